From an optimization exercise on the open Yosys and OpenROAD flow, aimed at small area, a short achievable clock period and few clock cycles per item; shortcuts taken in it are not production practice. The RTL was checked by simulation tests, not by an equivalence proof against the original design. The runs stand in the order in which they began. Some may have run side by side, so a run need not build on the results above it, and the first need not be the original design. The series may have gaps, and a smaller design here may also do less where the tests do not look.

===== flow/config.mk =====
export PLATFORM = sky130hd
export DESIGN_NAME = table_factor_log10
export DESIGN_NICKNAME = table_factor_log10
export VERILOG_FILES = /design/flow/design.v
export SDC_FILE = /design/flow/constraint.sdc
export NUM_CORES = 4
export LEC_CHECK = 0
export CAP_MARGIN = 20
export CORE_MARGIN = 2
export CORE_UTILIZATION = 40
export SLEW_MARGIN = 20

===== flow/constraint.sdc =====
create_clock -name core_clock -period 12.0 [get_ports {clk}]
set_input_delay 2.4000 -clock core_clock [delete_from_list [all_inputs] [get_ports {clk}]]
set_output_delay 2.4000 -clock core_clock [all_outputs]
set_load 0.01 [all_outputs]

===== flow/design.v =====
package tfl_pkg;
	localparam int FACTOR_STAGES_DEF = 6;
	localparam int TABLE_LEN         = 8;
	localparam int STAGE_W           = $clog2(TABLE_LEN);
	localparam int ARG_W  = 64;
	localparam int LOG_W  = 32;
	localparam int C_W    = 36;    
	localparam int SLOG_W = 23;    
	localparam logic [ARG_W-1:0] ONE_Q32 = 64'h0000_0001_0000_0000;
	localparam logic [ARG_W-1:0] TEN_Q32 = 64'h0000_000A_0000_0000;
	localparam logic [LOG_W-1:0] DECADE_STEP = 32'h0100_0000;
	localparam logic [12:0] DIV10_RECIP = 13'd6554;
	localparam logic [11:0] DIV10_CONST = 12'd10;
	typedef enum logic [2:0] {
		ST_IDLE,
		ST_CHK,
		ST_DIV,
		ST_MLO,
		ST_MHI,
		ST_CMP,
		ST_OUT
	} state_t;
	function automatic logic [31:0] stage_factor(input logic [STAGE_W-1:0] idx);
		logic [31:0] f;
		case (idx)
			3'd0:    f = 32'd2147483648;
			3'd1:    f = 32'd1181116006;
			3'd2:    f = 32'd1084479242;
			3'd3:    f = 32'd1074815566;
			3'd4:    f = 32'd1073849198;
			3'd5:    f = 32'd1073752561;
			3'd6:    f = 32'd1073742898;
			default: f = 32'd1073741931;
		endcase
		stage_factor = f;
	endfunction
	function automatic logic [SLOG_W-1:0] stage_log(input logic [STAGE_W-1:0] idx);
		logic [SLOG_W-1:0] l;
		case (idx)
			3'd0:    l = 23'd5050445;
			3'd1:    l = 23'd694454;
			3'd2:    l = 23'd72501;
			3'd3:    l = 23'd7283;
			3'd4:    l = 23'd729;
			3'd5:    l = 23'd73;
			3'd6:    l = 23'd7;
			default: l = 23'd1;
		endcase
		stage_log = l;
	endfunction
endpackage
module tfl_mul (
	input  logic        clk,
	input  logic        en,
	input  logic [31:0] a,
	input  logic [31:0] b,
	output logic [63:0] p
);
	logic [63:0] p_q;
	always_ff @(posedge clk) begin
		if (en) begin
			p_q <= 64'(a) * 64'(b);
		end
	end
	assign p = p_q;
endmodule
module table_factor_log10 #(
	parameter int FACTOR_STAGES = tfl_pkg::FACTOR_STAGES_DEF
) (
	input  logic        clk,
	input  logic        arst_n,
	input  logic        s_axis_tvalid,
	output logic        s_axis_tready,
	input  logic [63:0] s_axis_tdata,    
	output logic        m_axis_tvalid,
	input  logic        m_axis_tready,
	output logic [31:0] m_axis_tdata,    
	output logic        m_axis_tuser     
);
	localparam int STAGE_N = (FACTOR_STAGES > tfl_pkg::TABLE_LEN) ?
		tfl_pkg::TABLE_LEN : FACTOR_STAGES;
	localparam logic [tfl_pkg::STAGE_W-1:0] STAGE_LAST = tfl_pkg::STAGE_W'(STAGE_N - 1);
	tfl_pkg::state_t state_q, state_d;
	logic [tfl_pkg::ARG_W-1:0]   m_q;        
	logic [tfl_pkg::LOG_W-1:0]   acc_q;      
	logic                        zero_q;     
	logic [3:0]                  rem_q;      
	logic [2:0]                  dcnt_q;     
	logic [tfl_pkg::C_W-1:0]     c_q;        
	logic [tfl_pkg::STAGE_W-1:0] stage_q;
	logic [33:0]                 pl_q;       
	logic [31:0] log_q;
	logic        stat_q;
	logic        ovalid_q;
	logic above_ten, below_one;
	assign above_ten = (m_q > tfl_pkg::TEN_Q32);
	assign below_one = (m_q < tfl_pkg::ONE_Q32);
	logic [11:0] dv_t;
	logic [24:0] dv_prod;
	logic [7:0]  dv_q8;
	logic [11:0] dv_rem;
	assign dv_t    = {rem_q, m_q[63:56]};
	assign dv_prod = 25'(dv_t) * 25'(tfl_pkg::DIV10_RECIP);
	assign dv_q8   = dv_prod[23:16];
	assign dv_rem  = dv_t - 12'(12'(dv_q8) * tfl_pkg::DIV10_CONST);
	logic        mul_en;
	logic [31:0] mul_a;
	logic [31:0] factor;
	logic [63:0] mul_p;
	assign factor = tfl_pkg::stage_factor(stage_q);
	assign mul_en = (state_q == tfl_pkg::ST_MLO) || (state_q == tfl_pkg::ST_MHI);
	assign mul_a  = (state_q == tfl_pkg::ST_MLO) ? c_q[31:0] : 32'(c_q[35:32]);
	tfl_mul u_mul (
		.clk (clk),
		.en  (mul_en),
		.a   (mul_a),
		.b   (factor),
		.p   (mul_p)
	);
	logic [37:0] trial;
	logic        trial_ok;
	assign trial    = 38'({mul_p[35:0], 2'b00}) + 38'(pl_q);
	assign trial_ok = (64'(trial) <= m_q);
	logic out_free;
	assign out_free = !ovalid_q || m_axis_tready;
	always_comb begin
		state_d = state_q;
		case (state_q)
			tfl_pkg::ST_IDLE: begin
				if (s_axis_tvalid) begin
					state_d = (s_axis_tdata == '0) ? tfl_pkg::ST_OUT : tfl_pkg::ST_CHK;
				end
			end
			tfl_pkg::ST_CHK: begin
				if (above_ten) begin
					state_d = tfl_pkg::ST_DIV;
				end else if (!below_one) begin
					state_d = tfl_pkg::ST_MLO;
				end
			end
			tfl_pkg::ST_DIV: begin
				if (dcnt_q == 3'd7) begin
					state_d = tfl_pkg::ST_CHK;
				end
			end
			tfl_pkg::ST_MLO: state_d = tfl_pkg::ST_MHI;
			tfl_pkg::ST_MHI: state_d = tfl_pkg::ST_CMP;
			tfl_pkg::ST_CMP: begin
				if (trial_ok || stage_q != STAGE_LAST) begin
					state_d = tfl_pkg::ST_MLO;
				end else begin
					state_d = tfl_pkg::ST_OUT;
				end
			end
			tfl_pkg::ST_OUT: begin
				if (out_free) begin
					state_d = tfl_pkg::ST_IDLE;
				end
			end
			default: state_d = tfl_pkg::ST_IDLE;
		endcase
	end
	always_ff @(posedge clk or negedge arst_n) begin
		if (!arst_n) begin
			state_q <= tfl_pkg::ST_IDLE;
		end else begin
			state_q <= state_d;
		end
	end
	always_ff @(posedge clk) begin
		case (state_q)
			tfl_pkg::ST_IDLE: begin
				m_q    <= s_axis_tdata;
				acc_q  <= '0;
				zero_q <= (s_axis_tdata == '0);
			end
			tfl_pkg::ST_CHK: begin
				if (above_ten) begin
					rem_q  <= '0;
					dcnt_q <= '0;
					acc_q  <= acc_q + tfl_pkg::DECADE_STEP;
				end else if (below_one) begin
					m_q   <= (m_q << 3) + (m_q << 1);
					acc_q <= acc_q - tfl_pkg::DECADE_STEP;
				end else begin
					c_q     <= tfl_pkg::C_W'(tfl_pkg::ONE_Q32);
					stage_q <= '0;
				end
			end
			tfl_pkg::ST_DIV: begin
				m_q    <= {m_q[55:0], dv_q8};
				rem_q  <= dv_rem[3:0];
				dcnt_q <= dcnt_q + 3'd1;
			end
			tfl_pkg::ST_MHI: begin
				pl_q <= mul_p[63:30];
			end
			tfl_pkg::ST_CMP: begin
				if (trial_ok) begin
					c_q   <= trial[tfl_pkg::C_W-1:0];
					acc_q <= acc_q + 32'(tfl_pkg::stage_log(stage_q));
				end else begin
					stage_q <= stage_q + 1'b1;
				end
			end
			default: begin
			end
		endcase
	end
	always_ff @(posedge clk or negedge arst_n) begin
		if (!arst_n) begin
			ovalid_q <= 1'b0;
		end else if (state_q == tfl_pkg::ST_OUT && out_free) begin
			ovalid_q <= 1'b1;
		end else if (m_axis_tready) begin
			ovalid_q <= 1'b0;
		end
	end
	always_ff @(posedge clk) begin
		if (state_q == tfl_pkg::ST_OUT && out_free) begin
			log_q  <= zero_q ? '0 : acc_q;
			stat_q <= zero_q;
		end
	end
	assign s_axis_tready = (state_q == tfl_pkg::ST_IDLE);
	assign m_axis_tvalid = ovalid_q;
	assign m_axis_tdata  = log_q;
	assign m_axis_tuser  = stat_q;
endmodule

===== flow/run.sh =====
#!/bin/bash
# synth_recipe.tcl (not shown) runs the flow's synth.tcl, then flattens the netlist and writes it again
# the make line also repeats each setting of config.mk as NAME=value (left out here)
make -C /OpenROAD-flow-scripts/flow DESIGN_CONFIG=/design/flow/config.mk WORK_HOME=/design/flow/orfs CLKGATE_MAP_FILE= SYNTH_SCRIPT=/design/flow/synth_recipe.tcl finish

==> out/results.txt, run 1 <==
outcome = complete, no violations
Area contributors post-synth = fa_1 31%, edfxtp_1 17%, ha_1 16%
Via density = 5.407
Avg WL per Cell = 22.69 um
Final setup viols = 0
Initial Utilization = 0.4016
Total GRT Usage = 0.2527
Seq cells post-synth = 278
sum of negative setup slack = 0 ps
share of layout cells above drive strength 1 = 0.03555
H-tree level count = 2
multi-input logic area = 36,450 um2
RSZ-0062 raised after global routing = no
I/O pin count = 103
met2 usage in global routing = 0.4174
largest net degree at the start of global routing = 65
Seq/Total Area, Yosys = 0.1684
Reg area = 8328 um2
met1 Use GR = 0.3454
Worst slew margin = 0.3521
grt met3 use = 0.03805
Detailed Route Iter0 Violations = 3,071
Worst-Margin Slew = 971.8 ps
Worst Path Required = 12,300 ps
Post-Synthesis Cell Area = 49,460 um2
Primary FF master, synth = edfxtp_1
Site Rows = 129
Fmax = 94.17 MHz
CTS root buffer = clkbuf_16
Worst-path clk slew = 60 ps
die area = 126,500 um2
initial antenna violation count = 2
Worst Path Class, Setup = reg -> reg
Min-Delay Path Class = reg -> reg
delay-heaviest family, CP = adder cells
Placer Congestion = 0.9761
min Tclk post-route = 10,620 ps
# Post-CTS Setup Buffers = 0
post_cts resized = 0
fin crit share = 0.8849
clk sinks = 278
Syn. warnings = 2
ys async rst share = 0.01439
slowest CP cell = and3_2
DR vias = 37,630
Netlist cell types = 92
Antenna Nets Post-Route = 0
Post-Route WL = 157.9 mm
Synth top cells by count = 1,082 x inv_1, 778 x fa_1, 629 x ha_1
CP Buf/Inv Count = 7
CP max stage delay = 850 ps
first-pass GRT wire length = 241.9 mm
DRC violations left = 0
Syn Nets = 6,747
Final nets = 6,767
post-synthesis area per instance = 9.381 um2
CP most frequent cell = fa_1
maximum root-to-sink buffer count = 3
Synth top area share = 0.3149
most frequent cell after synthesis = inv_1
vias in the first global route = 39,390
gr ovfl total = 0
Post-synth EDFFs = 274
Hold Buf Count CTS = 0
WP data arrival = 10,920 ps
Detail Placement HPWL = 132.1 mm
Pins Over Slew Limit = 0
CTS tree = built
Port Buf Inserts = 102
die width = 355.6 um
Area Growth Syn to Fin = 8.508%
Final Hold Viols = 0
Critical Path Fanout Max = 43
DR pass1 iterations = 6
FILL cells = 12,000
CTS buffer count = 35
CP Launch Type = register
GR peak layer = met2
core area = 123,200 um2
Critical Path Sink Type = register
Post-Syn Instances = 5,272
Max-Cap Viols = 0
post-synth top area cell = fa_1
Setup Skew = 25.07 ps
Skew-Pair Late Insertion Delay = 560 ps
Die Y = 355.6 um
-- layout make-up --
cell class | instances | area share
antenna | 4 | 0.0001865
clock buffer | 36 | 0.01639
clock inverter | 26 | 0.007764
inverter | 1083 | 0.07575
multi-input combinational | 3733 | 0.6791
sequential | 278 | 0.1552
tap | 1637 | 0.03817
timing repair buffer | 161 | 0.02742
-- registers in the layout (all words and copies together), names as in the netlist, 3 cells and up --
name       flops
acc_q         32
c_q           36
dcnt_q         3
log_q         32
m_q           64
pl_q          34
rem_q          4
stage_q        3
state_q        3
u_mul.p_q     64
-- worst paths after layout --
path	start	to	slack (ps)	depth (start not counted)
max in group asynchronous	arst_n	state_q[2]$_DFFE_PN0P_	9690	1
hold / removal	u_mul.p_q[39]$_DFFE_PP_	pl_q[9]$_DFFE_PP_	420	0
setup / recovery	state_q[2]$_DFFE_PN0P_	u_mul.p_q[61]$_DFFE_PP_	1380	28
hold reg to reg	u_mul.p_q[39]$_DFFE_PP_	pl_q[9]$_DFFE_PP_	420	0
min in group asynchronous	arst_n	state_q[1]$_DFFE_PN0P_	2080	1
setup reg to reg	state_q[2]$_DFFE_PN0P_	u_mul.p_q[61]$_DFFE_PP_	1380	28
-- cell usage in the layout, fill, tap and decap left out, types with 38 or more instances in the layout --
master / Yosys / final
inv_1: 1082 / 1082
and2_1: 76 / 76
clkdlybuf4s50_1: 0 / 102
a21o_1: 118 / 118
xor2_1: 78 / 78
a21oi_1: 222 / 219
edfxtp_1: 274 / 274
nand3_1: 50 / 50
nand2_1: 482 / 481
xnor2_1: 118 / 118
nor2_1: 444 / 441
fa_1: 778 / 778
ha_1: 629 / 628
and3_1: 43 / 42
nor2b_1: 67 / 67
nand4_1: 38 / 38
a22oi_1: 59 / 59
buf_4: 0 / 58
o21ai_0: 146 / 144
-- per-layer routing --
metal / vias up / part of all wire
met4: 0 / 0.030
met5: - / 0
li1: 17030 / -
met3: 211 / 0.070
met2: 1332 / 0.47
met1: 19050 / 0.43
-- cell families (layout without fill, tap and decap cells) --
family / count (synthesis) / count (layout) / synth area share
fa+ha+maj: 1407 / 1407 / 0.4740
simple gates: 1339 / 1339 / 0.1211
buf+inv: 1261 / 1306 / 0.09583
compound gates: 779 / 779 / 0.1034
flops: 278 / 278 / 0.1684
xor+xnor: 196 / 196 / 0.03471
mux: 12 / 12 / 0.002530
other cells: 0 / 4 / 0
-- per-stage QoR --
| stage | instance area (um2) | std cells | hold WS [ps] | utilization | setup WS [ps] |
|---|---|---|---|---|---|
| 2_1_floorplan | 49460 | 5272 | 400.3 | - | 3011 |
| 3_3_place_gp | 52340 | 6891 | 402.1 | 0.4250 | 1761 |
| 3_5_place_dp | 52340 | 6891 | 408.1 | 0.4250 | 1614 |
| 4_1_cts | 53640 | 6953 | 422.5 | 0.4356 | 1527 |
| 5_1_grt | 53660 | 6956 | 422.8 | 0.4357 | 1004 |
| 6_report | 53670 | 6958 | 420.1 | 0.4358 | 1381 |
Testbench counts, summed over its fixed seeds: cycles 206,636, items 1,920.
Power of run 1 is not shown: the default activity estimate is doubtful for this run.
--- run 2: outline of the changes from run 1 ---
flow/design.v: 229 -> 1297 lines; modules unchanged: 0
  tfl_mul: edited, 15 -> 1038 lines, shown in part
  table_factor_log10: edited, 163 -> 184 lines
  code outside the modules changed too, not shown
==> module tfl_mul, changes in run 2, first 38 of 1051 lines <==
@@ -1,15 +1,1038 @@
 module tfl_mul (
-	input  logic        clk,
-	input  logic        en,
-	input  logic [31:0] a,
-	input  logic [31:0] b,
-	output logic [63:0] p
+	input  logic [35:0] c,
+	input  logic [35:0] crow,
+	input  logic [3:0]  sel,
+	output logic [35:0] t
 );
-	logic [63:0] p_q;
-	always_ff @(posedge clk) begin
-		if (en) begin
-			p_q <= 64'(a) * 64'(b);
-		end
-	end
-	assign p = p_q;
+ wire pp_0 = ((sel[3]) & c[0]);
+ wire pp_1 = ((sel[3]) & c[1]);
+ wire pp_2 = ((sel[3]) & c[2]);
+ wire pp_3 = ((sel[3]) & c[3]);
+ wire pp_4 = ((sel[2]) & c[0]) | ((sel[3]) & c[4]);
+ wire pp_5 = ((sel[2]) & c[1]) | ((sel[3]) & c[5]);
+ wire pp_6 = ((sel[2]) & c[2]) | ((sel[3]) & c[6]);
+ wire pp_7 = ((sel[1]) & c[0]) | ((sel[2]) & c[3]) | ((sel[3]) & c[7]);
+ wire pp_8 = ((sel[1]) & c[1]) | ((sel[2]) & c[4]) | ((sel[3]) & c[8]);
+ wire pp_9 = ((sel[1]) & c[2]) | ((sel[2]) & c[5]) | ((sel[3]) & c[9]);
+ wire pp_10 = ((sel[0]) & c[0]) | ((sel[1]) & c[3]) | ((sel[2]) & c[6]) | ((sel[3]) & c[10]);
+ wire pp_11 = ((sel[0]) & c[1]) | ((sel[1]) & c[4]) | ((sel[2]) & c[7]) | ((sel[3]) & c[11]);
+ wire pp_12 = ((sel[0]) & c[2]) | ((sel[1]) & c[5]) | ((sel[2]) & c[8]) | ((sel[3]) & c[12]);
+ wire pp_13 = ((sel[0]) & c[3]) | ((sel[1]) & c[6]) | ((sel[2]) & c[9]) | ((sel[3]) & c[13]);
+ wire pp_14 = ((sel[0]) & c[4]) | ((sel[1]) & c[7]) | ((sel[2]) & c[10]) | ((sel[3]) & c[14]);
+ wire pp_15 = ((sel[0]) & c[5]) | ((sel[1]) & c[8]) | ((sel[2]) & c[11]) | ((sel[3]) & c[15]);
+ wire pp_16 = ((sel[0]) & c[6]) | ((sel[1]) & c[9]) | ((sel[2]) & c[12]) | ((sel[3]) & c[16]);
+ wire pp_17 = ((sel[0]) & c[7]) | ((sel[1]) & c[10]) | ((sel[2]) & c[13]) | ((sel[3]) & c[17]);
+ wire pp_18 = ((sel[0]) & c[8]) | ((sel[1]) & c[11]) | ((sel[2]) & c[14]) | ((sel[3]) & c[18]);
==> module table_factor_log10 as of run 2 <==
module table_factor_log10 #(
	parameter int FACTOR_STAGES = tfl_pkg::FACTOR_STAGES_DEF
) (
	input  logic        clk,
	input  logic        arst_n,
	input  logic        s_axis_tvalid,
	output logic        s_axis_tready,
	input  logic [63:0] s_axis_tdata,    
	output logic        m_axis_tvalid,
	input  logic        m_axis_tready,
	output logic [31:0] m_axis_tdata,    
	output logic        m_axis_tuser     
);
	typedef enum logic [2:0] {
		N_IDLE,
		N_CLS,
		N_BS,
		N_DIV,
		N_UP,
		N_RDY
	} nstate_t;
	nstate_t     ns_q;
	logic [63:0] a_q;       
	logic [1:0]  rx_q;      
	logic [4:0]  d_q;       
	logic        z_q;       
	logic [3:0]  kc_q;      
	logic [1:0]  bit_q;     
	logic [4:0]  cnt_q;     
	logic f_take;           
	logic a_zero, a_above_ten, a_below_one;
	assign a_zero      = (a_q == '0);
	assign a_above_ten = (a_q > tfl_pkg::TEN_Q32);
	assign a_below_one = (a_q[63:32] == '0);
	logic [3:0] kk;
	logic       kk_ge;
	assign kk    = kc_q | (4'd1 << bit_q);
	assign kk_ge = (kk <= 4'd8) && (a_q >= tfl_pkg::dec_thresh(kk));
	logic [29:0] dv_d;
	logic [30:0] dv_r1, dv_r2;
	logic [29:0] dv_s1, dv_s2;
	logic        dv_g1, dv_g2;
	assign dv_d  = tfl_pkg::dec_pow(kc_q);
	assign dv_r1 = {rx_q, a_q[63:35]};
	assign dv_g1 = (dv_r1 >= {1'b0, dv_d});
	assign dv_s1 = dv_g1 ? 30'(dv_r1 - {1'b0, dv_d}) : dv_r1[29:0];
	assign dv_r2 = {dv_s1, a_q[34]};
	assign dv_g2 = (dv_r2 >= {1'b0, dv_d});
	assign dv_s2 = dv_g2 ? 30'(dv_r2 - {1'b0, dv_d}) : dv_r2[29:0];
	logic [35:0] up_m;
	assign up_m = {a_q[32:0], 3'b000} + {a_q[34:0], 1'b0};
	always_ff @(posedge clk or negedge arst_n) begin
		if (!arst_n) begin
			ns_q <= N_IDLE;
		end else begin
			case (ns_q)
				N_IDLE: if (s_axis_tvalid) ns_q <= N_CLS;
				N_CLS: begin
					if (a_zero)           ns_q <= N_RDY;
					else if (a_above_ten) ns_q <= N_BS;
					else if (a_below_one) ns_q <= N_UP;
					else                  ns_q <= N_RDY;
				end
				N_BS:  if (bit_q == 2'd0) ns_q <= N_DIV;
				N_DIV: if (cnt_q == 5'd17) ns_q <= N_RDY;
				N_UP:  if (up_m[35:32] != '0) ns_q <= N_RDY;
				N_RDY: if (f_take) ns_q <= N_IDLE;
				default: ns_q <= N_IDLE;
			endcase
		end
	end
	always_ff @(posedge clk) begin
		case (ns_q)
			N_IDLE: begin
				a_q <= s_axis_tdata;
			end
			N_CLS: begin
				z_q   <= a_zero;
				d_q   <= '0;
				kc_q  <= '0;
				bit_q <= 2'd3;
				cnt_q <= '0;
				rx_q  <= '0;
			end
			N_BS: begin
				if (kk_ge) kc_q <= kk;
				bit_q <= bit_q - 2'd1;
			end
			N_DIV: begin
				d_q         <= 5'(kc_q) + 5'd1;
				{rx_q, a_q[63:36]} <= dv_s2;
				a_q[35:0]   <= {a_q[33:0], dv_g1, dv_g2};
				cnt_q       <= cnt_q + 5'd1;
			end
			N_UP: begin
				a_q[35:0] <= up_m;
				d_q       <= d_q - 5'd1;
			end
			default: begin
			end
		endcase
	end
	logic        f_busy_q;   
	logic        f_z_q;      
	logic        f_s1_q;     
	logic [3:0]  f_sel_q;    
	logic [2:0]  f_j_q;      
	logic [1:0]  f_n0_q;     
	logic [35:0] f_c_q;      
	logic [35:0] f_m_q;      
	logic [31:0] f_acc_q;    
	logic [35:0] f_crow, f_t;
	logic        f_ok;
	assign f_crow = f_s1_q ? tfl_pkg::stage1_prod(f_n0_q, f_j_q) : f_c_q;
	tfl_mul u_mul (
		.c    (f_c_q),
		.crow (f_crow),
		.sel  (f_sel_q),
		.t    (f_t)
	);
	assign f_ok = (f_t <= f_m_q);
	logic [19:0] f_log;
	assign f_log = tfl_pkg::stage_log({f_sel_q, f_s1_q});
	logic ovalid_q;
	logic out_free;
	logic f_last, f_fin;
	assign out_free = !ovalid_q || m_axis_tready;
	assign f_last   = f_busy_q && (f_z_q || (f_sel_q[3] && !f_ok));
	assign f_fin    = f_last && out_free;
	assign f_take   = (ns_q == N_RDY) && (!f_busy_q || f_fin);
	logic [1:0] ld_n0;
	assign ld_n0 = a_q[35] ? 2'd3 : a_q[34] ? 2'd2 : a_q[33] ? 2'd1 : 2'd0;
	always_ff @(posedge clk or negedge arst_n) begin
		if (!arst_n) begin
			f_busy_q <= 1'b0;
		end else if (f_take) begin
			f_busy_q <= 1'b1;
		end else if (f_fin) begin
			f_busy_q <= 1'b0;
		end
	end
	always_ff @(posedge clk) begin
		if (f_take) begin
			f_z_q   <= z_q;
			f_m_q   <= a_q[35:0];
			f_n0_q  <= ld_n0;
			f_c_q   <= 36'(tfl_pkg::ONE_Q32) << ld_n0;
			f_acc_q <= {{3{d_q[4]}}, d_q, 24'(ld_n0 * tfl_pkg::LOG_F0)};
			f_s1_q  <= 1'b1;
			f_sel_q <= '0;
			f_j_q   <= '0;
		end else if (f_busy_q && !f_z_q && !f_last) begin
			if (f_ok) begin
				f_c_q   <= f_t;
				f_acc_q <= f_acc_q + 32'(f_log);
				f_j_q   <= f_j_q + 3'd1;
			end else begin
				f_s1_q  <= 1'b0;
				f_sel_q <= {f_sel_q[2:0], f_s1_q};
			end
		end
	end
	logic [31:0] log_q;
	logic        stat_q;
	always_ff @(posedge clk or negedge arst_n) begin
		if (!arst_n) begin
			ovalid_q <= 1'b0;
		end else if (f_fin) begin
			ovalid_q <= 1'b1;
		end else if (m_axis_tready) begin
			ovalid_q <= 1'b0;
		end
	end
	always_ff @(posedge clk) begin
		if (f_fin) begin
			log_q  <= f_z_q ? '0 : f_acc_q;
			stat_q <= f_z_q;
		end
	end
	assign s_axis_tready = (ns_q == N_IDLE);
	assign m_axis_tvalid = ovalid_q;
	assign m_axis_tdata  = log_q;
	assign m_axis_tuser  = stat_q;
endmodule
==> out/results.txt, run 2 <==
Total GRT Usage = 0.2780
highest-count cells in the layout ignoring fill and taps = 480 x inv_1, 477 x nand2_1, 341 x ha_1
Pins Over Slew Limit = 0
Fmax = 91.84 MHz
Post-Route WL = 120.2 mm
die area = 87,070 um2
Final setup viols = 0
fin crit share = 0.9074
Netlist cell types = 89
clk sinks = 255
Hold Buf Count CTS = 0
mux share of post-synthesis cell area = 0.01167
Antenna Nets Post-Route = 0
most flop-heavy register = a_q
first-pass GRT wire length = 185.4 mm
CTS buffer count = 35
Worst-path clk slew = 60 ps
Via density = 5.862
I/O pin count = 103
Post-Synthesis Cell Area = 33,890 um2
Final Hold Viols = 0
worst reg2reg endpoint = f_acc_q[18]$_DFFE_PP_
max FFs per register = 64
Worst R2R Setup Slack = 1110 ps
gr ovfl total = 0
share of layout cells above drive strength 1 = 0.04443
CTS root buffer = clkbuf_16
min Tclk post-route = 10,890 ps
Area Growth Syn to Fin = 9.699%
CP max stage delay = 700 ps
Adder-Cell Fraction of Synth Area = 0.2937
R2R cell count = 35
Placer Congestion = 1.007
DR pass1 iterations = 9
Post-Syn Instances = 3,964
slowest CP cell = nor4_1
Skew-Pair Late Insertion Delay = 560 ps
# Post-CTS Setup Buffers = 0
Initial Utilization = 0.4043
H-tree level count = 2
RSZ-0062 raised after global routing = no
Simple-Gate Fraction of Synth Area = 0.1703
most common cell after layout, fill and taps aside = inv_1
Worst-Margin Slew = 938.6 ps
initial antenna violation count = 5
Worst slew margin = 0.3663
Detailed Route Iter0 Violations = 3,376
Primary FF master, synth = edfxtp_1
sum of negative setup slack = 0 ps
Worst Path Required = 12,280 ps
Min-Delay Path Class = reg -> reg
Compound-Gate Fraction of Synth Area = 0.1908
Die Y = 295.1 um
post-synth top area cell = edfxtp_1
WP data arrival = 11,170 ps
largest net degree at the start of global routing = 74
post_cts resized = 0
WHS Endpoint = f_z_q$_DFFE_PP_
Worst Hold Depth = 0
Synth top area share = 0.1976
core area = 83,820 um2
Seq/Total Area, Yosys = 0.2172
die width = 295.1 um
outcome = complete, no violations
Critical Path Sink Type = register
Detail Placement HPWL = 95.94 mm
Post-synth EDFFs = 223
DRC violations left = 0
largest family of logic cells by synthesized area = adder cells
Synth top cells by count = 480 x inv_1, 478 x nand2_1, 341 x ha_1
Setup Skew = 18.93 ps
Largest regs = a_q x64, f_c_q x36, f_m_q x36
Port Buf Inserts = 102
ys async rst share = 0.01961
Worst Path Class, Setup = reg -> reg
most frequent cell after synthesis = inv_1
CP Launch Type = register
Critical Path Fanout Max = 55
Final nets = 4,650
Avg WL per Cell = 23.48 um
Area contributors post-synth = edfxtp_1 20%, fa_1 17%, ha_1 13%
Syn Nets = 4,657
Syn. warnings = 1
post-synthesis area per instance = 8.549 um2
Seq cells post-synth = 255
DR vias = 30,010
min-delay src = z_q$_DFFE_PP_
CTS tree = built
post-synthesis share of cell area spent on xor and xnor gates = 0.03976
Max-Cap Viols = 0
Site Rows = 106
Reg-to-Reg Start = f_j_q[2]$_SDFFE_PP0P_
vias in the first global route = 29,860
maximum root-to-sink buffer count = 3
run 2: cell count changes after synthesis, sizes merged, moves of 31 or more:
| cell | previous run | this run |
|---|---|---|
| ha | 629 | 341 |
| buf | 8 | 39 |
| nor2 | 444 | 216 |
| nand4 | 38 | 90 |
| nand3 | 50 | 92 |
| edfxtp | 274 | 223 |
| inv | 1082 | 480 |
| o21ai | 171 | 286 |
| fa | 778 | 284 |
| xnor2 | 118 | 83 |
| a21oi | 227 | 266 |
run 2: area by class of cell:
class	instances	area (um2)
Timing Repair Buffer	146	1364
Inverter	484	1817
Tap cell	1134	1419
Multi-Input combinational cell	3035	23990
Clock buffer	40	934.6
Antenna cell	2	5.005
Fill cell	8471	46640
Clock inverter	24	285.3
Sequential cell	255	7367
run 2: cell families after synthesis:
family                   count (synthesis)
AND/OR/NAND/NOR                       1207
AO/OA/AOI/OAI                         1012
buffers and inverters                  674
adder cells (fa/ha/maj)                625
flip-flops                             255
XOR/XNOR                               153
multiplexers                            38
run 2: per-layer routing:
metal / part of all wire / vias up / wire length [um] / global-route usage
met2: 0.43 / 1421 / 52170 / 0.4267
li1: - / 13890 / - / -
met1: 0.43 / 14460 / 52240 / 0.3853
met3: 0.096 / 239 / 11530 / 0.06713
met4: 0.035 / 6 / 4258 / 0.08927
met5: 0.00031 / - / 37 / 0
run 2: worst max-delay path by stage:
stage               cells after the start  slack (ps)                    end                   from
global route                           36         580    f_c_q[34]$_DFFE_PP_  f_j_q[2]$_SDFFE_PP0P_
CTS                                    35        1220  f_acc_q[18]$_DFFE_PP_  f_j_q[2]$_SDFFE_PP0P_
floorplan                              37        2490     f_m_q[0]$_DFFE_PP_  f_j_q[0]$_SDFFE_PP0P_
detailed placement                     35        1230  f_acc_q[18]$_DFFE_PP_  f_j_q[2]$_SDFFE_PP0P_
finish                                 35        1110  f_acc_q[18]$_DFFE_PP_  f_j_q[2]$_SDFFE_PP0P_
global placement                       35        1310  f_acc_q[18]$_DFFE_PP_  f_j_q[2]$_SDFFE_PP0P_
run 2: through the flow:
stage / setup WS (ps) / utilization / cells / cell area (um2) / hold WS [ps]
after floorplan: 2494 / - / 3964 / 33890 / 400.3
after global placement: 1305 / 0.4289 / 5054 / 35950 / 405.7
after detailed placement: 1233 / 0.4289 / 5054 / 35950 / 405.6
after CTS: 1220 / 0.4434 / 5118 / 37170 / 418.8
after global routing: 580.0 / 0.4435 / 5119 / 37170 / 434.0
final: 1112 / 0.4435 / 5120 / 37180 / 421.5
run 2: critical path, delay by kind of cell, from the launching register on:
family	cells	cell delay (ps)
fa+ha+maj	7	3180
compound gates	10	2670
simple gates	11	2500
buf+inv	6	1680
flops	1	310
xor+xnor	1	200
Testbench counts for the RTL of run 2, summed over its fixed seeds: cycles 50,812, items 1,920.
Power of run 2 is not shown: default switching activity piles up to over one toggle a cycle in this logic, so the estimate is an artifact.
==> run 3: too many edits to list; what changed since run 2 <==
flow/design.v: 1297 -> 1389 lines; modules unchanged: 0
  tfl_mul: edited, 1038 -> 1050 lines, shown in part
  table_factor_log10: edited, 184 -> 222 lines
  code outside the modules changed too, not shown
==> module tfl_mul as of run 3, first 29 of 1050 lines <==
module tfl_mul (
	input  logic [35:0] c,
	input  logic [35:0] m,
	input  logic [3:0]  sel,
	output logic [35:0] t,
	output logic        ok
);
 wire pp_0 = ((sel[3]) & c[0]);
 wire pp_1 = ((sel[3]) & c[1]);
 wire pp_2 = ((sel[3]) & c[2]);
 wire pp_3 = ((sel[3]) & c[3]);
 wire pp_4 = ((sel[2]) & c[0]) | ((sel[3]) & c[4]);
 wire pp_5 = ((sel[2]) & c[1]) | ((sel[3]) & c[5]);
 wire pp_6 = ((sel[2]) & c[2]) | ((sel[3]) & c[6]);
 wire pp_7 = ((sel[1]) & c[0]) | ((sel[2]) & c[3]) | ((sel[3]) & c[7]);
 wire pp_8 = ((sel[1]) & c[1]) | ((sel[2]) & c[4]) | ((sel[3]) & c[8]);
 wire pp_9 = ((sel[1]) & c[2]) | ((sel[2]) & c[5]) | ((sel[3]) & c[9]);
 wire pp_10 = ((sel[0]) & c[0]) | ((sel[1]) & c[3]) | ((sel[2]) & c[6]) | ((sel[3]) & c[10]);
 wire pp_11 = ((sel[0]) & c[1]) | ((sel[1]) & c[4]) | ((sel[2]) & c[7]) | ((sel[3]) & c[11]);
 wire pp_12 = ((sel[0]) & c[2]) | ((sel[1]) & c[5]) | ((sel[2]) & c[8]) | ((sel[3]) & c[12]);
 wire pp_13 = ((sel[0]) & c[3]) | ((sel[1]) & c[6]) | ((sel[2]) & c[9]) | ((sel[3]) & c[13]);
 wire pp_14 = ((sel[0]) & c[4]) | ((sel[1]) & c[7]) | ((sel[2]) & c[10]) | ((sel[3]) & c[14]);
 wire pp_15 = ((sel[0]) & c[5]) | ((sel[1]) & c[8]) | ((sel[2]) & c[11]) | ((sel[3]) & c[15]);
 wire pp_16 = ((sel[0]) & c[6]) | ((sel[1]) & c[9]) | ((sel[2]) & c[12]) | ((sel[3]) & c[16]);
 wire pp_17 = ((sel[0]) & c[7]) | ((sel[1]) & c[10]) | ((sel[2]) & c[13]) | ((sel[3]) & c[17]);
 wire pp_18 = ((sel[0]) & c[8]) | ((sel[1]) & c[11]) | ((sel[2]) & c[14]) | ((sel[3]) & c[18]);
 wire pp_19 = ((sel[0]) & c[9]) | ((sel[1]) & c[12]) | ((sel[2]) & c[15]) | ((sel[3]) & c[19]);
 wire pp_20 = ((sel[0]) & c[10]) | ((sel[1]) & c[13]) | ((sel[2]) & c[16]) | ((sel[3]) & c[20]);
 wire pp_21 = ((sel[0]) & c[11]) | ((sel[1]) & c[14]) | ((sel[2]) & c[17]) | ((sel[3]) & c[21]);
==> module table_factor_log10 as of run 3 <==
module table_factor_log10 #(
	parameter int FACTOR_STAGES = tfl_pkg::FACTOR_STAGES_DEF
) (
	input  logic        clk,
	input  logic        arst_n,
	input  logic        s_axis_tvalid,
	output logic        s_axis_tready,
	input  logic [63:0] s_axis_tdata,    
	output logic        m_axis_tvalid,
	input  logic        m_axis_tready,
	output logic [31:0] m_axis_tdata,    
	output logic        m_axis_tuser     
);
	logic st_idle, st_bs, st_div, st_up, st_s1, st_rdy;
	logic [63:0] a_q;       
	logic [1:0]  rx_q;      
	logic [4:0]  d_q;       
	logic        z_q;       
	logic [3:0]  kc_q;      
	logic [2:0]  n1_q;      
	logic [1:0]  bit_q;     
	logic [4:0]  cnt_q;     
	logic q_load;           
	logic in_zero, in_above_ten, in_below_one;
	assign in_zero      = (s_axis_tdata == '0);
	assign in_above_ten = (s_axis_tdata > tfl_pkg::TEN_Q32);
	assign in_below_one = (s_axis_tdata[63:32] == '0);
	logic [1:0] n0;
	assign n0 = a_q[35] ? 2'd3 : a_q[34] ? 2'd2 : a_q[33] ? 2'd1 : 2'd0;
	logic [2:0]  jj;
	logic [35:0] s1p;
	assign jj  = n1_q | (3'd1 << bit_q);
	assign s1p = tfl_pkg::stage1_prod(n0, jj);
	logic [3:0]  kk;
	logic [29:0] p10;
	logic [31:0] dv_r4;
	logic [32:0] sa1, sb1, sa2, sb2, sd1, sd2, sd3;
	logic [1:0]  dv_q;
	logic [29:0] dv_rem;
	logic        cmp_ge;
	assign kk    = kc_q | (4'd1 << bit_q);
	assign p10   = tfl_pkg::pow10p1(st_div ? kc_q : kk);
	assign dv_r4 = {rx_q, a_q[63:34]};
	assign sa1 = st_div ? {1'b0, dv_r4} : {1'b0, a_q[63:32]};
	assign sb1 = st_div ? {3'b000, p10} : st_bs ? {3'b000, p10} : {29'd0, s1p[35:32]};
	assign sd1 = sa1 - sb1;
	assign sa2 = st_div ? {1'b0, dv_r4} : {1'b0, a_q[31:0]};
	assign sb2 = st_div ? {2'b00, p10, 1'b0} :
	             st_bs  ? {3'b000, tfl_pkg::pow10p1(kk - 4'd1)} : {1'b0, s1p[31:0]};
	assign sd2 = sa2 - sb2;
	assign sd3 = {1'b0, dv_r4} - {1'b0, tfl_pkg::pow10p1x3(kc_q)};
	assign dv_q   = !sd3[32] ? 2'd3 : !sd2[32] ? 2'd2 : !sd1[32] ? 2'd1 : 2'd0;
	assign dv_rem = !sd3[32] ? sd3[29:0] : !sd2[32] ? sd2[29:0] : !sd1[32] ? sd1[29:0] :
	                dv_r4[29:0];
	assign cmp_ge = !sd1[32] && ((sd1 != '0) || !sd2[32]) && (!st_bs || kk <= 4'd8);
	logic [35:0] up_m;
	assign up_m = {a_q[32:0], 3'b000} + {a_q[34:0], 1'b0};
	always_ff @(posedge clk or negedge arst_n) begin
		if (!arst_n) begin
			st_idle <= 1'b1;
			st_bs   <= 1'b0;
			st_div  <= 1'b0;
			st_up   <= 1'b0;
			st_s1   <= 1'b0;
			st_rdy  <= 1'b0;
		end else begin
			if (st_idle && s_axis_tvalid) begin
				st_idle <= 1'b0;
				st_rdy  <= in_zero;
				st_bs   <= !in_zero && in_above_ten;
				st_up   <= !in_zero && !in_above_ten && in_below_one;
				st_s1   <= !in_zero && !in_above_ten && !in_below_one;
			end
			if (st_bs && bit_q == 2'd0) begin
				st_bs  <= 1'b0;
				st_div <= 1'b1;
			end
			if (st_div && cnt_q == 5'd17) begin
				st_div <= 1'b0;
				st_s1  <= 1'b1;
			end
			if (st_up && up_m[35:32] != '0) begin
				st_up <= 1'b0;
				st_s1 <= 1'b1;
			end
			if (st_s1 && bit_q == 2'd0) begin
				st_s1  <= 1'b0;
				st_rdy <= 1'b1;
			end
			if (q_load) begin
				st_rdy  <= 1'b0;
				st_idle <= 1'b1;
			end
		end
	end
	always_ff @(posedge clk) begin
		if (st_idle) begin
			a_q   <= s_axis_tdata;
			z_q   <= in_zero;
			d_q   <= '0;
			kc_q  <= '0;
			n1_q  <= '0;
			bit_q <= in_above_ten ? 2'd3 : 2'd2;
			cnt_q <= '0;
			rx_q  <= '0;
		end
		if (st_bs) begin
			if (cmp_ge) kc_q <= kk;
			bit_q <= (bit_q == 2'd0) ? 2'd2 : bit_q - 2'd1;
		end
		if (st_div) begin
			d_q   <= 5'(kc_q) + 5'd1;
			{rx_q, a_q[63:36]} <= (cnt_q == 5'd17) ? '0 : dv_rem;
			a_q[35:0] <= {a_q[33:0], dv_q};
			cnt_q     <= cnt_q + 5'd1;
		end
		if (st_up) begin
			a_q[35:0] <= up_m;
			d_q       <= d_q - 5'd1;
		end
		if (st_s1) begin
			if (cmp_ge) n1_q <= jj;
			bit_q <= bit_q - 2'd1;
		end
	end
	logic        q_v;
	logic [35:0] q_m;
	logic [4:0]  q_d;
	logic        q_z;
	logic [2:0]  q_n1;
	logic        f_take;
	assign q_load = st_rdy && (!q_v || f_take);
	always_ff @(posedge clk or negedge arst_n) begin
		if (!arst_n) begin
			q_v <= 1'b0;
		end else if (q_load) begin
			q_v <= 1'b1;
		end else if (f_take) begin
			q_v <= 1'b0;
		end
	end
	always_ff @(posedge clk) begin
		if (q_load) begin
			q_m  <= a_q[35:0];
			q_d  <= d_q;
			q_z  <= z_q;
			q_n1 <= n1_q;
		end
	end
	logic        f_busy_q;   
	logic        f_z_q;      
	logic [3:0]  f_sel_q;    
	logic [35:0] f_c_q;      
	logic [35:0] f_m_q;      
	logic [31:0] f_acc_q;    
	logic [35:0] f_t;
	logic        f_ok;
	tfl_mul u_mul (
		.c   (f_c_q),
		.m   (f_m_q),
		.sel (f_sel_q),
		.t   (f_t),
		.ok  (f_ok)
	);
	logic [16:0] f_log;
	assign f_log = tfl_pkg::stage_log(f_sel_q);
	logic [1:0] q_n0;
	assign q_n0 = q_m[35] ? 2'd3 : q_m[34] ? 2'd2 : q_m[33] ? 2'd1 : 2'd0;
	logic ovalid_q;
	logic out_free;
	logic f_last, f_fin;
	assign out_free = !ovalid_q || m_axis_tready;
	assign f_last   = f_busy_q && (f_z_q || (f_sel_q[3] && !f_ok));
	assign f_fin    = f_last && out_free;
	assign f_take   = q_v && (!f_busy_q || f_fin);
	always_ff @(posedge clk or negedge arst_n) begin
		if (!arst_n) begin
			f_busy_q <= 1'b0;
		end else if (f_take) begin
			f_busy_q <= 1'b1;
		end else if (f_fin) begin
			f_busy_q <= 1'b0;
		end
	end
	always_ff @(posedge clk) begin
		if (f_take) begin
			f_z_q   <= q_z;
			f_m_q   <= q_m;
			f_c_q   <= tfl_pkg::stage1_prod(q_n0, q_n1);
			f_acc_q <= {{3{q_d[4]}}, q_d, tfl_pkg::stage01_log(q_n0, q_n1)};
			f_sel_q <= 4'b0001;
		end else if (f_busy_q && !f_z_q && !f_last) begin
			if (f_ok) begin
				f_c_q   <= f_t;
				f_acc_q <= f_acc_q + 32'(f_log);
			end else begin
				f_sel_q <= {f_sel_q[2:0], 1'b0};
			end
		end
	end
	logic [31:0] log_q;
	logic        stat_q;
	always_ff @(posedge clk or negedge arst_n) begin
		if (!arst_n) begin
			ovalid_q <= 1'b0;
		end else if (f_fin) begin
			ovalid_q <= 1'b1;
		end else if (m_axis_tready) begin
			ovalid_q <= 1'b0;
		end
	end
	always_ff @(posedge clk) begin
		if (f_fin) begin
			log_q  <= f_z_q ? '0 : f_acc_q;
			stat_q <= f_z_q;
		end
	end
	assign s_axis_tready = st_idle;
	assign m_axis_tvalid = ovalid_q;
	assign m_axis_tdata  = log_q;
	assign m_axis_tuser  = stat_q;
endmodule
==> out/results.txt, run 3 <==
Post-synth EDFFs = 262
CP Buf/Inv Count = 8
most frequent cell after synthesis = inv_1
max FFs per register = 64
fin cells = 6,027
Seq cells post-synth = 301
sum of negative setup slack = 0 ps
Synth top cells by count = 574 x inv_1, 564 x nand2_1, 381 x o21ai_0
Final setup viols = 0
maximum root-to-sink buffer count = 3
Syn Nets = 5,488
most flop-heavy register = a_q
delay-heaviest family, CP = adder cells
Netlist cell types = 98
Setup Skew = 18.72 ps
CTS buffer count = 37
Min-Delay Path Class = reg -> reg
Detailed Route Iter0 Violations = 3,968
DR pass1 iterations = 6
Total GRT Usage = 0.2802
Worst slew margin = 0.2632
Critical Path Sink Type = register
Initial Utilization = 0.4036
min Tclk post-route = 9509 ps
slowest CP cell = a31o_4
Finished Cell Area = 42,990 um2
die area = 101,700 um2
DR vias = 35,830
Pins Over Slew Limit = 0
Worst Path Class, Setup = reg -> reg
Post-Syn Instances = 4,765
Area Growth Syn to Fin = 8.392%
Post-Route WL = 143.7 mm
DP Area = 41,790 um2
Synth top area share = 0.1984
Worst-path clk slew = 60 ps
CP Launch Type = register
Avg WL per Cell = 23.84 um
number of diodes = 0
Max-Cap Viols = 0
Hold Buf Count CTS = 0
fin crit share = 0.7924
Seq/Total Area, Yosys = 0.2192
Die Y = 318.9 um
Final Hold Viols = 0
worst reg2reg endpoint = f_acc_q[17]$_DFFE_PP_
Post-Synthesis Cell Area = 39,660 um2
outcome = complete, no violations
vias in the first global route = 35,110
Worst-Margin Slew = 1104 ps
highest-count cells in the layout ignoring fill and taps = 573 x inv_1, 564 x nand2_1, 381 x o21ai_0
min-delay src = q_m[11]$_DFFE_PP_
Skew-Pair Late Insertion Delay = 580 ps
Fmax = 105.2 MHz
Reg-to-Reg Start = f_sel_q[2]$_SDFFE_PP0P_
RSZ-0062 raised after global routing = no
# Post-CTS Setup Buffers = 0
Port Buf Inserts = 102
most common cell after layout, fill and taps aside = inv_1
Final nets = 5,436
first-pass GRT wire length = 219.5 mm
largest net degree at the start of global routing = 85
Worst Hold Depth = 0
share of layout cells above drive strength 1 = 0.03418
Primary FF master, synth = edfxtp_1
post-synthesis area per instance = 8.323 um2
Site Rows = 115
CP max stage delay = 840 ps
ys async rst share = 0.02990
Worst Path Required = 12,180 ps
die width = 318.9 um
CTS tree = built
H-tree level count = 2
Syn. warnings = 1
Antenna Nets Post-Route = 0
CTS root buffer = clkbuf_16
I/O pin count = 103
core area = 98,280 um2
Via density = 5.945
Area contributors post-synth = edfxtp_1 20%, fa_1 16%, ha_1 11%
DRC violations left = 0
WHS Endpoint = f_m_q[11]$_DFFE_PP_
clk sinks = 301
# placed instances = 5,961
Placer Congestion = 1.042
initial antenna violation count = 1
WP data arrival = 9690 ps
gr ovfl total = 0
post_cts resized = 0
Worst R2R Setup Slack = 2490 ps
Detail Placement HPWL = 114.4 mm
R2R cell count = 27
Critical Path Fanout Max = 68
post-synth top area cell = edfxtp_1
==> run 3: cell types whose count changed after synthesis, moves of 31 or more <==
cell      change
nor2_1      +118
o21ai_0     +106
inv_1        +94
nand2_1      +86
a21oi_1      +80
clkbuf_1     +40
edfxtp_1     +39
a211oi_1     +38
fa_1         +37
and2_1       -35
a22oi_1      -34
mux2i_1      +34
o211ai_1     +31
==> run 3: metrics by stage <==
step	util	worst slack (ps)	hold WS, ps
2_1_floorplan	-	3671	400.3
3_3_place_gp	0.4251	2758	400.8
3_5_place_dp	0.4252	2609	404.5
4_1_cts	0.4374	2557	417.0
5_1_grt	0.4374	1874	423.7
6_report	0.4374	2491	416.6
==> run 3: logic make-up (layout without fill, tap and decap cells) <==
logic type / count (synthesis) / count (layout) / synth area share
AO/OA/AOI/OAI: 1324 / 1324 / 0.2138
XOR/XNOR: 163 / 163 / 0.03600
adder cells (fa/ha/maj): 655 / 655 / 0.2674
buffers and inverters: 818 / 793 / 0.07821
flip-flops: 301 / 301 / 0.2192
multiplexers: 65 / 65 / 0.01656
AND/OR/NAND/NOR: 1439 / 1439 / 0.1688
==> run 3: final cells by class <==
| cell class | instances | area [um2] |
|---|---|---|
| clock buffer | 55 | 1106 |
| tap | 1287 | 1610 |
| sequential | 301 | 8703 |
| timing repair buffer | 145 | 1344 |
| multi-input combinational | 3646 | 27950 |
| inverter | 582 | 2187 |
| clock inverter | 11 | 90.09 |
| fill | 9873 | 55290 |
==> run 3: worst max-delay path by stage <==
stage	start	end	slack, ps	cells after the start
after detailed placement	f_sel_q[2]$_SDFFE_PP0P_	f_acc_q[30]$_DFFE_PP_	2610	27
final	f_sel_q[2]$_SDFFE_PP0P_	f_acc_q[17]$_DFFE_PP_	2490	27
after global routing	f_sel_q[2]$_SDFFE_PP0P_	f_acc_q[11]$_DFFE_PP_	1870	27
after global placement	f_sel_q[2]$_SDFFE_PP0P_	f_acc_q[29]$_DFFE_PP_	2760	27
after floorplan	f_sel_q[2]$_SDFFE_PP0P_	f_acc_q[11]$_DFFE_PP_	3670	28
after CTS	f_sel_q[2]$_SDFFE_PP0P_	f_c_q[31]$_DFFE_PP_	2560	27
==> run 3: worst register-to-register path, cell delays in order, from the launching register on <==
cell	delay, ps
dfxtp_2	320
inv_2	460
nand2_1	440
inv_1	160
nand2_1	90
nor2_1	320
inv_1	520
fa_1	710
inv_1	50
fa_1	480
inv_1	60
fa_1	560
fa_1	470
fa_1	530
inv_1	50
ha_1	290
a21oi_1	160
nor2b_1	50
o21ai_0	160
nand2b_1	80
a2111oi_0	390
o21ai_0	150
or3_1	400
o311ai_1	530
nand2_1	120
buf_4	260
inv_4	430
a31o_4	870
==> run 3: routing by layer <==
| metal | track usage | vias to the layer above | share of wire |
|---|---|---|---|
| li1 | - | 16610 | - |
| met1 | 0.3852 | 17370 | 0.43 |
| met2 | 0.4421 | 1553 | 0.45 |
| met3 | 0.03645 | 298 | 0.072 |
| met4 | 0.1209 | 2 | 0.050 |
| met5 | 0 | - | 0.000077 |
Testbench counts for the RTL of run 3, summed over its fixed seeds: cycles 42,364, items 1,920.
Power of run 3 is left out for the same reason.
## Run 4: large edit since run 3, in outline
flow/design.v: 1389 -> 1326 lines; modules unchanged: 1
  tfl_mul: edited, 1050 -> 987 lines, shown in part
==> module tfl_mul as of run 4, first 28 of 987 lines <==
module tfl_mul (
	input  logic [35:0] c,
	input  logic [35:0] m,
	input  logic [3:0]  sel,
	output logic [35:0] t,
	output logic        ok
);
 wire pp_0 = ((sel[3]) & c[0]) | (sel[0] | sel[1]);
 wire pp_1 = ((sel[3]) & c[1]);
 wire pp_2 = ((sel[3]) & c[2]) | (sel[2]);
 wire pp_3 = ((sel[3]) & c[3]);
 wire pp_4 = ((sel[2]) & c[0]) | ((sel[3]) & c[4]);
 wire pp_5 = ((sel[2]) & c[1]) | ((sel[3]) & c[5]);
 wire pp_6 = ((sel[2]) & c[2]) | ((sel[3]) & c[6]);
 wire pp_7 = ((sel[1]) & c[0]) | ((sel[2]) & c[3]) | ((sel[3]) & c[7]);
 wire pp_8 = ((sel[1]) & c[1]) | ((sel[2]) & c[4]) | ((sel[3]) & c[8]);
 wire pp_9 = ((sel[1]) & c[2]) | ((sel[2]) & c[5]) | ((sel[3]) & c[9]);
 wire pp_10 = ((sel[0]) & c[0]) | ((sel[1]) & c[3]) | ((sel[2]) & c[6]) | ((sel[3]) & c[10]);
 wire pp_11 = ((sel[0]) & c[1]) | ((sel[1]) & c[4]) | ((sel[2]) & c[7]) | ((sel[3]) & c[11]);
 wire pp_12 = ((sel[0]) & c[2]) | ((sel[1]) & c[5]) | ((sel[2]) & c[8]) | ((sel[3]) & c[12]);
 wire pp_13 = ((sel[0]) & c[3]) | ((sel[1]) & c[6]) | ((sel[2]) & c[9]) | ((sel[3]) & c[13]);
 wire pp_14 = ((sel[0]) & c[4]) | ((sel[1]) & c[7]) | ((sel[2]) & c[10]) | ((sel[3]) & c[14]);
 wire pp_15 = ((sel[0]) & c[5]) | ((sel[1]) & c[8]) | ((sel[2]) & c[11]) | ((sel[3]) & c[15]);
 wire pp_16 = ((sel[0]) & c[6]) | ((sel[1]) & c[9]) | ((sel[2]) & c[12]) | ((sel[3]) & c[16]);
 wire pp_17 = ((sel[0]) & c[7]) | ((sel[1]) & c[10]) | ((sel[2]) & c[13]) | ((sel[3]) & c[17]);
 wire pp_18 = ((sel[0]) & c[8]) | ((sel[1]) & c[11]) | ((sel[2]) & c[14]) | ((sel[3]) & c[18]);
 wire pp_19 = ((sel[0]) & c[9]) | ((sel[1]) & c[12]) | ((sel[2]) & c[15]) | ((sel[3]) & c[19]);
 wire pp_20 = ((sel[0]) & c[10]) | ((sel[1]) & c[13]) | ((sel[2]) & c[16]) | ((sel[3]) & c[20]);
--- a/flow/config.mk
+++ b/flow/config.mk
@@ -8,4 +8,5 @@
 export CAP_MARGIN = 20
 export CORE_MARGIN = 2
 export CORE_UTILIZATION = 40
+export SETUP_SLACK_MARGIN = 5
 export SLEW_MARGIN = 20
==> out/results.txt, run 4 <==
outcome = complete, no violations
Placer Congestion = 1.003
DRC violations left = 0
Synth top cells by count = 562 x inv_1, 535 x nand2_1, 411 x a21oi_1
max FFs per register = 64
Port Buf Inserts = 102
Antenna Nets Post-Route = 0
CP Launch Type = register
Min-Delay Path Class = reg -> reg
Die Y = 317.9 um
sum of negative setup slack = 0 ps
Netlist cell types = 95
initial antenna violation count = 3
Pins Over Slew Limit = 0
WP data arrival = 7670 ps
Worst R2R Setup Slack = 4740 ps
Worst-Margin Slew = 1036 ps
Setup Skew = 33.70 ps
Worst-path clk slew = 60 ps
Detailed Route Iter0 Violations = 4,942
Final nets = 5,706
Worst Path Required = 12,400 ps
vias in the first global route = 37,170
Worst slew margin = 0.3092
Initial Utilization = 0.4022
die area = 101,000 um2
largest net degree at the start of global routing = 81
Primary FF master, synth = edfxtp_1
Max-Cap Viols = 0
Worst Path Class, Setup = reg -> reg
Avg WL per Cell = 26.14 um
ys async rst share = 0.02990
Fmax = 137.6 MHz
DR vias = 38,990
Seq cells post-synth = 301
first-pass GRT wire length = 237.4 mm
Post-synth EDFFs = 262
Final setup viols = 0
Hold Buf Count CTS = 0
Total GRT Usage = 0.3077
min Tclk post-route = 7265 ps
CP max stage delay = 580 ps
FILL cells = 9,288
Final Hold Viols = 0
Area Growth Syn to Fin = 21.71%
DR pass1 iterations = 8
CTS buffer count = 38
CTS root buffer = clkbuf_16
Critical Path Sink Type = register
Synth top area share = 0.1996
most flop-heavy register = a_q
Detail Placement HPWL = 116.5 mm
Post-Synthesis Cell Area = 39,410 um2
clk sinks = 301
fin crit share = 0.6054
Seq/Total Area, Yosys = 0.2206
I/O pin count = 103
Via density = 6.177
Critical Path Fanout Max = 5
slowest CP cell = fa_1
Site Rows = 115
most frequent cell after synthesis = inv_1
post-synth top area cell = edfxtp_1
core area = 97,990 um2
Skew-Pair Late Insertion Delay = 600 ps
share of layout cells above drive strength 1 = 0.1470
gr ovfl total = 0
most common cell after layout, fill and taps aside = inv_1
maximum root-to-sink buffer count = 3
RSZ-0062 raised after global routing = yes
highest-count cells in the layout ignoring fill and taps = 526 x inv_1, 496 x nand2_1, 364 x a21oi_1
die width = 317.9 um
H-tree level count = 2
Syn. warnings = 1
post-synthesis area per instance = 8.225 um2
CTS tree = built
Area contributors post-synth = edfxtp_1 20%, fa_1 16%, ha_1 11%
Post-Syn Instances = 4,791
Post-Route WL = 165.0 mm
Syn Nets = 5,505
==> run 4: worst max-delay path, delay by kind of cell (launching register included) <==
kind	cells	cell delay, ps
DFF	1	390
buffers and inverters	10	1400
and+or+nand+nor	3	530
adders and majority gates	6	2940
AOI/OAI and AO/OA	11	1840
==> run 4: through the flow <==
| stage | setup WS [ps] | util | instances | instance area, um2 | hold slack [ps] |
|---|---|---|---|---|---|
| after floorplan | 5005 | - | 4791 | 39460 | 400.3 |
| after global placement | 3348 | 0.4244 | 5986 | 41590 | 401.3 |
| after detailed placement | 3258 | 0.4244 | 5986 | 41590 | 404.5 |
| after CTS | 4931 | 0.4645 | 6217 | 45520 | 413.2 |
| after global routing | 4606 | 0.4894 | 6309 | 47960 | 419.0 |
| final | 4735 | 0.4895 | 6311 | 47960 | 416.1 |
==> run 4: layout make-up <==
cell class,count,area [um2],share of cell area
Multi-Input combinational cell,3680,29520,0.6155
Sequential cell,301,8715,0.1817
Clock inverter,23,261.5,0.005452
Tap cell,1287,1610,0.03357
Clock buffer,47,1056,0.02202
Antenna cell,2,5.005,0.0001043
Timing Repair Buffer,387,4369,0.09109
Inverter,575,2241,0.04672
Timing Repair inverter,9,185.2,0.003861
==> run 4: cells by family (layout without fill, tap and decap cells) <==
kind of cell / count (synthesis) / in the layout / share of synthesized area
DFF: 301 / 301 / 0.2206
other: 0 / 2 / 0
xor gates and xnor gates: 161 / 161 / 0.03578
muxes: 58 / 58 / 0.01527
adders and majority gates: 646 / 646 / 0.2642
and+or+nand+nor: 1404 / 1414 / 0.1639
buffers and inverters: 820 / 1041 / 0.07845
AOI/OAI and AO/OA: 1401 / 1401 / 0.2218
==> run 4: per-layer routing <==
metal / vias to the layer above / routed length (um) / share of wire / global-route usage
met5: - / 52 / 0.00032 / 0
met4: 4 / 12440 / 0.075 / 0.1674
met3: 693 / 15550 / 0.094 / 0.05560
met2: 2311 / 72160 / 0.44 / 0.4835
met1: 18740 / 64790 / 0.39 / 0.4017
li1: 17240 / - / - / -
==> run 4: what timing repair did <==
item	4_1_cts	5_1_grt
gates resized for setup	239	334
pin swaps	57	111
cloned	20	33
setup buffers	141	59
endpoints found under the setup margin	306	308
==> run 4: final timing paths <==
check	cells past startpoint	endpoint	startpoint
setup / recovery	30	f_c_q[7]$_DFFE_PP_	f_sel_q[1]$_SDFFE_PP0P_
hold / removal	0	f_z_q$_DFFE_PP_	q_z$_DFFE_PP_
setup reg to reg	30	f_c_q[7]$_DFFE_PP_	f_sel_q[1]$_SDFFE_PP0P_
hold reg to reg	0	f_z_q$_DFFE_PP_	q_z$_DFFE_PP_
max in group asynchronous	1	st_div$_DFFE_PN0P_	arst_n
min in group asynchronous	1	st_div$_DFFE_PN0P_	arst_n
Testbench counts for the RTL of run 4, summed over its fixed seeds: cycles 42,364, items 1,920.
Power of run 4 is left out for the same reason.
==> inputs of run 5 (changes only) <==
--- a/flow/design.v
+++ b/flow/design.v
@@ -1092,15 +1092,25 @@
  wire [67:0] rc = {1'b0, pp_965, pp_963, pp_961, pp_959, pp_957, pp_955, pp_953, pp_951, pp_949, pp_947, pp_945, pp_943, pp_941, pp_939, pp_937, pp_935, pp_933, pp_931, pp_929, pp_927, pp_925, pp_923, pp_921, pp_919, pp_917, pp_915, pp_913, pp_911, pp_909, pp_907, pp_905, pp_903, pp_901, pp_899, pp_897, pp_895, pp_893, pp_891, pp_889, pp_887, pp_885, pp_883, pp_881, pp_879, pp_877, pp_875, pp_873, pp_871, pp_869, pp_867, pp_865, pp_863, pp_861, pp_859, pp_857, pp_855, pp_853, pp_851, pp_849, pp_847, pp_845, pp_843, pp_841, pp_839, pp_837, pp_836, 1'b0};
  wire [30:0] lo = {1'b0, rs[29:0]} + {1'b0, rc[29:0]};
  wire        cin = lo[30];
- wire [36:0] th = {rs[65:30], 1'b1} + {rc[65:30], cin};
- assign t = th[36:1];
+ wire [35:0] th = rs[65:30] + rc[65:30];
+ wire [35:0] hp = rs[65:30] ^ rc[65:30];
+ wire [35:0] hpre;
+ assign hpre[0] = 1'b1;
+ genvar gi;
+ for (gi = 1; gi < 36; gi = gi + 1) begin : g_hpre
+  assign hpre[gi] = hpre[gi-1] & hp[gi-1];
+ end
+ assign t = th ^ (hpre & {36{cin}});
  wire [37:0] mm = {2'b00, m};
  wire [37:0] ns = ~rs[67:30];
  wire [37:0] nc = ~rc[67:30];
  wire [37:0] zp = mm ^ ns ^ nc;
  wire [37:0] zg = (mm & ns) | (mm & nc) | (ns & nc);
- wire [38:0] zsum = {zp, 1'b1} + {zg[36:0], 1'b1, ~cin};
- assign ok = ~zsum[38];
+ wire [38:0] za = {zp, 1'b1};
+ wire [38:0] zb = {zg[36:0], 1'b1, 1'b0};
+ wire [38:0] z0 = za + zb;
+ wire        zprop = &(za[37:1] ^ zb[37:1]);
+ assign ok = ~(z0[38] ^ (zprop & ~cin));
 endmodule
 module table_factor_log10 #(
 	parameter int FACTOR_STAGES = tfl_pkg::FACTOR_STAGES_DEF
@@ -1123,6 +1133,7 @@
 	logic [3:0]  kc_q;      
 	logic [2:0]  n1_q;      
 	logic [1:0]  bit_q;     
+	logic [3:0]  ix_q;      
 	logic [4:0]  cnt_q;     
 	logic q_load;           
 	logic in_zero, in_above_ten, in_below_one;
@@ -1133,32 +1144,36 @@
 	assign n0 = a_q[35] ? 2'd3 : a_q[34] ? 2'd2 : a_q[33] ? 2'd1 : 2'd0;
 	logic [2:0]  jj;
 	logic [35:0] s1p;
-	assign jj  = n1_q | (3'd1 << bit_q);
+	assign jj  = ix_q[2:0];
 	assign s1p = tfl_pkg::stage1_prod(n0, jj);
 	logic [3:0]  kk;
-	logic [29:0] p10;
+	logic [29:0] p10d, p10h, p10l;
 	logic [31:0] dv_r4;
 	logic [32:0] sa1, sb1, sa2, sb2, sd1, sd2, sd3;
 	logic [1:0]  dv_q;
 	logic [29:0] dv_rem;
 	logic        cmp_ge;
-	assign kk    = kc_q | (4'd1 << bit_q);
-	assign p10   = tfl_pkg::pow10p1(st_div ? kc_q : kk);
+	assign kk    = ix_q;
+	assign p10d  = tfl_pkg::pow10p1(kc_q);
+	assign p10h  = tfl_pkg::pow10p1(kk);
+	assign p10l  = tfl_pkg::pow10p1(kk - 4'd1);
 	assign dv_r4 = {rx_q, a_q[63:34]};
-	assign sa1 = st_div ? {1'b0, dv_r4} : {1'b0, a_q[63:32]};
-	assign sb1 = st_div ? {3'b000, p10} : st_bs ? {3'b000, p10} : {29'd0, s1p[35:32]};
+	assign sa1 = st_div ? {1'b0, dv_r4} : st_up ? {1'b0, a_q[28:0], 3'b000} : {1'b0, a_q[63:32]};
+	assign sb1 = st_div ? {3'b000, p10d} : st_bs ? {3'b000, p10h} :
+	             st_up  ? {1'b0, ~a_q[30:0], 1'b1} : {29'd0, s1p[35:32]};
 	assign sd1 = sa1 - sb1;
 	assign sa2 = st_div ? {1'b0, dv_r4} : {1'b0, a_q[31:0]};
-	assign sb2 = st_div ? {2'b00, p10, 1'b0} :
-	             st_bs  ? {3'b000, tfl_pkg::pow10p1(kk - 4'd1)} : {1'b0, s1p[31:0]};
+	assign sb2 = st_div ? {2'b00, p10d, 1'b0} : st_bs ? {3'b000, p10l} : {1'b0, s1p[31:0]};
 	assign sd2 = sa2 - sb2;
 	assign sd3 = {1'b0, dv_r4} - {1'b0, tfl_pkg::pow10p1x3(kc_q)};
 	assign dv_q   = !sd3[32] ? 2'd3 : !sd2[32] ? 2'd2 : !sd1[32] ? 2'd1 : 2'd0;
 	assign dv_rem = !sd3[32] ? sd3[29:0] : !sd2[32] ? sd2[29:0] : !sd1[32] ? sd1[29:0] :
 	                dv_r4[29:0];
 	assign cmp_ge = !sd1[32] && ((sd1 != '0) || !sd2[32]) && (!st_bs || kk <= 4'd8);
+	logic [3:0]  up_hi;
 	logic [35:0] up_m;
-	assign up_m = {a_q[32:0], 3'b000} + {a_q[34:0], 1'b0};
+	assign up_hi = a_q[32:29] - {3'b111, ~a_q[31]} - {3'b000, sd1[32]};
+	assign up_m  = {up_hi, sd1[31:1], 1'b0};
 	always_ff @(posedge clk or negedge arst_n) begin
 		if (!arst_n) begin
 			st_idle <= 1'b1;
@@ -1205,12 +1220,14 @@
 			kc_q  <= '0;
 			n1_q  <= '0;
 			bit_q <= in_above_ten ? 2'd3 : 2'd2;
+			ix_q  <= in_above_ten ? 4'd8 : 4'd4;
 			cnt_q <= '0;
 			rx_q  <= '0;
 		end
 		if (st_bs) begin
 			if (cmp_ge) kc_q <= kk;
 			bit_q <= (bit_q == 2'd0) ? 2'd2 : bit_q - 2'd1;
+			ix_q  <= (bit_q == 2'd0) ? 4'd4 : ((cmp_ge ? kk : kc_q) | (4'd1 << (bit_q - 2'd1)));
 		end
 		if (st_div) begin
 			d_q   <= 5'(kc_q) + 5'd1;
@@ -1225,6 +1242,7 @@
 		if (st_s1) begin
 			if (cmp_ge) n1_q <= jj;
 			bit_q <= bit_q - 2'd1;
+			ix_q  <= {1'b0, (cmp_ge ? jj : n1_q) | (3'd1 << (bit_q - 2'd1))};
 		end
 	end
 	logic        q_v;
@@ -1233,7 +1251,7 @@
 	logic        q_z;
 	logic [2:0]  q_n1;
 	logic        f_take;
-	assign q_load = st_rdy && (!q_v || f_take);
+	assign q_load = st_rdy && !q_v;
 	always_ff @(posedge clk or negedge arst_n) begin
 		if (!arst_n) begin
 			q_v <= 1'b0;
@@ -1314,7 +1332,7 @@
 		end
 	end
 	always_ff @(posedge clk) begin
-		if (f_fin) begin
+		if (out_free) begin
 			log_q  <= f_z_q ? '0 : f_acc_q;
 			stat_q <= f_z_q;
 		end
--- a/flow/config.mk
+++ b/flow/config.mk
@@ -7,6 +7,7 @@
 export LEC_CHECK = 0
 export CAP_MARGIN = 20
 export CORE_MARGIN = 2
-export CORE_UTILIZATION = 40
+export CORE_UTILIZATION = 55
+export PLACE_DENSITY = 0.7
 export SETUP_SLACK_MARGIN = 5
 export SLEW_MARGIN = 20
==> out/results.txt, run 5 <==
DR pass1 iterations = 7
Seq cells post-synth = 337
Synth top cells by count = 570 x inv_1, 530 x nand2_1, 379 x o21ai_0
Placer Congestion = 1.078
CTS buffer count = 40
Seq/Total Area, Yosys = 0.2360
cell count along the critical path = 30
most frequent cell after synthesis = inv_1
Worst Path Required = 12,340 ps
clk sinks = 337
initial antenna violation count = 1
Worst Path Class, Setup = reg -> reg
slowest CP cell = fa_2
post-synthesis area per instance = 8.390 um2
Die Y = 273.6 um
Post-Syn Instances = 4,766
Syn. warnings = 1
Skew-Pair Late Insertion Delay = 620 ps
Critical Path Fanout Max = 8
Post-Synthesis Cell Area = 39,980 um2
RSZ-0062 raised after global routing = yes
largest net degree at the start of global routing = 88
post-synth top area cell = edfxtp_1
Area contributors post-synth = edfxtp_1 20%, fa_1 16%, ha_1 9.7%
highest-count cells in the layout ignoring fill and taps = 548 x inv_1, 492 x nand2_1, 361 x o21ai_0
WP data arrival = 7310 ps
Setup Skew = 47.31 ps
Post-Route WL = 163.9 mm
R2R cell count = 30
CP Launch Type = register
Max-Cap Viols = 0
Primary FF master, synth = edfxtp_1
share of layout cells above drive strength 1 = 0.1239
Worst-Margin Slew = 1209 ps
vias in the first global route = 37,840
Syn Nets = 5,454
die width = 273.6 um
Worst-path clk slew = 60 ps
Min-Delay Path Class = reg -> reg
Detail Placement HPWL = 119.6 mm
Synth top area share = 0.1983
Port Buf Inserts = 102
Initial Utilization = 0.5574
Netlist cell types = 99
maximum root-to-sink buffer count = 3
sum of negative setup slack = 0 ps
DRC violations left = 0
CP most frequent cell = a21o_1
Avg WL per Cell = 27.70 um
Worst Hold Depth = 0
Total GRT Usage = 0.4310
Detailed Route Iter0 Violations = 4,419
Worst slew margin = 0.1838
Via density = 6.558
fin crit share = 0.5806
Post-synth EDFFs = 264
Final nets = 5,620
first-pass GRT wire length = 240.5 mm
H-tree level count = 2
outcome = complete, no violations
DR vias = 38,790
Pins Over Slew Limit = 0
CTS root buffer = clkbuf_16
core area = 71,730 um2
CTS tree = built
min Tclk post-route = 6967 ps
Antenna Nets Post-Route = 0
Final Hold Viols = 0
ys async rst share = 0.02671
Final setup viols = 0
CP Buf/Inv Count = 10
Area Growth Syn to Fin = 17.26%
I/O pin count = 103
delay-heaviest family, CP = adder cells
Fmax = 143.5 MHz
most common cell after layout, fill and taps aside = inv_1
CP max stage delay = 570 ps
gr ovfl total = 0
Site Rows = 98
die area = 74,870 um2
Critical Path Sink Type = register
==> run 5: what timing repair did <==
action,4_1_cts,5_1_grt
setup endpoints to repair,244,229
pin swaps,28,37
hold buffers,0,0
setup buffers,105,72
resized for setup,196,183
cloned,13,7
==> run 5: stage by stage <==
stage	setup slack, ps	utilization	instance area [um2]	hold WS, ps	std cells
5_1_grt	4825	0.6536	46880	393.0	5913
3_5_place_dp	3048	0.5849	41960	404.5	5643
6_report	5033	0.6536	46890	384.8	5915
3_3_place_gp	3149	0.5849	41960	400.9	5643
2_1_floorplan	5002	-	40270	400.3	4766
4_1_cts	4991	0.6324	45360	388.4	5834
==> run 5: cells by family (layout without fill, tap and decap cells) <==
logic type | after synthesis | after routing | synth area share
multiplexers | 108 | 108 | 0.02776
flip-flops | 337 | 337 | 0.2360
other | 0 | 2 | 0
XOR/XNOR | 165 | 165 | 0.03614
adder cells (fa/ha/maj) | 620 | 620 | 0.2522
buffers and inverters | 817 | 1014 | 0.07713
AO/OA/AOI/OAI | 1296 | 1296 | 0.2041
AND/OR/NAND/NOR | 1423 | 1423 | 0.1667
==> run 5: worst paths after layout <==
path | startpoint | end | slack [ps]
max in group asynchronous | arst_n | st_div$_DFFE_PN0P_ | 9170
worst max-delay path | f_c_q[22]$_DFFE_PP_ | f_acc_q[13]$_DFFE_PP_ | 5030
worst min-delay path | q_z$_DFFE_PP_ | f_z_q$_DFFE_PP_ | 380
worst max register to register | f_c_q[22]$_DFFE_PP_ | f_acc_q[13]$_DFFE_PP_ | 5030
min in group asynchronous | arst_n | q_v$_DFFE_PN0P_ | 2230
worst min register to register | q_z$_DFFE_PP_ | f_z_q$_DFFE_PP_ | 380
==> run 5: final cells by class <==
type / count / area [um2]
Multi-Input combinational cell: 3612 / 28750
Tap cell: 950 / 1189
Fill cell: 6087 / 24850
Timing Repair Buffer: 361 / 3831
Clock inverter: 23 / 254.0
Clock buffer: 50 / 1101
Sequential cell: 337 / 9458
Antenna cell: 2 / 5.005
Timing Repair inverter: 1 / 16.27
Inverter: 579 / 2282
==> run 5: per-layer routing <==
| layer | GRT usage | wire, um |
|---|---|---|
| met1 | 0.4972 | 57720 |
| met2 | 0.7053 | 74780 |
| met3 | 0.09333 | 15960 |
| met4 | 0.3191 | 15390 |
| met5 | 0 | 13 |
Testbench counts for the RTL of run 5, summed over its fixed seeds: cycles 42,445, items 1,920.
Power of run 5 is left out for the same reason.
==> inputs of run 6 (changes only) <==
--- a/flow/config.mk
+++ b/flow/config.mk
@@ -5,9 +5,9 @@
 export SDC_FILE = /design/flow/constraint.sdc
 export NUM_CORES = 4
 export LEC_CHECK = 0
-export CAP_MARGIN = 20
+export CAP_MARGIN = 10
 export CORE_MARGIN = 2
 export CORE_UTILIZATION = 55
 export PLACE_DENSITY = 0.7
 export SETUP_SLACK_MARGIN = 5
-export SLEW_MARGIN = 20
+export SLEW_MARGIN = 10
==> out/results.txt, run 6 <==
outcome = complete, no violations
GR peak layer = met2
Via density = 6.558
Critical Path Sink Type = register
Critical Path Fanout Max = 8
Worst-Margin Slew = 1209 ps
RSZ-0062 raised after global routing = yes
Netlist cell types = 99
Initial Utilization = 0.5574
mux share of post-synthesis cell area = 0.02776
Fmax = 143.5 MHz
Worst Path Class, Setup = reg -> reg
CTS tree = built
first-pass GRT wire length = 240.5 mm
DR vias = 38,790
Detail Placement HPWL = 119.6 mm
FILL cells = 6,087
Simple-Gate Fraction of Synth Area = 0.1667
Avg WL per Cell = 27.70 um
largest net degree at the start of global routing = 88
core area = 71,730 um2
DRC violations left = 0
clk sinks = 337
Seq cells post-synth = 337
Seq/Total Area, Yosys = 0.2360
most frequent cell after synthesis = inv_1
Die Y = 273.6 um
met2 usage in global routing = 0.7053
Final nets = 5,620
WP data arrival = 7310 ps
Total GRT Usage = 0.4310
Max-Cap Viols = 0
Area contributors post-synth = edfxtp_1 20%, fa_1 16%, ha_1 9.7%
post-synth top area cell = edfxtp_1
share of layout cells above drive strength 1 = 0.1239
Pins Over Slew Limit = 0
Worst-path clk slew = 60 ps
Min-Delay Path Class = reg -> reg
CP max stage delay = 570 ps
Adder-Cell Fraction of Synth Area = 0.2522
Antenna Nets Post-Route = 0
maximum root-to-sink buffer count = 3
initial antenna violation count = 1
die width = 273.6 um
Post-Synthesis Cell Area = 39,980 um2
Primary FF master, synth = edfxtp_1
Post-synth EDFFs = 264
Area Growth Syn to Fin = 17.26%
Skew-Pair Late Insertion Delay = 620 ps
highest-count cells in the layout ignoring fill and taps = 548 x inv_1, 492 x nand2_1, 361 x o21ai_0
I/O pin count = 103
post-synthesis share of cell area spent on xor and xnor gates = 0.03614
DR pass1 iterations = 7
min Tclk post-route = 6967 ps
slowest CP cell = fa_2
Compound-Gate Fraction of Synth Area = 0.2041
Detailed Route Iter0 Violations = 4,419
CP Launch Type = register
Post-Syn Instances = 4,766
vias in the first global route = 37,840
Synth top area share = 0.1983
ys async rst share = 0.02671
die area = 74,870 um2
Hold Buf Count CTS = 0
Setup Skew = 47.31 ps
Post-Route WL = 163.9 mm
post-synthesis area per instance = 8.390 um2
Site Rows = 98
Port Buf Inserts = 102
Placer Congestion = 1.078
grt met3 use = 0.09333
CTS buffer count = 40
Worst slew margin = 0.1838
Final Hold Viols = 0
Syn. warnings = 1
most common cell after layout, fill and taps aside = inv_1
largest family of logic cells by synthesized area = adder cells
CP most frequent cell = a21o_1
Worst Path Required = 12,340 ps
gr ovfl total = 0
CTS root buffer = clkbuf_16
sum of negative setup slack = 0 ps
Syn Nets = 5,454
fin crit share = 0.5806
met1 Use GR = 0.4972
Synth top cells by count = 570 x inv_1, 530 x nand2_1, 379 x o21ai_0
Final setup viols = 0
H-tree level count = 2
## run 6: cell counts in the layout (fill, tap and decap cells not counted)
No cell type changed its count.
## run 6: path summary, 6_finish.rpt
kind	from	to	slack [ps]	cells after the start
min in group asynchronous	arst_n	q_v$_DFFE_PN0P_	2230	1
min reg2reg	q_z$_DFFE_PP_	f_z_q$_DFFE_PP_	380	0
max reg2reg	f_c_q[22]$_DFFE_PP_	f_acc_q[13]$_DFFE_PP_	5030	30
max in group asynchronous	arst_n	st_div$_DFFE_PN0P_	9170	1
min	q_z$_DFFE_PP_	f_z_q$_DFFE_PP_	380	0
max	f_c_q[22]$_DFFE_PP_	f_acc_q[13]$_DFFE_PP_	5030	30
## run 6: layout make-up
type	count	area, um2	share of cell area
tap	950	1189	0.02535
timing repair inverter	1	16.27	0.0003469
timing repair buffer	361	3831	0.08171
antenna	2	5.005	0.0001067
inverter	579	2282	0.04868
clock buffer	50	1101	0.02348
multi-input combinational	3612	28750	0.6132
clock inverter	23	254.0	0.005417
sequential	337	9458	0.2017
## run 6: what timing repair did
| item | 4_1_cts | 5_1_grt |
|---|---|---|
| endpoints found under the setup margin | 244 | 229 |
| gates cloned | 13 | 7 |
| gates resized for setup | 196 | 183 |
| setup buffers | 105 | 72 |
| hold endpoints to repair | 0 | 0 |
| pin swaps | 28 | 37 |
## run 6: routing by layer
metal | vias to the layer above | share of wire
met4 | 2 | 0.094
met5 | - | 0.000079
met2 | 2528 | 0.46
met1 | 18500 | 0.35
met3 | 739 | 0.097
li1 | 17020 | -
## run 6: cells by family after synthesis
group	Yosys count
and+or+nand+nor	1423
xor gates and xnor gates	165
adders and majority gates	620
AOI/OAI and AO/OA	1296
buffers and inverters	817
DFF	337
muxes	108
## run 6: through the flow
step | instances | utilization | area (um2) | setup WS, ps | hold slack, ps
global placement | 5643 | 0.5849 | 41960 | 3149 | 400.9
floorplan | 4766 | - | 40270 | 5002 | 400.3
finish | 5915 | 0.6536 | 46890 | 5033 | 384.8
detailed placement | 5643 | 0.5849 | 41960 | 3048 | 404.5
CTS | 5834 | 0.6324 | 45360 | 4991 | 388.4
global route | 5913 | 0.6536 | 46880 | 4825 | 393.0
## run 6: critical path, delay by kind of cell, from the launching register on
kind                       cells  cell delay [ps]
AOI/OAI and AO/OA              8             1520
xor gates and xnor gates       1              140
buffers and inverters         10             1250
and+or+nand+nor                5              580
adders and majority gates      6             2770
DFF                            1              360
Power of run 6 is left out for the same reason.
==> inputs of run 7 (changes only) <==
--- a/flow/design.v
+++ b/flow/design.v
@@ -1277,15 +1277,22 @@
 	logic [31:0] f_acc_q;    
 	logic [35:0] f_t;
 	logic        f_ok;
+	logic        f_new_q;    
+	logic        f_add_q;    
+	logic [3:0]  f_lsel_q;   
+	logic [35:0] f_m;
+	assign f_m = f_new_q ? q_m : f_m_q;
 	tfl_mul u_mul (
 		.c   (f_c_q),
-		.m   (f_m_q),
+		.m   (f_m),
 		.sel (f_sel_q),
 		.t   (f_t),
 		.ok  (f_ok)
 	);
 	logic [16:0] f_log;
-	assign f_log = tfl_pkg::stage_log(f_sel_q);
+	logic [31:0] f_acc;
+	assign f_log = tfl_pkg::stage_log(f_lsel_q);
+	assign f_acc = f_acc_q + (f_add_q ? 32'(f_log) : 32'd0);
 	logic [1:0] q_n0;
 	assign q_n0 = q_m[35] ? 2'd3 : q_m[34] ? 2'd2 : q_m[33] ? 2'd1 : 2'd0;
 	logic ovalid_q;
@@ -1304,21 +1311,33 @@
 			f_busy_q <= 1'b0;
 		end
 	end
+	always_ff @(posedge clk or negedge arst_n) begin
+		if (!arst_n) begin
+			f_new_q <= 1'b0;
+		end else begin
+			f_new_q <= f_take;
+		end
+	end
 	always_ff @(posedge clk) begin
 		if (f_take) begin
 			f_z_q   <= q_z;
-			f_m_q   <= q_m;
 			f_c_q   <= tfl_pkg::stage1_prod(q_n0, q_n1);
-			f_acc_q <= {{3{q_d[4]}}, q_d, tfl_pkg::stage01_log(q_n0, q_n1)};
 			f_sel_q <= 4'b0001;
 		end else if (f_busy_q && !f_z_q && !f_last) begin
 			if (f_ok) begin
 				f_c_q   <= f_t;
-				f_acc_q <= f_acc_q + 32'(f_log);
 			end else begin
 				f_sel_q <= {f_sel_q[2:0], 1'b0};
 			end
 		end
+		f_add_q  <= f_busy_q && !f_z_q && !f_last && f_ok;
+		f_lsel_q <= f_sel_q;
+		if (f_new_q) begin
+			f_m_q   <= q_m;
+			f_acc_q <= {{3{q_d[4]}}, q_d, tfl_pkg::stage01_log(q_n0, q_n1)};
+		end else begin
+			f_acc_q <= f_acc;
+		end
 	end
 	logic [31:0] log_q;
 	logic        stat_q;
@@ -1333,7 +1352,7 @@
 	end
 	always_ff @(posedge clk) begin
 		if (out_free) begin
-			log_q  <= f_z_q ? '0 : f_acc_q;
+			log_q  <= f_z_q ? '0 : f_acc;
 			stat_q <= f_z_q;
 		end
 	end
--- a/flow/config.mk
+++ b/flow/config.mk
@@ -5,9 +5,9 @@
 export SDC_FILE = /design/flow/constraint.sdc
 export NUM_CORES = 4
 export LEC_CHECK = 0
-export CAP_MARGIN = 10
+export CAP_MARGIN = 20
 export CORE_MARGIN = 2
 export CORE_UTILIZATION = 55
 export PLACE_DENSITY = 0.7
 export SETUP_SLACK_MARGIN = 5
-export SLEW_MARGIN = 10
+export SLEW_MARGIN = 20
==> out/results.txt, run 7 <==
Antenna Nets Post-Route = 0
Initial Utilization = 0.5579
slowest CP cell = or4_4
CTS tree = built
Fmax = 137.8 MHz
critical path endpoint = f_c_q[20]$_DFFE_PP_
fin crit share = 0.6049
Syn Nets = 5,542
Detailed Route Iter0 Violations = 5,117
dpl ws = 2828 ps
Final nets = 5,665
WP data arrival = 7590 ps
first-pass GRT wire length = 237.1 mm
CP Launch Type = register
H-tree level count = 2
Worst Path Required = 12,330 ps
outcome = complete, no violations
Final WS setup = 4741 ps
largest net degree at the start of global routing = 77
Setup Skew = 39.11 ps
Final setup viols = 0
CP max stage delay = 590 ps
sum of negative setup slack = 0 ps
CTS root buffer = clkbuf_16
Die Y = 273.7 um
Worst-Margin Slew = 1132 ps
initial antenna violation count = 2
DR pass1 iterations = 7
most frequent cell after synthesis = inv_1
Port Buf Inserts = 102
Worst-path clk slew = 60 ps
Reg-to-Reg Start = f_sel_q[0]$_SDFFE_PP1P_
Worst R2R Setup Slack = 4740 ps
maximum root-to-sink buffer count = 3
post-synthesis area per instance = 8.245 um2
Worst Path Class, Setup = reg -> reg
DR vias = 39,380
gr ovfl total = 0
Final Hold Viols = 0
Worst slew margin = 0.2260
Critical Path Sink Type = register
Seq cells post-synth = 343
Area contributors post-synth = fa_1 16%, edfxtp_1 15%, ha_1 9.7%
vias in the first global route = 38,270
CTS buffer count = 41
Area Growth Syn to Fin = 15.34%
post-synth top area cell = fa_1
Skew-Pair Late Insertion Delay = 590 ps
Critical Path Fanout Max = 8
Site Rows = 98
highest-count cells in the layout ignoring fill and taps = 555 x inv_1, 546 x nand2_1, 332 x nor2_1
Netlist cell types = 103
Placer Congestion = 1.084
crit path from = f_sel_q[0]$_SDFFE_PP1P_
Post-Syn Instances = 4,854
core area = 71,730 um2
most common cell after layout, fill and taps aside = inv_1
Max-Cap Viols = 0
Via density = 6.606
RSZ-0062 raised after global routing = yes
Post-Synthesis Cell Area = 40,020 um2
die width = 273.7 um
CP most frequent cell = fa_1
Detail Placement HPWL = 118.1 mm
ys async rst share = 0.02915
Avg WL per Cell = 26.88 um
clk sinks = 343
I/O pin count = 103
Syn. warnings = 1
min Tclk post-route = 7259 ps
die area = 74,940 um2
worst reg2reg endpoint = f_c_q[20]$_DFFE_PP_
R2R cell count = 30
Synth top cells by count = 580 x inv_1, 568 x nand2_1, 359 x a21oi_1
Min-Delay Path Class = reg -> reg
Hold Buf Count CTS = 0
DRC violations left = 0
Pins Over Slew Limit = 0
Synth top area share = 0.1551
Seq/Total Area, Yosys = 0.2219
Post-synth EDFFs = 196
Primary FF master, synth = edfxtp_1
Post-Route WL = 160.3 mm
share of layout cells above drive strength 1 = 0.1190
Total GRT Usage = 0.4219
[run 7: what timing repair did]
| item | in CTS | in global routing |
|---|---|---|
| setup buffers | 127 | 45 |
| setup endpoints to repair | 180 | 133 |
| gates cloned | 13 | 4 |
| pin swaps | 73 | 56 |
| resized for setup | 200 | 157 |
[run 7: kinds of logic after synthesis]
group | share of synthesized area
xor+xnor | 0.03545
simple gates | 0.1639
compound gates | 0.2097
buf+inv | 0.08079
flops | 0.2219
fa+ha+maj | 0.2520
mux | 0.03633
[run 7: stage by stage]
stage,cells,hold WS [ps],area (um2),util
6_report,5961,443.8,46160,0.6435
5_1_grt,5960,456.8,46160,0.6435
4_1_cts,5911,444.9,45070,0.6283
3_5_place_dp,5695,429.2,41710,0.5814
3_3_place_gp,5695,440.9,41710,0.5814
2_1_floorplan,4854,325.8,40030,-
[run 7: critical path, delay by kind of cell, from the launching register on]
kind                       cells  cell delay, ps
adders and majority gates      7            2980
DFF                            1             420
xor gates and xnor gates       1             160
buffers and inverters          9            1080
and+or+nand+nor                6            1410
AOI/OAI and AO/OA              7             900
[run 7: final cells by class]
class	instances	area, um2
inverters	589	2280
clock inverters	18	165.2
repair inverters	1	8.758
clock buffers	58	1151
fillers	6207	25570
repair buffers	339	3366
multi-input cells	3662	29090
well taps	950	1189
flip-flops and latches	343	8904
diodes	1	2.502
[run 7: worst min-delay path by stage]
stage                               end  slack (ps)  cells after the start                     from
floorplan           f_lsel_q[3]$_DFF_P_         330                      0  f_sel_q[3]$_SDFFE_PP0P_
global placement          q_z$_DFFE_PP_         440                      0            z_q$_DFFE_PP_
detailed placement        q_z$_DFFE_PP_         430                      0            z_q$_DFFE_PP_
CTS                       q_z$_DFFE_PP_         440                      0            z_q$_DFFE_PP_
global route              q_z$_DFFE_PP_         460                      0            z_q$_DFFE_PP_
finish                    q_z$_DFFE_PP_         440                      0            z_q$_DFFE_PP_
[run 7: routing by layer]
metal	part of all wire	GRT usage	wire length (um)
met1	0.35	0.4805	55450
met2	0.45	0.6784	72500
met3	0.099	0.09947	15860
met4	0.10	0.3401	16440
met5	0.00011	0	17
Testbench counts for the RTL of run 7, summed over its fixed seeds: cycles 42,445, items 1,920.
Power of run 7 is left out for the same reason.
==> inputs of run 8 (changes only) <==
--- a/flow/design.v
+++ b/flow/design.v
@@ -1277,22 +1277,15 @@
 	logic [31:0] f_acc_q;    
 	logic [35:0] f_t;
 	logic        f_ok;
-	logic        f_new_q;    
-	logic        f_add_q;    
-	logic [3:0]  f_lsel_q;   
-	logic [35:0] f_m;
-	assign f_m = f_new_q ? q_m : f_m_q;
 	tfl_mul u_mul (
 		.c   (f_c_q),
-		.m   (f_m),
+		.m   (f_m_q),
 		.sel (f_sel_q),
 		.t   (f_t),
 		.ok  (f_ok)
 	);
 	logic [16:0] f_log;
-	logic [31:0] f_acc;
-	assign f_log = tfl_pkg::stage_log(f_lsel_q);
-	assign f_acc = f_acc_q + (f_add_q ? 32'(f_log) : 32'd0);
+	assign f_log = tfl_pkg::stage_log(f_sel_q);
 	logic [1:0] q_n0;
 	assign q_n0 = q_m[35] ? 2'd3 : q_m[34] ? 2'd2 : q_m[33] ? 2'd1 : 2'd0;
 	logic ovalid_q;
@@ -1311,33 +1304,21 @@
 			f_busy_q <= 1'b0;
 		end
 	end
-	always_ff @(posedge clk or negedge arst_n) begin
-		if (!arst_n) begin
-			f_new_q <= 1'b0;
-		end else begin
-			f_new_q <= f_take;
-		end
-	end
 	always_ff @(posedge clk) begin
 		if (f_take) begin
 			f_z_q   <= q_z;
+			f_m_q   <= q_m;
 			f_c_q   <= tfl_pkg::stage1_prod(q_n0, q_n1);
+			f_acc_q <= {{3{q_d[4]}}, q_d, tfl_pkg::stage01_log(q_n0, q_n1)};
 			f_sel_q <= 4'b0001;
 		end else if (f_busy_q && !f_z_q && !f_last) begin
 			if (f_ok) begin
 				f_c_q   <= f_t;
+				f_acc_q <= f_acc_q + 32'(f_log);
 			end else begin
 				f_sel_q <= {f_sel_q[2:0], 1'b0};
 			end
 		end
-		f_add_q  <= f_busy_q && !f_z_q && !f_last && f_ok;
-		f_lsel_q <= f_sel_q;
-		if (f_new_q) begin
-			f_m_q   <= q_m;
-			f_acc_q <= {{3{q_d[4]}}, q_d, tfl_pkg::stage01_log(q_n0, q_n1)};
-		end else begin
-			f_acc_q <= f_acc;
-		end
 	end
 	logic [31:0] log_q;
 	logic        stat_q;
@@ -1352,7 +1333,7 @@
 	end
 	always_ff @(posedge clk) begin
 		if (out_free) begin
-			log_q  <= f_z_q ? '0 : f_acc;
+			log_q  <= f_z_q ? '0 : f_acc_q;
 			stat_q <= f_z_q;
 		end
 	end
--- a/flow/config.mk
+++ b/flow/config.mk
@@ -7,7 +7,7 @@
 export LEC_CHECK = 0
 export CAP_MARGIN = 20
 export CORE_MARGIN = 2
-export CORE_UTILIZATION = 55
-export PLACE_DENSITY = 0.7
+export CORE_UTILIZATION = 50
+export PLACE_DENSITY = 0.65
 export SETUP_SLACK_MARGIN = 5
 export SLEW_MARGIN = 20
==> out/results.txt, run 8 <==
outcome = complete, no violations
highest-count cells in the layout ignoring fill and taps = 543 x inv_1, 498 x nand2_1, 353 x o21ai_0
Primary FF master, synth = edfxtp_1
maximum root-to-sink buffer count = 3
core area = 79,130 um2
Site Rows = 103
Synth top cells by count = 570 x inv_1, 530 x nand2_1, 379 x o21ai_0
DR pass1 iterations = 7
Placer Congestion = 1.098
Worst-path clk slew = 70 ps
Netlist cell types = 99
vias in the first global route = 37,360
CTS tree = built
Port Buf Inserts = 102
Critical Path Sink Type = register
Critical Path Fanout Max = 8
met1 Use GR = 0.4705
H-tree level count = 2
DR vias = 38,980
Worst Path Class, Setup = reg -> reg
FILL cells = 7,016
post-synth top area cell = edfxtp_1
Post-Route WL = 168.1 mm
Worst slew margin = 0.1840
Fmax = 140.6 MHz
DRC violations left = 0
fin crit share = 0.5927
Detailed Route Iter0 Violations = 4,705
first-pass GRT wire length = 241.2 mm
die width = 286.8 um
initial antenna violation count = 3
grt met3 use = 0.06056
Final setup viols = 0
Final nets = 5,664
share of layout cells above drive strength 1 = 0.1411
Syn. warnings = 1
GR peak layer = met2
clk sinks = 337
Total GRT Usage = 0.3921
most frequent cell after synthesis = inv_1
Seq cells post-synth = 337
Area contributors post-synth = edfxtp_1 20%, fa_1 16%, ha_1 9.7%
RSZ-0062 raised after global routing = yes
Synth top area share = 0.1983
CP Launch Type = register
Die Y = 286.8 um
CTS buffer count = 42
Antenna Nets Post-Route = 0
Via density = 6.431
met2 usage in global routing = 0.6515
Worst-Margin Slew = 1209 ps
Final Hold Viols = 0
min-delay src = q_m[15]$_DFFE_PP_
Detail Placement HPWL = 120.2 mm
Skew-Pair Late Insertion Delay = 620 ps
Post-Synthesis Cell Area = 39,980 um2
Worst Path Required = 12,410 ps
Pins Over Slew Limit = 0
most common cell after layout, fill and taps aside = inv_1
Seq/Total Area, Yosys = 0.2360
I/O pin count = 103
sum of negative setup slack = 0 ps
Reg-to-Reg Start = f_sel_q[1]$_SDFFE_PP0P_
crit path from = f_sel_q[1]$_SDFFE_PP0P_
Syn Nets = 5,454
post-synthesis area per instance = 8.390 um2
Post-synth EDFFs = 264
Post-Syn Instances = 4,766
Area Growth Syn to Fin = 20.92%
largest net degree at the start of global routing = 86
Setup Skew = 55.93 ps
Initial Utilization = 0.5053
Max-Cap Viols = 0
ys async rst share = 0.02671
Avg WL per Cell = 27.74 um
CTS root buffer = clkbuf_16
min Tclk post-route = 7112 ps
gr ovfl total = 0
die area = 82,250 um2
Min-Delay Path Class = reg -> reg
WP data arrival = 7520 ps
## run 8: cell count changes in the layout (fill, tap and decap cells not counted), sizes merged, moves of 25 or more
cell,previous run,this run
nand4,73,48
o21ai,352,380
clkbuf,61,91
nand2,570,531
mux2,45,20
edfxtp,196,264
dfxtp,137,64
nor2b,41,95
nor2,347,318
buf,231,271
## run 8: cells by family (layout without fill, tap and decap cells)
group / count (synthesis) / after routing / share of synthesized area
AND/OR/NAND/NOR: 1423 / 1423 / 0.1667
AO/OA/AOI/OAI: 1296 / 1296 / 0.2041
buffers and inverters: 817 / 1061 / 0.07713
adder cells (fa/ha/maj): 620 / 620 / 0.2522
flip-flops: 337 / 337 / 0.2360
XOR/XNOR: 165 / 165 / 0.03614
multiplexers: 108 / 108 / 0.02776
other: 0 / 1 / 0
## run 8: repair_timing
action | 4_1_cts | 5_1_grt
setup buffers | 97 | 98
setup endpoints to repair | 246 | 232
hold buffers | 0 | 0
cloned | 13 | 31
pin swaps | 19 | 46
resized for setup | 166 | 327
## run 8: critical path, cell delays in order (launching register included)
cell	delay (ps)
dfxtp_4	420
buf_8	170
buf_4	150
nand2_2	120
a21boi_2	230
nand2_1	120
fa_1	550
fa_1	570
inv_1	70
fa_1	540
inv_1	50
fa_1	570
inv_2	50
fa_1	490
ha_4	290
nand4_1	160
or4_4	570
nor4_4	350
a41o_1	320
nor2_4	60
a41oi_4	250
buf_12	220
buf_12	150
clkinv_16	80
buf_16	160
o21ai_0	190
## run 8: final timing paths
path                                         to  slack [ps]  cells past startpoint
setup / recovery            f_c_q[27]$_DFFE_PP_        4890                     25
max in group asynchronous     st_up$_DFFE_PN0P_        9290                      1
setup reg to reg            f_c_q[27]$_DFFE_PP_        4890                     25
min in group asynchronous  ovalid_q$_DFFE_PN0P_        2190                      1
hold / removal              f_m_q[15]$_DFFE_PP_         410                      0
hold reg to reg             f_m_q[15]$_DFFE_PP_         410                      0
## run 8: cell type report
| type | count | area, um2 | area share |
|---|---|---|---|
| flip-flops and latches | 337 | 9458 | 0.1956 |
| multi-input cells | 3612 | 29090 | 0.6017 |
| clock buffers | 64 | 1205 | 0.02492 |
| well taps | 1050 | 1314 | 0.02717 |
| diodes | 1 | 2.502 | 0.00005176 |
| clock inverters | 14 | 265.3 | 0.005486 |
| repair inverters | 2 | 16.27 | 0.0003364 |
| repair buffers | 402 | 4682 | 0.09684 |
| inverters | 579 | 2313 | 0.04785 |
## run 8: per-layer routing
metal / vias up / part of all wire
met4: 0 / 0.091
li1: 17130 / -
met5: - / 0
met3: 716 / 0.085
met2: 2339 / 0.46
met1: 18790 / 0.36
## run 8: stage by stage
stage          std cells  area [um2]  hold WS (ps)    util  setup WS (ps)
3_5_place_dp        5743       42070         404.5  0.5317           3047
5_1_grt             6060       48350         427.4  0.6110           4746
6_report            6061       48350         413.4  0.6110           4888
2_1_floorplan       4766       40270         400.3       -           5002
3_3_place_gp        5743       42070         402.4  0.5317           3152
4_1_cts             5931       45450         415.1  0.5743           4955
Testbench counts for the RTL of run 8, summed over its fixed seeds: cycles 42,445, items 1,920.
Power of run 8 is left out for the same reason.
==> inputs of run 9 (changes only) <==
--- a/flow/config.mk
+++ b/flow/config.mk
@@ -7,7 +7,7 @@
 export LEC_CHECK = 0
 export CAP_MARGIN = 20
 export CORE_MARGIN = 2
-export CORE_UTILIZATION = 50
-export PLACE_DENSITY = 0.65
+export CORE_UTILIZATION = 60
+export PLACE_DENSITY = 0.72
 export SETUP_SLACK_MARGIN = 5
 export SLEW_MARGIN = 20
==> out/results.txt, run 9 <==
Netlist cell types = 99
Detail Placement HPWL = 116.2 mm
Seq cells post-synth = 337
Compound-Gate Fraction of Synth Area = 0.2041
post-synth top area cell = edfxtp_1
Adder-Cell Fraction of Synth Area = 0.2522
mux share of post-synthesis cell area = 0.02776
share of layout cells above drive strength 1 = 0.1321
Hold Buf Count CTS = 0
vias in the first global route = 38,040
maximum root-to-sink buffer count = 3
Blocking Checks = capacitance limit, slew limit
Simple-Gate Fraction of Synth Area = 0.1667
DR vias = 39,910
largest family of logic cells by synthesized area = adder cells
die width = 262.2 um
post-synthesis share of cell area spent on xor and xnor gates = 0.03614
DRC violations left = 0
multi-input logic area = 28,950 um2
Initial Utilization = 0.6071
CTS buffer count = 40
Critical Path Sink Type = register
Avg WL per Cell = 28.71 um
Via density = 6.815
Min-Delay Path Class = reg -> reg
Seq/Total Area, Yosys = 0.2360
CTS tree = built
Post-Synthesis Cell Area = 39,980 um2
FILL cells = 5,078
min Tclk post-route = 7099 ps
I/O pin count = 103
Placer Congestion = 1.088
highest-count cells in the layout ignoring fill and taps = 539 x inv_1, 498 x nand2_1, 360 x o21ai_0
CP Launch Type = register
Setup Skew = 57.35 ps
CP Buf/Inv Count = 10
dpl ws = 2460 ps
Worst slew margin = -0.1182
Final setup viols = 0
Area contributors post-synth = edfxtp_1 20%, fa_1 16%, ha_1 9.7%
Area Growth Syn to Fin = 18.58%
Worst-Margin Slew = 1660 ps
most common cell after layout, fill and taps aside = inv_1
Synth top cells by count = 570 x inv_1, 530 x nand2_1, 379 x o21ai_0
first-pass GRT wire length = 237.5 mm
die area = 68,720 um2
Final Hold Viols = 0
most frequent cell after synthesis = inv_1
DR pass1 iterations = 9
Pins Over Slew Limit = 4
delay-heaviest family, CP = adder cells
Critical Path Fanout Max = 8
Final nets = 5,646
H-tree level count = 2
WP data arrival = 7390 ps
slowest CP cell = fa_2
Syn Nets = 5,454
Primary FF master, synth = edfxtp_1
Worst-path clk slew = 60 ps
largest net degree at the start of global routing = 89
CTS root buffer = clkbuf_16
Syn. warnings = 1
Die Y = 262.2 um
Post-Syn Instances = 4,766
Site Rows = 94
ys async rst share = 0.02671
Synth top area share = 0.1983
Post-synth EDFFs = 264
Skew-Pair Late Insertion Delay = 620 ps
core area = 65,860 um2
Worst Path Required = 12,300 ps
Antenna Nets Post-Route = 0
post-synthesis area per instance = 8.390 um2
post-layout util = 0.7199
Fmax = 140.9 MHz
sum of negative setup slack = 0 ps
Detailed Route Iter0 Violations = 5,511
Post-Route WL = 168.2 mm
outcome = finished with violations
Port Buf Inserts = 102
CP max stage delay = 590 ps
initial antenna violation count = 8
Total GRT Usage = 0.4671
Worst R2R Setup Slack = 4900 ps
gr ovfl total = 0
RSZ-0062 raised after global routing = yes
Max-Cap Viols = 1
clk sinks = 337
Reg area = 9458 um2
fin crit share = 0.5916
Worst Path Class, Setup = reg -> reg
Final WS setup = 4901 ps
run 9: cell counts after synthesis:
No cell type changed its count.
run 9: final timing paths:
kind                                      from              endpoint  depth (start not counted)
setup / recovery           f_c_q[20]$_DFFE_PP_  f_acc_q[3]$_DFFE_PP_                         25
hold / removal                q_m[5]$_DFFE_PP_    f_m_q[5]$_DFFE_PP_                          0
setup reg to reg           f_c_q[20]$_DFFE_PP_  f_acc_q[3]$_DFFE_PP_                         25
hold reg to reg               q_m[5]$_DFFE_PP_    f_m_q[5]$_DFFE_PP_                          0
max in group asynchronous               arst_n     st_up$_DFFE_PN0P_                          1
min in group asynchronous               arst_n  ovalid_q$_DFFE_PN0P_                          1
run 9: cells by family (layout without fill, tap and decap cells):
family	after synthesis	after routing
muxes	108	108
AOI/OAI and AO/OA	1296	1298
other	0	4
DFF	337	337
adders and majority gates	620	620
xor gates and xnor gates	165	165
buffers and inverters	817	1038
and+or+nand+nor	1423	1423
run 9: layer usage:
layer,wire (um),vias up,track usage
met2,74270,3084,0.7436
met1,55460,18710,0.5272
met4,18070,8,0.3818
met5,78,-,0
li1,-,17080,-
met3,20310,1026,0.1267
run 9: cell type report:
type,count,area share
Sequential cell,337,0.1995
Multi-Input combinational cell,3614,0.6106
Inverter,579,0.04913
Clock buffer,53,0.02298
Timing Repair Buffer,384,0.08969
Timing Repair inverter,2,0.0003430
Antenna cell,4,0.0002111
Clock inverter,20,0.004776
Tap cell,864,0.02280
run 9: metrics by stage:
step / hold slack (ps) / cells / instance area (um2)
5_1_grt: 425.0 / 5855 / 47410
2_1_floorplan: 400.3 / 4766 / 40270
6_report: 415.8 / 5857 / 47420
4_1_cts: 409.9 / 5736 / 45010
3_5_place_dp: 404.5 / 5545 / 41740
3_3_place_gp: 400.5 / 5545 / 41740
run 9: timing repair:
item / 4_1_cts / 5_1_grt
setup endpoints to repair: 248 / 228
cloned: 11 / 27
setup buffers: 107 / 88
pin swaps: 21 / 74
gates resized for setup: 180 / 244
Power of run 9 is left out for the same reason.

[afterwards: timing with drivers on the ports]
The results above use ideal ports. As a check the final layouts listed here were re-extracted and re-timed, cells and wires unchanged. Step 1 sets driving cells, clkbuf_16 on the clock port and buf_2 on the other inputs (assumed; they add their load-dependent delay and slew). Step 2 moves the port delays by t, midway between the first and last clock arrival at a register: inputs arrive t later, outputs are due t later. That takes back most of the time a late clock gives input paths. a / b / c = no drivers / after step 1 / after step 2; a / b = the first two.
run | t, ns | setup slack, ns | hold WS [ns] | worst setup path at the end | clock arrival spread, ns
run 1 | 0.614 | 1.381 / 1.381 / 1.381 | 0.420 / 0.420 / 0.420 | register to register | 0.025 / 0.026
run 2 | 0.611 | 1.112 / 1.112 / 1.112 | 0.422 / 0.422 / 0.422 | register to register | 0.021 / 0.021
run 3 | 0.629 | 2.491 / 2.491 / 2.491 | 0.417 / 0.417 / 0.417 | register to register | 0.024 / 0.023
run 4 | 0.649 | 4.735 / 4.735 / 4.735 | 0.416 / 0.416 / 0.416 | register to register | 0.037 / 0.037
run 5 | 0.672 | 5.033 / 5.033 / 5.033 | 0.385 / 0.385 / 0.385 | register to register | 0.048 / 0.048
run 6 | 0.672 | 5.033 / 5.033 / 5.033 | 0.385 / 0.385 / 0.385 | register to register | 0.048 / 0.048
run 7 | 0.643 | 4.741 / 4.741 / 4.741 | 0.444 / 0.444 / 0.444 | register to register | 0.039 / 0.039
run 8 | 0.665 | 4.888 / 4.888 / 4.888 | 0.413 / 0.413 / 0.413 | register to register | 0.056 / 0.056
run 9 | 0.664 | 4.901 / 4.901 / 4.901 | 0.416 / 0.416 / 0.416 | register to register | 0.057 / 0.057
